What follows belongs to an exercise in optimizing a design on an open flow for small area and a short achievable clock period; a production flow would make more cautious choices.
Where RTL was checked, it was by simulation tests only, not by an equivalence proof against the original.
The runs stand in the order in which they began. Some may have run side by side, so a run need not build on the results above it, and the first need not be the original design.
The series may have gaps, and a smaller design here may also do less where the tests do not look.
Function not checked in run 3: the RTL went through the layout flow alone.
Power is estimated from default activity; no workload was simulated.

==> flow/config.mk <==
export PLATFORM = sky130hd
export DESIGN_NAME = ama_riscv_icache_resp
export DESIGN_NICKNAME = ama_riscv_icache_resp
export VERILOG_FILES = /design/flow/design.v
export SDC_FILE = /design/flow/constraint.sdc
export NUM_CORES = 4
export LEC_CHECK = 0
export CAP_MARGIN = 20
export CORE_MARGIN = 2
export CORE_UTILIZATION = 40
export SLEW_MARGIN = 20
==> flow/constraint.sdc <==
create_clock -name core_clock -period 4.0 [get_ports {clk}]
set_input_delay 0.8000 -clock core_clock [delete_from_list [all_inputs] [get_ports {clk}]]
set_output_delay 0.8000 -clock core_clock [all_outputs]
set_load 0.01 [all_outputs]
==> flow/design.v <==
module ama_riscv_icache_resp #(
    parameter int unsigned SETS       = 16,
    parameter int unsigned LINE_WORDS = 4
) (
    input  logic                       clk,
    input  logic                       rst,
    input  logic                       imem_req_valid_i,
    output logic                       imem_req_ready_o,
    input  logic [31:0]                imem_req_data_i,
    output logic                       imem_rsp_valid_o,
    input  logic                       imem_rsp_ready_i,
    output logic [31:0]                imem_rsp_data_o,
    output logic                       mem_req_valid_o,
    input  logic                       mem_req_ready_i,
    output logic [31:0]                mem_req_data_o,
    input  logic                       mem_rsp_valid_i,
    output logic                       mem_rsp_ready_o,
    input  logic [32*LINE_WORDS-1:0]   mem_rsp_data_i,
    input  logic                       inv_all_i,
    output logic [31:0]                hit_cnt_o,
    output logic [31:0]                miss_cnt_o
);
    localparam int unsigned OFF_W  = $clog2(LINE_WORDS);
    localparam int unsigned IDX_W  = $clog2(SETS);
    localparam int unsigned TAG_W  = 32 - 2 - OFF_W - IDX_W;
    localparam int unsigned LINE_W = 32 * LINE_WORDS;
    logic               mreq_valid_q, mrsp_ready_q, refill_q, inv_pend_q;
    logic               rsp_valid_q;
    logic               acc_st_q;       
    logic               acc_free_q;     
    logic [SETS-1:0]    valid_q;
    logic [31:0]        hit_cnt_q, miss_cnt_q;
    logic [TAG_W-1:0]   addr_tag_q;
    logic [IDX_W-1:0]   addr_idx_q;
    logic [OFF_W-1:0]   addr_off_q;
    logic [31:0]        rsp_data_q;
    logic [TAG_W-1:0]   tag_q  [SETS];
    logic [LINE_W-1:0]  data_q [SETS];
    logic [TAG_W-1:0]   req_tag;
    logic [IDX_W-1:0]   req_idx;
    logic [OFF_W-1:0]   req_off;
    logic               unused_byte_off;
    assign req_tag         = imem_req_data_i[31 -: TAG_W];
    assign req_idx         = imem_req_data_i[2+OFF_W +: IDX_W];
    assign req_off         = imem_req_data_i[2 +: OFF_W];
    assign unused_byte_off = ^imem_req_data_i[1:0];
    logic req_ready, req_acc, lookup_hit, acc_hit, acc_miss;
    logic mreq_fire, mrsp_fire, rsp_hold;
    assign req_ready  = acc_free_q | (acc_st_q & imem_rsp_ready_i);
    assign req_acc    = imem_req_valid_i & req_ready;
    assign acc_hit    = req_acc & lookup_hit;
    assign acc_miss   = req_acc & ~lookup_hit;
    assign mreq_fire  = mreq_valid_q & mem_req_ready_i;
    assign mrsp_fire  = mrsp_ready_q & mem_rsp_valid_i;
    assign rsp_hold   = rsp_valid_q & ~imem_rsp_ready_i;
    logic [SETS-1:0]       idx_oh;
    logic [LINE_WORDS-1:0] off_oh;
    logic [31:0]           lookup_word, refill_word;
    always_comb begin
        for (int i = 0; i < int'(SETS); i++)
            idx_oh[i] = (req_idx == IDX_W'(i));
        for (int w = 0; w < int'(LINE_WORDS); w++)
            off_oh[w] = (req_off == OFF_W'(w));
        lookup_word = '0;
        for (int i = 0; i < int'(SETS); i++)
            for (int w = 0; w < int'(LINE_WORDS); w++)
                lookup_word = lookup_word |
                    ({32{idx_oh[i] & off_oh[w]}} & data_q[i][w*32 +: 32]);
        refill_word = mem_rsp_data_i[addr_off_q*32 +: 32];
    end
    logic [SETS-1:0] set_eq;
    always_comb begin
        for (int i = 0; i < int'(SETS); i++)
            set_eq[i] = valid_q[i] && (tag_q[i] == req_tag);
        lookup_hit = |(set_eq & idx_oh);
    end
    logic mreq_valid_d, mrsp_ready_d, refill_d, rsp_valid_d, acc_st_d;
    logic inv_clear;
    assign mreq_valid_d = acc_miss | (mreq_valid_q & ~mem_req_ready_i);
    assign mrsp_ready_d = mreq_fire | (mrsp_ready_q & ~mem_rsp_valid_i);
    assign refill_d     = mrsp_fire;
    assign rsp_valid_d  = acc_hit | mrsp_fire | (rsp_hold & ~acc_miss);
    assign acc_st_d     = ~(mreq_valid_d | mrsp_ready_d);
    assign inv_clear    = acc_st_q & (inv_all_i | (refill_q & inv_pend_q));
    always_ff @(posedge clk or posedge rst) begin
        if (rst) begin
            mreq_valid_q <= 1'b0;
            mrsp_ready_q <= 1'b0;
            refill_q     <= 1'b0;
            inv_pend_q   <= 1'b0;
            rsp_valid_q  <= 1'b0;
            acc_st_q     <= 1'b1;
            acc_free_q   <= 1'b1;
            valid_q      <= '0;
            hit_cnt_q    <= '0;
            miss_cnt_q   <= '0;
        end else begin
            mreq_valid_q <= mreq_valid_d;
            mrsp_ready_q <= mrsp_ready_d;
            refill_q     <= refill_d;
            inv_pend_q   <= ~refill_q & (inv_pend_q | (~acc_st_q & inv_all_i));
            rsp_valid_q  <= rsp_valid_d;
            acc_st_q     <= acc_st_d;
            acc_free_q   <= acc_st_d & ~rsp_valid_d;
            for (int i = 0; i < int'(SETS); i++) begin
                if (inv_clear)
                    valid_q[i] <= 1'b0;
                else if (mrsp_fire && addr_idx_q == IDX_W'(i))
                    valid_q[i] <= 1'b1;
            end
            if (acc_hit)
                hit_cnt_q <= hit_cnt_q + 32'd1;
            if (acc_miss)
                miss_cnt_q <= miss_cnt_q + 32'd1;
        end
    end
    always_ff @(posedge clk) begin
        if (acc_st_q) begin
            addr_tag_q <= req_tag;
            addr_idx_q <= req_idx;
            addr_off_q <= req_off;
        end
    end
    always_ff @(posedge clk) begin
        if (!rsp_hold)
            rsp_data_q <= mrsp_ready_q ? refill_word : lookup_word;
    end
    always_ff @(posedge clk) begin
        for (int i = 0; i < int'(SETS); i++) begin
            if (mrsp_ready_q && addr_idx_q == IDX_W'(i)) begin
                tag_q[i]  <= addr_tag_q;
                data_q[i] <= mem_rsp_data_i;
            end
        end
    end
    assign imem_req_ready_o = req_ready;
    assign imem_rsp_valid_o = rsp_valid_q;
    assign imem_rsp_data_o  = rsp_data_q;
    assign mem_req_valid_o  = mreq_valid_q;
    assign mem_req_data_o   = {addr_tag_q, addr_idx_q, (OFF_W+2)'(0)};
    assign mem_rsp_ready_o  = mrsp_ready_q;
    assign hit_cnt_o        = hit_cnt_q;
    assign miss_cnt_o       = miss_cnt_q;
endmodule
==> flow/run.sh <==
#!/bin/bash
# synth_recipe.tcl (not shown) runs the flow's synth.tcl, then flattens the netlist and writes it again
# the make line also repeats each setting of config.mk as NAME=value (left out here)
make -C /OpenROAD-flow-scripts/flow DESIGN_CONFIG=/design/flow/config.mk WORK_HOME=/design/flow/orfs CLKGATE_MAP_FILE= SYNTH_SCRIPT=/design/flow/synth_recipe.tcl finish
==> reports/summary.txt, run 1 <==
Synth cell count leaders -> 2,494 x edfxtp_1, 833 x a22oi_1, 348 x xnor2_1, 215 x nand4_1, 192 x nand2_1
Hold violation count in the final report -> 0
Most used DFF post-synth -> edfxtp_1
Share of cells above drive strength 1 -> 0.174
Flops & latches, synth -> 2,581
Reg2reg setup slack -> 0.87 ns
Unrepaired setup endpoints after global routing -> no
GP Congestion -> 0.892
Status -> complete, no violations
Crit-path cells -> clkdlybuf4s50_1
Via count of the first global-routing pass -> 57,800
Post-synthesis cell type count -> 50
CTS tree -> built
Seq/Total Area, Yosys -> 0.805
YS warnings -> 3
Clock power share -> 0.393
Type of the worst min-delay path -> input port to async pin
Slowest cell on crit path -> edfxtp_1
Final #Nets -> 6,411
Routed via count -> 60,700
Critical path class -> flop to output port
Final Cycle Share -> 0.887
Routed length per instance -> 37.1 um
Top-count cell post-synth -> edfxtp_1
Net Sw Power -> 0.0151 W
Clk slew on worst S/H paths -> 0.06 ns
Area leader, netlist -> edfxtp_1
Avg Inst Size Synth -> 18.0 um^2
Iteration count of the initial detailed-routing pass -> 7
Die ar. -> 243,000 um^2
Post-CTS Setup Bufs -> 0
CP Max Fanout -> 17
# setup viols final -> 0
Fillers -> 19,500
Routed WL -> 356,000 um
Min setup slack post-route -> 0.451 ns
CTS root buffer -> clkbuf_16
Final core occ -> 0.493
Layout area overhead -> 22.6%
# hold bufs at CTS -> 0
Core ar. -> 238,000 um^2
WP data arrival -> 2.75 ns
Largest delay contributor family on the critical path -> flip-flops
First-pass GRT wire length -> 485,000 um
Worst Clk Skew -> 0.106 ns
Multiplexer share of the synthesized area -> 0.00776
Pint -> 0.0478 W
Static Leak -> 38.1 nW
Worst slew margin -> 0.205
Initial Utilization -> 0.402
Worst slack, placed -> -0.376 ns
DR iter-0 viols -> 10,100
Row count -> 179
Comb power frac -> 0.093
Top cell type's share of synthesized area -> 0.782
Simple-gate share of the synthesized area -> 0.0470
Residual DRC -> 0
Post-synth ARST share -> 0.0337
Clock sinks -> 2,581
Worst hold slack -> 0.253 ns
MaxCap Viol Count -> 0
Slew Viols, Final -> 0
Via-to-Cell Ratio -> 6.31
Input/output buffers -> 292
Top area cells in the synthesized netlist -> edfxtp_1 78%, a22oi_1 6.5%, xnor2_1 3.2%
Worst slew pin tran -> 1.19 ns
Initial antenna violation count -> 22
I/O pin count -> 299
Sequential fraction of design power -> 0.514
Cts repair resizes -> 0
Xor and xnor fraction of the mapped netlist area -> 0.0408
Critical path launch point type -> flop
Clk latency of the worst-skew pair -> 0.95 ns
Die X -> 493 um
Worst path max stage delay -> 1.12 ns
Largest net degree at the start of global routing -> 101
Post-DP HPWL -> 211,000 um
CTS HTree Levels -> 5
Adder-cell share of the synthesized area -> 0.000261
Maximum VDD drop -> 0.376 mV
Power Density -> 535 nW/um^2
Maximum clock rate -> 0.282 GHz
Compound-Gate Fraction of Synth Area -> 0.0869
Chip height -> 493 um
Tot GR Track Use -> 0.288
Data required, critical path -> 3.20 ns
Sw Ratio -> 0.240
Final worst path period need -> 3.55 ns
Overflow after GRT -> 0
Total CTS buffers -> 279
Worst setup EP type -> output port
Worst path buffer plus inverter count -> 1
EDFF count, synth -> 2,494
Mapped Cells -> 5,319
Combinational family with the most area after synthesis -> compound AO/OA/AOI/OAI gates
Maximum root-to-sink buffer count -> 4
Post-Syn Area -> 95,800 um^2
Antenna viol nets, final -> 0
-- state kept, by name, indices dropped and copies added, names as in the netlist --
signal and flops:
tag_q 384, mreq_valid_q 1, acc_free_q 1, addr_idx_q 4
addr_off_q 2, acc_st_q 1, addr_tag_q 24, valid_q 16
rsp_valid_q 1, data_q 2048, refill_q 1, mrsp_ready_q 1
miss_cnt_q 32, inv_pend_q 1, rsp_data_q 32, hit_cnt_q 32
-- power by group through the flow --
stage          clock network (W)  registers [W]  logic [W]
3_5_place_dp                   0         0.0329    0.00579
2_1_floorplan                  0         0.0330    0.00191
3_3_place_gp                   0         0.0328    0.00575
6_report                  0.0247         0.0323    0.00587
5_1_grt                   0.0258         0.0324    0.00605
4_1_cts                   0.0248         0.0323    0.00581
-- worst paths after layout --
path	to	cells past startpoint	start
max in group asynchronous	mrsp_ready_q	3	rst
min in group core_clock	inv_pend_q	1	refill_q
max reg2reg	hit_cnt_q[19]	11	tag_q[14][3]
min	hit_cnt_q[27]	2	rst
max	mem_req_data_o[31]	1	addr_tag_q[23]
min reg2reg	inv_pend_q	1	refill_q
-- through the flow --
| stage | TNS [ns] | cells | instance area (um^2) | total power [W] |
|---|---|---|---|---|
| after floorplan | -769.01 | 5322 | 96000 | 0.0349 |
| after global placement | -10.91 | 9128 | 109000 | 0.0386 |
| after detailed placement | -14.04 | 9128 | 109000 | 0.0387 |
| after CTS | 0 | 9598 | 117000 | 0.0629 |
| after global routing | 0 | 9610 | 117000 | 0.0643 |
| final | 0 | 9612 | 117000 | 0.0629 |
-- layout make-up --
cell class	count	area, um^2	area share
timing repair buffer	922	9680	0.0824
clock inverter	128	1110	0.00946
multi-input combinational	2443	18100	0.155
clock buffer	342	7380	0.0628
sequential	2581	77100	0.656
inverter	15	60.1	0.000511
tap	3167	3960	0.0337
antenna	14	35.0	0.000298
-- kinds of logic (layout without fill, tap and decap cells) --
logic type | Yosys count | after routing
compound gates | 1094 | 1094
xor+xnor | 446 | 446
fa+ha+maj | 2 | 2
buf+inv | 298 | 1407
flops | 2581 | 2581
mux | 34 | 34
other cells | 1 | 18
simple gates | 863 | 863
-- routing by layer --
| layer | up-vias | track usage | wire length (um) |
|---|---|---|---|
| met5 | - | 0 | 99 |
| met2 | 4909 | 0.441 | 162000 |
| li1 | 23600 | - | - |
| met4 | 14 | 0.134 | 19100 |
| met3 | 968 | 0.0737 | 46400 |
| met1 | 31200 | 0.385 | 129000 |
-- cell usage in the layout, fill, tap and decap left out, drive strengths merged, types with 14 or more instances in the layout --
cell type and instances:
edfxtp 2494, a22oi 833, buf 630, xnor2 348, clkbuf 342, clkdlybuf4s50 292, nand4 215, nand2 192
nor2 164, clkinv 104, xor2 98, dfrtp 85, nand3 83, a22o 77, nor4 77, a221oi 70
a21oi 53, nor3 40, mux4 32, or4 24, a222oi 20, bufinv 20, inv 17, and3 15
diode 14, a31oi 14
==> inputs of run 2 (changes only) <==
--- a/flow/config.mk
+++ b/flow/config.mk
@@ -8,4 +8,7 @@
 export CAP_MARGIN = 20
 export CORE_MARGIN = 2
-export CORE_UTILIZATION = 40
+export CORE_UTILIZATION = 60
+export CTS_BUF_LIST = sky130_fd_sc_hd__clkbuf_8 sky130_fd_sc_hd__clkbuf_16
+export CTS_CLUSTER_DIAMETER = 80
+export CTS_CLUSTER_SIZE = 30
 export SLEW_MARGIN = 20
==> reports/summary.txt, run 2 <==
Post-synth ARST share -> 0.0337 (unchanged)
Via-to-Cell Ratio -> 7.29 (+15%)
Cts repair resizes -> 0 (unchanged)
Die X -> 404 um (-18%)
Critical path class -> input port to flop
Clk latency of the worst-skew pair -> 0.81 ns (-0.14 ns)
Maximum clock rate -> 0.282 GHz (+0.21%)
Total CTS buffers -> 115 (-59%)
Die ar. -> 163,000 um^2 (-33%)
Avg Inst Size Synth -> 18.0 um^2 (unchanged)
Clock sinks -> 2,581 (unchanged)
Final worst path period need -> 3.54 ns (-0.00729 ns)
Final Cycle Share -> 0.885 (-0.00182)
Critical path launch point type -> input port
Post-DP HPWL -> 193,000 um (-8.7%)
Layout area overhead -> 15.7%
GP Congestion -> 0.888 (-0.40%)
CTS HTree Levels -> 3 (-2)
Clk slew on worst S/H paths -> 0.11 ns (+0.05 ns)
R2r endpoint -> miss_cnt_q[27]
Unrepaired setup endpoints after global routing -> no
Top-count cell post-synth -> edfxtp_1
Final core occ -> 0.700 (+0.206)
Top cell type's share of synthesized area -> 0.782 (unchanged)
Pint -> 0.0397 W (-17%)
Static Leak -> 35.4 nW (-7.2%)
CP Max Fanout -> 15 (-2)
Final setup TNS -> 0 ns (unchanged)
Top area cells in the synthesized netlist -> edfxtp_1 78%, a22oi_1 6.5%, xnor2_1 3.2%
Routed WL -> 337,000 um (-5.5%)
Status -> complete, no violations
Maximum VDD drop -> 0.433 mV (+15%)
Worst hold slack -> 0.409 ns (+0.156 ns)
Residual DRC -> 0 (unchanged)
Most frequent cells in the layout -> 2,494 x edfxtp_1, 833 x a22oi_1, 393 x buf_4
WP data arrival -> 4.26 ns (+1.51 ns)
Chip height -> 404 um (-18%)
Min setup slack post-route -> 0.458 ns (+0.00729 ns)
CTS tree -> built
Most used DFF post-synth -> edfxtp_1
EDFF count, synth -> 2,494 (unchanged)
Commonest non-fill, non-tap cell in the layout -> edfxtp_1
Largest net degree at the start of global routing -> 104 (+3.0%)
# hold bufs at CTS -> 0 (unchanged)
Comb power frac -> 0.110 (+0.017)
Data required, critical path -> 4.72 ns (+1.52 ns)
Initial Utilization -> 0.605 (+0.202)
Hold violation count in the final report -> 0 (unchanged)
Worst slack, placed -> -0.362 ns (+0.0141 ns)
CTS root buffer -> clkbuf_16
Worst Clk Skew -> 0.0507 ns (-0.0551 ns)
I/O pin count -> 299 (unchanged)
FF-to-FF Start -> tag_q[6][19]
Reg2reg path depth -> 12 (+1)
DR iter-0 viols -> 10,400 (+3.3%)
Mapped Cells -> 5,319 (unchanged)
Tot GR Track Use -> 0.413 (+0.126)
Flops & latches, synth -> 2,581 (unchanged)
Worst slew pin tran -> 1.19 ns (-0.00262 ns)
Synth cell count leaders -> 2,494 x edfxtp_1, 833 x a22oi_1, 348 x xnor2_1, 215 x nand4_1, 192 x nand2_1
Antenna viol nets, final -> 0 (unchanged)
Net Sw Power -> 0.0134 W (-11%)
Sw Ratio -> 0.252 (+0.0122)
Sequential fraction of design power -> 0.606 (+0.092)
Core ar. -> 158,000 um^2 (-33%)
YS warnings -> 3 (unchanged)
Worst setup EP type -> flop
Max reg flops -> 2,048 (unchanged)
Iteration count of the initial detailed-routing pass -> 6 (-1)
Maximum root-to-sink buffer count -> 3 (-1)
Post-Syn Area -> 95,800 um^2 (unchanged)
Row count -> 146 (-18%)
First-pass GRT wire length -> 458,000 um (-5.6%)
Routed via count -> 59,500 (-2.0%)
Initial antenna violation count -> 21 (-4.5%)
Most flops, register -> data_q
Slew Viols, Final -> 0 (unchanged)
# setup viols final -> 0 (unchanged)
Seq/Total Area, Yosys -> 0.805 (unchanged)
MaxCap Viol Count -> 0 (unchanged)
Power Density -> 480 nW/um^2 (-10%)
Via count of the first global-routing pass -> 55,200 (-4.4%)
Final #Nets -> 6,160 (-3.9%)
Overflow after GRT -> 0 (unchanged)
Worst slew margin -> 0.210 (+0.00423)
Clock power share -> 0.285 (-0.108)
Area leader, netlist -> edfxtp_1
Share of cells above drive strength 1 -> 0.143 (-0.0305)
Input/output buffers -> 292 (unchanged)
Type of the worst min-delay path -> input port to async pin
Post-synthesis cell type count -> 50 (unchanged)
Post-CTS Setup Bufs -> 0 (unchanged)
Routed length per instance -> 41.3 um (+11%)
Reg2reg setup slack -> 0.93 ns (+0.06 ns)
Largest regs -> data_q (2048), tag_q (384)
run 2: cell counts after synthesis:
Identical to the previous run, type by type.
run 2: metal layers:
| layer | global-route usage | up-vias | wire [um] |
|---|---|---|---|
| met4 | 0.182 | 6 | 16900 |
| met5 | 0 | - | 34 |
| met3 | 0.0969 | 823 | 46800 |
| met2 | 0.627 | 5095 | 153000 |
| li1 | - | 23000 | - |
| met1 | 0.580 | 30600 | 120000 |
run 2: worst max-delay path by stage:
stage | start | to | slack [ns] | cells after the start
finish | imem_req_data_i[4] | hit_cnt_q[11] | 0.46 | 13
global route | imem_req_data_i[5] | hit_cnt_q[11] | 0.29 | 13
CTS | imem_req_data_i[6] | miss_cnt_q[31] | 0.46 | 14
detailed placement | imem_req_data_i[6] | miss_cnt_q[31] | -0.36 | 14
global placement | imem_req_data_i[4] | hit_cnt_q[11] | -0.36 | 13
floorplan | mrsp_ready_q | data_q[1][0] | -1.34 | 5
run 2: critical path, cell delays in order:
cell and delay [ns]:
clkdlybuf4s50_1 0.53, buf_4 0.24, or4_4 0.58, or4_1 0.52
nor3_1 0.27, a22oi_1 0.13, nand4_1 0.27, buf_4 0.18
o21ai_2 0.06, buf_12 0.15, buf_12 0.14, nor3_1 0.23
xor2_1 0.16
run 2: cells by family (layout without fill, tap and decap cells):
logic type	Yosys count	count (layout)	share of synthesized area
muxes	34	34	0.00776
buffers and inverters	298	1046	0.0125
and+or+nand+nor	863	863	0.0470
other	1	21	0.0000392
DFF	2581	2581	0.805
xor gates and xnor gates	446	446	0.0408
adders and majority gates	2	2	0.000261
AOI/OAI and AO/OA	1094	1094	0.0869
run 2: through the flow:
step / cells / power [W] / area, um^2
4_1_cts: 8142 / 0.0530 / 111000
3_5_place_dp: 7946 / 0.0385 / 107000
5_1_grt: 8148 / 0.0543 / 111000
3_3_place_gp: 7946 / 0.0384 / 107000
6_report: 8159 / 0.0531 / 111000
2_1_floorplan: 5322 / 0.0349 / 96000
run 2: power by group through the flow:
stage	combinational, W	sequential [W]	clock, W
floorplan	0.00191	0.0330	0
global placement	0.00570	0.0327	0
detailed placement	0.00573	0.0328	0
CTS	0.00575	0.0322	0.0151
global route	0.00598	0.0323	0.0160
finish	0.00584	0.0322	0.0151
run 2: cell type report:
| cell class | instances | area, um^2 |
|---|---|---|
| Timing Repair Buffer | 835 | 8880 |
| Inverter | 15 | 60.1 |
| Fill cell | 10300 | 47600 |
| Sequential cell | 2581 | 77100 |
| Tap cell | 2072 | 2590 |
| Clock inverter | 76 | 1010 |
| Antenna cell | 17 | 42.5 |
| Multi-Input combinational cell | 2443 | 18100 |
| Clock buffer | 120 | 2990 |
==> inputs of run 3 (changes only) <==
--- a/flow/design.v
+++ b/flow/design.v
@@ -36,5 +36,4 @@
     logic [31:0]        rsp_data_q;
     logic [TAG_W-1:0]   tag_q  [SETS];
-    logic [LINE_W-1:0]  data_q [SETS];
     logic [TAG_W-1:0]   req_tag;
     logic [IDX_W-1:0]   req_idx;
@@ -54,17 +53,48 @@
     assign mrsp_fire  = mrsp_ready_q & mem_rsp_valid_i;
     assign rsp_hold   = rsp_valid_q & ~imem_rsp_ready_i;
-    logic [SETS-1:0]       idx_oh;
+    localparam int unsigned RINGS = (SETS - 1) / 3;
+    logic [LINE_W-1:0]  ring_q [RINGS][3];
+    logic [LINE_W-1:0]  last_q;             
+    logic [LINE_W-1:0]  stg_data_q;
+    logic [IDX_W-1:0]   stg_idx_q;
+    logic               stg_pend_q;
+    logic [2:0]         ph_q;               
+    logic [SETS-1:0]       idx_oh, stg_oh;
     logic [LINE_WORDS-1:0] off_oh;
-    logic [31:0]           lookup_word, refill_word;
+    logic [2:0]            sel    [RINGS];
+    logic [RINGS-1:0]      commit;
+    logic                  bypass;
+    logic [31:0]           lookup_word, ring_word, stg_word, refill_word;
     always_comb begin
-        for (int i = 0; i < int'(SETS); i++)
+        for (int i = 0; i < int'(SETS); i++) begin
             idx_oh[i] = (req_idx == IDX_W'(i));
+            stg_oh[i] = (stg_idx_q == IDX_W'(i));
+        end
         for (int w = 0; w < int'(LINE_WORDS); w++)
             off_oh[w] = (req_off == OFF_W'(w));
-        lookup_word = '0;
-        for (int i = 0; i < int'(SETS); i++)
-            for (int w = 0; w < int'(LINE_WORDS); w++)
-                lookup_word = lookup_word |
-                    ({32{idx_oh[i] & off_oh[w]}} & data_q[i][w*32 +: 32]);
+        for (int g = 0; g < int'(RINGS); g++) begin
+            commit[g] = 1'b0;
+            for (int k = 0; k < 3; k++) begin
+                sel[g][k] = 1'b0;
+                for (int j = 0; j < 3; j++)
+                    sel[g][k] = sel[g][k] | (idx_oh[3*g+j] & ph_q[(k-j+3)%3]);
+            end
+            for (int j = 0; j < 3; j++)
+                commit[g] = commit[g] | (stg_oh[3*g+j] & ph_q[(2-j+3)%3]);
+            commit[g] = commit[g] & stg_pend_q;
+        end
+        bypass = stg_pend_q && (stg_idx_q == req_idx);
+        ring_word = '0;
+        stg_word  = '0;
+        for (int w = 0; w < int'(LINE_WORDS); w++) begin
+            for (int g = 0; g < int'(RINGS); g++)
+                for (int k = 0; k < 3; k++)
+                    ring_word = ring_word |
+                        ({32{sel[g][k] & off_oh[w]}} & ring_q[g][k][w*32 +: 32]);
+            ring_word = ring_word |
+                ({32{idx_oh[SETS-1] & off_oh[w]}} & last_q[w*32 +: 32]);
+            stg_word = stg_word | ({32{off_oh[w]}} & stg_data_q[w*32 +: 32]);
+        end
+        lookup_word = bypass ? stg_word : ring_word;
         refill_word = mem_rsp_data_i[addr_off_q*32 +: 32];
     end
@@ -126,11 +156,31 @@
             rsp_data_q <= mrsp_ready_q ? refill_word : lookup_word;
     end
+    always_ff @(posedge clk or posedge rst) begin
+        if (rst) begin
+            stg_pend_q <= 1'b0;
+            ph_q       <= 3'b001;
+        end else begin
+            stg_pend_q <= (mrsp_fire && addr_idx_q != IDX_W'(SETS-1)) ||
+                          (stg_pend_q && !(|commit));
+            ph_q       <= {ph_q[1:0], ph_q[2]};
+        end
+    end
     always_ff @(posedge clk) begin
-        for (int i = 0; i < int'(SETS); i++) begin
-            if (mrsp_ready_q && addr_idx_q == IDX_W'(i)) begin
-                tag_q[i]  <= addr_tag_q;
-                data_q[i] <= mem_rsp_data_i;
-            end
+        if (mrsp_ready_q) begin
+            stg_data_q <= mem_rsp_data_i;
+            stg_idx_q  <= addr_idx_q;
         end
+        if (mrsp_ready_q && addr_idx_q == IDX_W'(SETS-1))
+            last_q <= mem_rsp_data_i;
+        for (int g = 0; g < int'(RINGS); g++) begin
+            ring_q[g][0] <= commit[g] ? stg_data_q : ring_q[g][2];
+            ring_q[g][1] <= ring_q[g][0];
+            ring_q[g][2] <= ring_q[g][1];
+        end
+    end
+    always_ff @(posedge clk) begin
+        for (int i = 0; i < int'(SETS); i++)
+            if (mrsp_ready_q && addr_idx_q == IDX_W'(i))
+                tag_q[i] <= addr_tag_q;
     end
     assign imem_req_ready_o = req_ready;
--- a/flow/config.mk
+++ b/flow/config.mk
@@ -11,4 +11,6 @@
 export CTS_BUF_LIST = sky130_fd_sc_hd__clkbuf_8 sky130_fd_sc_hd__clkbuf_16
 export CTS_CLUSTER_DIAMETER = 80
-export CTS_CLUSTER_SIZE = 30
+export CTS_CLUSTER_SIZE = 24
+export SETUP_SLACK_MARGIN = 1.4
 export SLEW_MARGIN = 20
+export TNS_END_PERCENT = 100
==> reports/summary.txt, run 3 <==
Status -> complete, no violations
Antenna viol nets, final -> 0 (unchanged)
Final core occ -> 0.759 (+0.0593)
Core ar. -> 152,000 um^2 (-4.3%)
Reg2reg path depth -> 15 (+3)
Slew Viols, Final -> 0 (unchanged)
Worst setup EP type -> flop
Mapped Cells -> 6,420 (+21%)
Inst Count DP -> 9,226 (+16%)
MaxCap Viol Count -> 0 (unchanged)
Max reg flops -> 1,920 (-6.3%)
GP Congestion -> 1.01 (+14%)
EDFF count, synth -> 706 (-72%)
Top area cells in the synthesized netlist -> dfxtp_1 42%, edfxtp_1 23%, mux2_2 8.2%
Area leader, netlist -> dfxtp_1
Overflow after GRT -> 0 (unchanged)
Simple-gate share of the synthesized area -> 0.0580 (+0.0110)
# hold bufs at CTS -> 0 (unchanged)
FF-to-FF Start -> ph_q[0]
Reg2reg setup slack -> 0.67 ns (-0.26 ns)
Post-Syn Area -> 91,400 um^2 (-4.6%)
Initial antenna violation count -> 26 (+24%)
Most used DFF post-synth -> dfxtp_1
Most flops, register -> ring_q
CP Max Fanout -> 10 (-5)
Die X -> 394 um (-2.3%)
Final #Nets -> 7,841 (+27%)
CP Capture Point -> rsp_data_q[25]
Xor and xnor fraction of the mapped netlist area -> 0.0418 (+0.000987)
WP data arrival -> 3.96 ns (-0.30 ns)
Maximum clock rate -> 0.301 GHz (+6.5%)
Final cell count without fillers -> 9,800 (+20%)
Commonest non-fill, non-tap cell in the layout -> dfxtp_1
Combinational family with the most area after synthesis -> multiplexers
Avg Inst Size Synth -> 14.2 um^2 (-21%)
Static Leak -> 45.1 nW (+28%)
Post-synth ARST share -> 0.0335 (-0.000215)
Final setup TNS -> 0 ns (unchanged)
Slowest cell on crit path -> dfstp_4
Design area -> 115,000 um^2 (+3.8%)
Adder-cell share of the synthesized area -> 0.000274 (+0.0000125)
Initial Utilization -> 0.603 (-0.00150)
Via-to-Cell Ratio -> 6.78 (-6.9%)
Chip height -> 394 um (-2.3%)
Type of the worst min-delay path -> input port to flop
Tot GR Track Use -> 0.440 (+0.0264)
Largest net degree at the start of global routing -> 130 (+25%)
Worst path max stage delay -> 0.73 ns (+0.15 ns)
CP Launch Point -> ph_q[0]
Flops & latches, synth -> 2,717 (+5.3%)
Maximum VDD drop -> 0.437 mV (+0.97%)
Maximum root-to-sink buffer count -> 3 (unchanged)
Largest regs -> ring_q (1920), tag_q (384)
Residual DRC -> 0 (unchanged)
CTS tree -> built
Final worst path period need -> 3.33 ns (-0.215 ns)
Clk slew on worst S/H paths -> 0.09 ns (-0.02 ns)
Worst slew pin tran -> 1.02 ns (-0.169 ns)
Post-DP HPWL -> 242,000 um (+26%)
Clk latency of the worst-skew pair -> 0.82 ns (about the same)
Total CTS buffers -> 135 (+17%)
Data required, critical path -> 4.64 ns (-0.08 ns)
Clock sinks -> 2,717 (+5.3%)
Routed WL -> 356,000 um (+5.6%)
CTS root buffer -> clkbuf_16
Top cell by count, worst path -> buf_4
I/O pin count -> 299 (unchanged)
Critical path class -> flop to flop
Top-count cell post-synth -> dfxtp_1
Share of cells above drive strength 1 -> 0.329 (+0.186)
Hold Crit Depth -> 2
First-pass GRT wire length -> 483,000 um (+5.5%)
Most frequent cells in the layout -> 1,920 x dfxtp_1, 835 x buf_4, 706 x edfxtp_1
DR iter-0 viols -> 10,100 (-2.6%)
Crit-path cells -> mux2i_4, a2bb2oi_4, buf_4, buf_6, buf_12, buf_4, nor2_4, buf_12, buf_4, a22o_1, a221oi_2, nand3_1, nor4_4, buf_4, o31ai_1
Multiplexer share of the synthesized area -> 0.113 (+0.105)
Worst path buffer plus inverter count -> 7 (+2)
Seq/Total Area, Yosys -> 0.677 (-0.127)
Worst hold slack -> 0.269 ns (-0.141 ns)
Placed cell area -> 105,000 um^2 (-1.9%)
Top cell type's share of synthesized area -> 0.420 (-0.361)
Unrepaired setup endpoints after global routing -> yes
Via count of the first global-routing pass -> 63,500 (+15%)
Hold violation count in the final report -> 0 (unchanged)
Worst Clk Skew -> 0.0247 ns (-0.0260 ns)
Final Cycle Share -> 0.832 (-0.0538)
# setup viols final -> 0 (unchanged)
Die ar. -> 156,000 um^2 (-4.5%)
Input/output buffers -> 292 (unchanged)
Layout area overhead -> 25.8%
Iteration count of the initial detailed-routing pass -> 8 (+2)
Power Density -> 452 nW/um^2 (-5.8%)
Worst slew margin -> 0.320 (+0.111)
Stages on worst setup path -> 15 (+2)
Routed length per instance -> 36.3 um (-12%)
Critical path launch point type -> flop
Largest delay contributor family on the critical path -> buffers and inverters
Compound-Gate Fraction of Synth Area -> 0.0893 (+0.00239)
Row count -> 143 (-2.1%)
YS warnings -> 4 (+1)
R2r endpoint -> rsp_data_q[25]
Synth cell count leaders -> 1,920 x dfxtp_1, 706 x edfxtp_1, 691 x a22oi_1, 668 x mux2_2, 230 x xnor2_1
Post-synthesis cell type count -> 81 (+62%)
Routed via count -> 66,500 (+12%)
CTS HTree Levels -> 4 (+1)
run 3: changes by cell type in the layout (fill, tap and decap cells not counted), moves of 79 or more:
| cell | before | now |
|---|---|---|
| mux2_2 | 2 | 665 |
| clkdlybuf4s50_1 | 292 | 213 |
| xor2_1 | 98 | 196 |
| dfxtp_1 | 0 | 1920 |
| buf_4 | 393 | 835 |
| buf_12 | 150 | 232 |
| buf_6 | 0 | 99 |
| xnor2_1 | 348 | 216 |
| a22oi_1 | 833 | 632 |
| edfxtp_1 | 2494 | 706 |
run 3: logic make-up after synthesis:
family,count (synthesis)
compound gates,1065
flops,2717
fa+ha+maj,2
xor+xnor,436
mux,818
other cells,1
simple gates,978
buf+inv,403
run 3: layout make-up:
cell class,instances,area (um^2)
Sequential cell,2717,61900
Fill cell,9641,36500
Multi-Input combinational cell,3309,30700
Timing Repair Buffer,1487,15500
Clock buffer,151,3720
Tap cell,2030,2540
Clock inverter,66,444
Inverter,22,85.1
Antenna cell,18,45.0
run 3: worst min-delay path by stage:
stage,from,endpoint,slack (ns)
final,imem_req_data_i[19],addr_tag_q[11],0.27
after global routing,imem_req_data_i[19],addr_tag_q[11],0.26
after CTS,ring_q[6][87],ring_q[7][87],0.34
after detailed placement,ring_q[9][122],ring_q[10][122],0.33
after global placement,ring_q[12][78],ring_q[13][78],0.33
after floorplan,ring_q[9][0],ring_q[10][0],0.32
run 3: metal layers:
| layer | GRT usage | vias to the layer above | share of wire |
|---|---|---|---|
| met3 | 0.121 | 1083 | 0.13 |
| li1 | - | 26800 | - |
| met5 | 0 | - | 0.00021 |
| met2 | 0.635 | 5083 | 0.42 |
| met4 | 0.207 | 8 | 0.058 |
| met1 | 0.617 | 33600 | 0.38 |
run 3: timing repair:
| item | in CTS | in global routing |
|---|---|---|
| gates resized for setup | 400 | 256 |
| setup endpoints to repair | 673 | 447 |
| pin swaps | 126 | 208 |
| cloned | 13 | 7 |
| setup buffers | 215 | 103 |
run 3: where the power goes:
part	switching, W	leakage, nW	internal (W)	total [W]
Clock	0.00890	2.21	0.00695	0.0158
Sequential	0.00107	23.2	0.0296	0.0306
Combinational	0.00332	19.7	0.00213	0.00545
Total	0.0133	45.1	0.0386	0.0519
run 3: per-stage QoR:
stage          worst slack, ns  power [W]
6_report                 0.674     0.0519
5_1_grt                  0.621     0.0530
3_5_place_dp            -0.507     0.0360
4_1_cts                  0.724     0.0514
3_3_place_gp            -0.619     0.0359
2_1_floorplan          -0.0673     0.0328
==> inputs of run 4 (changes only) <==
==> flow/design.v: back to that of run 1 <==
==> reports/summary.txt, run 4 <==
Post-Syn Area -> 95,800 um^2 (+4.8%)
Critical path class -> input port to flop
Final Cycle Share -> 0.731 (-0.100)
Crit-path cells -> dlygate4sd2_1, buf_12, buf_4, buf_4, xnor2_2, nand4_1, nor4_4, a22oi_2, nand4_1, buf_6, buf_6, buf_6, buf_6, o21ai_4, buf_6, buf_6, nor4_4, xor2_1
CTS root buffer -> clkbuf_16
# hold bufs at CTS -> 0 (unchanged)
Via-to-Cell Ratio -> 7.30 (+7.6%)
Layout area overhead -> 21.3%
Die X -> 404 um (+2.3%)
Slew Viols, Final -> 0 (unchanged)
Static Leak -> 38.3 nW (-15%)
CTS HTree Levels -> 4 (unchanged)
Routed WL -> 353,000 um (-0.83%)
Multi-input logic area -> 19,700 um^2 (-36%)
Power Density -> 468 nW/um^2 (+3.6%)
Final #Nets -> 6,469 (-17%)
Worst slew pin tran -> 1.20 ns (+0.183 ns)
EDFF count, synth -> 2,494 (+250%)
Total CTS buffers -> 134 (-0.74%)
Largest net degree at the start of global routing -> 86 (-34%)
Initial Utilization -> 0.605 (+0.00150)
Top cell type's share of synthesized area -> 0.782 (+0.361)
Fillers -> 9,629 (-0.12%)
Chip height -> 404 um (+2.3%)
Routed via count -> 61,800 (-7.1%)
# setup viols final -> 0 (unchanged)
Via count of the first global-routing pass -> 57,400 (-9.7%)
Seq/Total Area, Yosys -> 0.805 (+0.127)
Maximum root-to-sink buffer count -> 3 (unchanged)
Critical path launch point type -> input port
Initial antenna violation count -> 22 (-15%)
Worst hold slack -> 0.308 ns (+0.0394 ns)
Residual DRC -> 0 (unchanged)
First-pass GRT wire length -> 475,000 um (-1.7%)
Top area cells in the synthesized netlist -> edfxtp_1 78%, a22oi_1 6.5%, xnor2_1 3.2%
Input/output buffers -> 292 (unchanged)
Clk slew on worst S/H paths -> 0.09 ns (about the same)
Worst slack, placed -> -0.455 ns (+0.0523 ns)
Post-synthesis cell type count -> 50 (-38%)
Most used DFF post-synth -> edfxtp_1
Clock sinks -> 2,581 (-5.0%)
Final core occ -> 0.733 (-0.0254)
CTS tree -> built
Most frequent cells in the layout -> 2,494 x edfxtp_1, 812 x a22oi_1, 520 x buf_4
Overflow after GRT -> 0 (unchanged)
Maximum clock rate -> 0.342 GHz (+14%)
Min setup slack post-route -> 1.07 ns (+0.401 ns)
DR iter-0 viols -> 11,600 (+15%)
Antenna viol nets, final -> 0 (unchanged)
Unrepaired setup endpoints after global routing -> yes
I/O pin count -> 299 (unchanged)
FF+latch area -> 77,100 um^2 (+24%)
Maximum VDD drop -> 0.489 mV (+12%)
Flops & latches, synth -> 2,581 (-5.0%)
Worst Clk Skew -> 0.0341 ns (+0.00944 ns)
Inst Count DP -> 7,961 (-14%)
Worst slew margin -> 0.200 (-0.120)
Post-DP HPWL -> 196,000 um (-19%)
Synth cell count leaders -> 2,494 x edfxtp_1, 833 x a22oi_1, 348 x xnor2_1, 215 x nand4_1, 192 x nand2_1
Core ar. -> 158,000 um^2 (+4.5%)
GP Congestion -> 0.884 (-12%)
Largest regs -> data_q (2048), tag_q (384)
Tot GR Track Use -> 0.430 (-0.00990)
Final worst path period need -> 2.93 ns (-0.401 ns)
CP Max Fanout -> 7 (-3)
Type of the worst min-delay path -> input port to async pin
Post-synth ARST share -> 0.0337 (+0.000215)
Clk latency of the worst-skew pair -> 0.83 ns (about the same)
Row count -> 146 (+2.1%)
Design Power -> 0.0543 W (+4.6%)
Reg2reg path depth -> 15 (unchanged)
Mapped Cells -> 5,319 (-17%)
YS warnings -> 3 (-1)
Die ar. -> 163,000 um^2 (+4.7%)
Top-count cell post-synth -> edfxtp_1
Iteration count of the initial detailed-routing pass -> 7 (-1)
Max reg flops -> 2,048 (+6.7%)
Top cell by count, worst path -> buf_6
Avg Inst Size Synth -> 18.0 um^2 (+26%)
Worst setup EP type -> flop
Reg2reg setup slack -> 1.12 ns (+0.45 ns)
MaxCap Viol Count -> 0 (unchanged)
WP data arrival -> 3.67 ns (-0.29 ns)
Routed length per instance -> 41.7 um (+15%)
Data required, critical path -> 4.75 ns (+0.11 ns)
Area leader, netlist -> edfxtp_1
Hold violation count in the final report -> 0 (unchanged)
Status -> complete, no violations
Final cell count without fillers -> 8,464 (-14%)
Commonest non-fill, non-tap cell in the layout -> edfxtp_1
Share of cells above drive strength 1 -> 0.214 (-0.114)
Worst path max stage delay -> 0.47 ns (-0.26 ns)
Most flops, register -> data_q
Slowest cell on crit path -> nor4_4
-- run 4: cell count changes after synthesis, sizes merged, moves of 108 or more --
cell    previous run  this run
dfxtp           1920         0
edfxtp           706      2494
mux2             668         2
a22oi            691       833
xnor2            230       348
xor2             206        98
-- run 4: kinds of logic after synthesis --
family / Yosys count / share of synthesized area
AO/OA/AOI/OAI: 1094 / 0.0869
XOR/XNOR: 446 / 0.0408
adder cells (fa/ha/maj): 2 / 0.000261
buffers and inverters: 298 / 0.0125
flip-flops: 2581 / 0.805
multiplexers: 34 / 0.00776
other: 1 / 0.0000392
AND/OR/NAND/NOR: 863 / 0.0470
-- run 4: cell type report --
class,count,share of cell area
Clock inverter,70,0.00495
Tap cell,2072,0.0223
Timing Repair Buffer,1124,0.109
Multi-Input combinational cell,2444,0.169
Clock buffer,140,0.0302
Sequential cell,2581,0.664
Inverter,15,0.000517
Antenna cell,18,0.000388
-- run 4: stage by stage --
stage	setup TNS (ns)	instance area [um^2]
after floorplan	-769.03	96000
after global placement	-13.00	107000
after detailed placement	-12.18	107000
after CTS	0	114000
after global routing	0	116000
final	0	116000
-- run 4: report_power, final --
part           total [W]  switching [W]  internal (W)  leakage, nW
clock network     0.0154        0.00868       0.00675         2.07
logic            0.00678        0.00443       0.00235         12.5
registers         0.0321       0.000537        0.0316         23.7
-- run 4: per-layer routing --
layer / vias up / track usage / share of wire
met3: 977 / 0.113 / 0.15
met4: 12 / 0.200 / 0.054
met2: 5694 / 0.644 / 0.45
met5: - / 0 / 0.00021
li1: 23600 / - / -
met1: 31500 / 0.597 / 0.35
-- run 4: what timing repair did --
item,in CTS,in global routing
endpoints found under the setup margin,351,682
resized for setup,379,182
setup buffers,193,63
endpoints found under the hold margin,0,0
gates cloned,15,4
pin swaps,87,131
-- run 4: path summary, 6_finish.rpt --
kind                                       to                start
worst max-delay path            hit_cnt_q[27]  imem_req_data_i[14]
max in group asynchronous       miss_cnt_q[6]                  rst
min in group core_clock         addr_off_q[0]   imem_req_data_i[2]
worst min register to register     inv_pend_q             refill_q
worst min-delay path            hit_cnt_q[25]                  rst
worst max register to register  hit_cnt_q[27]         tag_q[3][16]
-- run 4: worst max-delay path: cells and delay by family --
family | cells | cell delay [ns]
and+or+nand+nor | 4 | 0.96
AOI/OAI and AO/OA | 2 | 0.21
xor gates and xnor gates | 2 | 0.31
buffers and inverters | 10 | 1.39
==> inputs of run 5 (changes only) <==
--- a/flow/config.mk
+++ b/flow/config.mk
@@ -8,9 +8,10 @@
 export CAP_MARGIN = 20
 export CORE_MARGIN = 2
-export CORE_UTILIZATION = 60
+export CORE_UTILIZATION = 72
 export CTS_BUF_LIST = sky130_fd_sc_hd__clkbuf_8 sky130_fd_sc_hd__clkbuf_16
-export CTS_CLUSTER_DIAMETER = 80
-export CTS_CLUSTER_SIZE = 24
-export SETUP_SLACK_MARGIN = 1.4
+export CTS_CLUSTER_DIAMETER = 60
+export CTS_CLUSTER_SIZE = 30
+export PLACE_DENSITY = 0.78
+export SETUP_SLACK_MARGIN = 2.2
 export SLEW_MARGIN = 20
 export TNS_END_PERCENT = 100
==> reports/summary.txt, run 5 <==
Status -> stopped before the end
Failed at -> 4_1_cts
Stop err -> [ERROR DPL-0038] Utilization greater than 100%, impossible to legalize
Maximum root-to-sink buffer count -> 3 (unchanged)
Seq/Total Area, Yosys -> 0.805 (unchanged)
CTS root buffer -> clkbuf_16
Top cell type's share of synthesized area -> 0.782 (unchanged)
Die X -> 369 um (-8.6%)
Top-count cell post-synth -> edfxtp_1
Area leader, netlist -> edfxtp_1
Clock sinks -> 2,581 (unchanged)
Most used DFF post-synth -> edfxtp_1
Total CTS buffers -> 142 (+6.0%)
Initial Utilization -> 0.727 (+0.122)
Worst slack, placed -> -0.307 ns (+0.148 ns)
EDFF count, synth -> 2,494 (unchanged)
Avg Inst Size Synth -> 18.0 um^2 (unchanged)
Cts repair resizes -> 1,945 (+410%)
Post-synthesis cell type count -> 50 (unchanged)
Post-Syn Area -> 95,800 um^2 (unchanged)
I/O pin count -> 299 (unchanged)
Post-synth ARST share -> 0.0337 (unchanged)
Post-DP HPWL -> 180,000 um (-7.9%)
Placed cell area -> 106,000 um^2 (-1.5%)
Row count -> 133 (-8.9%)
Top area cells in the synthesized netlist -> edfxtp_1 78%, a22oi_1 6.5%, xnor2_1 3.2%
Flops & latches, synth -> 2,581 (unchanged)
GP Congestion -> 0.925 (+4.6%)
Chip height -> 369 um (-8.6%)
Synth cell count leaders -> 2,494 x edfxtp_1, 833 x a22oi_1, 348 x xnor2_1, 215 x nand4_1, 192 x nand2_1
Post-CTS Setup Bufs -> 714 (+270%)
YS warnings -> 3 (unchanged)
Mapped Cells -> 5,319 (unchanged)
CTS HTree Levels -> 4 (unchanged)
# hold bufs at CTS -> 0 (unchanged)
Input/output buffers -> 292 (unchanged)
run 5: cell counts after synthesis:
No cell type changed its count.
run 5: how the worst max path moves through the flow:
stage	startpoint	end	slack, ns	cells past startpoint
after global placement	imem_req_data_i[4]	hit_cnt_q[23]	-0.31	12
after floorplan	mrsp_ready_q	data_q[1][0]	-1.34	5
after detailed placement	imem_req_data_i[5]	rsp_data_q[24]	-0.31	13
run 5: cell families after synthesis:
| kind of cell | count (synthesis) | share of synthesized area |
|---|---|---|
| adders and majority gates | 2 | 0.000261 |
| DFF | 2581 | 0.805 |
| buffers and inverters | 298 | 0.0125 |
| AOI/OAI and AO/OA | 1094 | 0.0869 |
| xor gates and xnor gates | 446 | 0.0408 |
| muxes | 34 | 0.00776 |
| and+or+nand+nor | 863 | 0.0470 |
| other | 1 | 0.0000392 |
run 5: metrics by stage:
| step | cells | power (W) | utilization | TNS [ns] | hold WS [ns] |
|---|---|---|---|---|---|
| 2_1_floorplan | 5322 | 0.0349 | - | -769.03 | 0.404 |
| 3_3_place_gp | 7562 | 0.0381 | 0.801 | -7.38 | 0.411 |
| 3_5_place_dp | 7562 | 0.0383 | 0.801 | -9.37 | 0.417 |
run 5: power by group through the flow:
| stage | clock network [W] | registers, W | logic [W] |
|---|---|---|---|
| detailed placement | 0 | 0.0329 | 0.00542 |
| global placement | 0 | 0.0328 | 0.00534 |
| floorplan | 0 | 0.0330 | 0.00191 |
==> inputs of run 6 (changes only) <==
==> flow/config.mk (replaced) <==
export PLATFORM = sky130hd
export DESIGN_NAME = ama_riscv_icache_resp
export DESIGN_NICKNAME = ama_riscv_icache_resp
export VERILOG_FILES = /design/flow/design.v
export SDC_FILE = /design/flow/constraint.sdc
export NUM_CORES = 4
export LEC_CHECK = 0
export CAP_MARGIN = 20
export CORE_MARGIN = 2
export CORE_UTILIZATION = 60
export CTS_BUF_LIST = sky130_fd_sc_hd__clkbuf_8 sky130_fd_sc_hd__clkbuf_16
export CTS_CLUSTER_DIAMETER = 80
export CTS_CLUSTER_SIZE = 24
export SETUP_SLACK_MARGIN = 1.9
export SLEW_MARGIN = 20
export TNS_END_PERCENT = 5
==> reports/summary.txt, run 6 <==
Initial Utilization -> 0.605 (-0.122)
Min setup slack post-route -> 1.25 ns
Status -> complete, no violations
CP Max Fanout -> 7
Final #Nets -> 6,649
Data required, critical path -> 4.73 ns
Routed WL -> 358,000 um
Initial antenna violation count -> 20
Top area cells in the synthesized netlist -> edfxtp_1 78%, a22oi_1 6.5%, xnor2_1 3.2%
MaxCap Viol Count -> 0
Clock power share -> 0.276
CTS root buffer -> clkbuf_16
# setup viols final -> 0
Most frequent cells in the layout -> 2,494 x edfxtp_1, 773 x a22oi_1, 600 x buf_4
Pint -> 0.0405 W
Comb power frac -> 0.129
Net Sw Power -> 0.0135 W
Routed via count -> 62,500
WP data arrival -> 3.48 ns
Worst slew pin tran -> 1.21 ns
Core ar. -> 158,000 um^2
Share of cells above drive strength 1 -> 0.253
Maximum clock rate -> 0.363 GHz
Tot GR Track Use -> 0.440
Seq/Total Area, Yosys -> 0.805 (unchanged)
Total CTS buffers -> 130 (-8.5%)
Top-count cell post-synth -> edfxtp_1
Chip height -> 404 um (+9.4%)
Flops & latches, synth -> 2,581 (unchanged)
Critical path launch point type -> input port
Largest regs -> data_q (2048), tag_q (384)
Most flops, register -> data_q
Area leader, netlist -> edfxtp_1
Slew Viols, Final -> 0
Via-to-Cell Ratio -> 7.25
CTS HTree Levels -> 4 (unchanged)
Post-synth ARST share -> 0.0337 (unchanged)
Clock sinks -> 2,581 (unchanged)
Via count of the first global-routing pass -> 58,200
Maximum VDD drop -> 0.518 mV
Final Cycle Share -> 0.689
Worst setup EP type -> flop
Worst Clk Skew -> 0.0487 ns
Iteration count of the initial detailed-routing pass -> 6
Maximum root-to-sink buffer count -> 3 (unchanged)
Die ar. -> 163,000 um^2
Max reg flops -> 2,048
Layout area overhead -> 23.9%
Clk latency of the worst-skew pair -> 0.83 ns
Critical path class -> input port to flop
Hold violation count in the final report -> 0
Placed cell area -> 108,000 um^2 (+2.0%)
Synth cell count leaders -> 2,494 x edfxtp_1, 833 x a22oi_1, 348 x xnor2_1, 215 x nand4_1, 192 x nand2_1
Commonest non-fill, non-tap cell in the layout -> edfxtp_1
GP Congestion -> 0.885 (-4.2%)
Sequential fraction of design power -> 0.595
Residual DRC -> 0
Routed length per instance -> 41.6 um
First-pass GRT wire length -> 486,000 um
Static Leak -> 39.6 nW
Clk slew on worst S/H paths -> 0.10 ns
Row count -> 146 (+9.8%)
Overflow after GRT -> 0
Type of the worst min-delay path -> input port to flop
Post-Syn Area -> 95,800 um^2 (unchanged)
CTS tree -> built
Worst slack, placed -> -0.305 ns (+0.00243 ns)
Worst hold slack -> 0.270 ns
Power Density -> 455 nW/um^2
DR iter-0 viols -> 11,200
Input/output buffers -> 292 (unchanged)
Worst slew margin -> 0.194
Final worst path period need -> 2.75 ns
Sw Ratio -> 0.250
Post-synthesis cell type count -> 50 (unchanged)
Antenna viol nets, final -> 0
Mapped Cells -> 5,319 (unchanged)
Largest net degree at the start of global routing -> 102
I/O pin count -> 299 (unchanged)
Most used DFF post-synth -> edfxtp_1
Die X -> 404 um (+9.4%)
Design area -> 119,000 um^2
Avg Inst Size Synth -> 18.0 um^2 (unchanged)
EDFF count, synth -> 2,494 (unchanged)
YS warnings -> 3 (unchanged)
Post-DP HPWL -> 201,000 um (+11%)
Unrepaired setup endpoints after global routing -> yes
Top cell type's share of synthesized area -> 0.782 (unchanged)
==> run 6: cell counts after synthesis <==
Identical to the previous run, type by type.
==> run 6: repair_timing <==
item | CTS | global route
gates resized for setup | 696 | 162
cloned | 36 | 0
setup buffers | 305 | 77
endpoints found under the setup margin | 2689 | 2354
pin swaps | 288 | 71
hold buffers | 0 | 0
==> run 6: through the flow <==
step	instances	total power, W	utilization	setup TNS (ns)
floorplan	5322	0.0349	-	-815.94
global route	8618	0.0550	0.749	0
finish	8625	0.0540	0.749	0
global placement	8001	0.0385	0.680	-12.72
detailed placement	8002	0.0386	0.680	-12.32
CTS	8534	0.0536	0.744	0
==> run 6: layer usage <==
| metal | up-vias | track usage | share of wire |
|---|---|---|---|
| met5 | - | 0 | 0.00052 |
| met4 | 24 | 0.202 | 0.057 |
| met3 | 1058 | 0.129 | 0.15 |
| met1 | 31700 | 0.605 | 0.34 |
| li1 | 24000 | - | - |
| met2 | 5768 | 0.657 | 0.45 |
==> run 6: logic make-up (layout without fill, tap and decap cells) <==
kind of cell	count (synthesis)	after routing	share of synthesized area
DFF	2581	2581	0.805
AOI/OAI and AO/OA	1094	1094	0.0869
and+or+nand+nor	863	864	0.0470
xor gates and xnor gates	446	446	0.0408
buffers and inverters	298	1514	0.0125
muxes	34	34	0.00776
adders and majority gates	2	2	0.000261
other	1	18	0.0000392
==> run 6: area by class of cell <==
class                   count  area [um^2]
diodes                     14         35.0
clock inverters            57          473
fillers                  9415        39700
flip-flops and latches   2581        77100
repair buffers           1308        15000
multi-input cells        2444        20000
well taps                2072         2590
clock buffers             134         3350
inverters                  15         60.1
==> run 6: final timing paths <==
| path | startpoint | cells after the start | endpoint | slack [ns] |
|---|---|---|---|---|
| setup / recovery | imem_req_data_i[4] | 16 | miss_cnt_q[28] | 1.25 |
| hold reg to reg | refill_q | 1 | inv_pend_q | 0.43 |
| setup reg to reg | tag_q[8][18] | 14 | miss_cnt_q[28] | 1.27 |
| min in group asynchronous | rst | 2 | hit_cnt_q[31] | 0.39 |
| max in group asynchronous | rst | 3 | acc_st_q | 2.77 |
| hold / removal | imem_req_data_i[2] | 1 | addr_off_q[0] | 0.27 |
==> run 6: power groups by stage <==
stage | Combinational, W | Clock, W | Sequential [W]
6_report | 0.00695 | 0.0149 | 0.0321
5_1_grt | 0.00707 | 0.0157 | 0.0322
4_1_cts | 0.00667 | 0.0148 | 0.0321
3_5_place_dp | 0.00567 | 0 | 0.0329
3_3_place_gp | 0.00563 | 0 | 0.0329
2_1_floorplan | 0.00191 | 0 | 0.0330
==> run 6: worst max-delay path, stage by stage <==
cell and delay [ns]:
buf_12 0.11, buf_8 0.12, or4b_4 0.58, nor4_4 0.30
buf_4 0.16, and3_4 0.19, a22oi_2 0.07, nand4_1 0.15
buf_6 0.16, buf_6 0.10, nor3_4 0.04, buf_12 0.14
buf_12 0.13, buf_16 0.13, nand3_1 0.10, xnor2_1 0.16
==> inputs of run 7 (changes only) <==
--- a/flow/config.mk
+++ b/flow/config.mk
@@ -12,5 +12,5 @@
 export CTS_CLUSTER_DIAMETER = 80
 export CTS_CLUSTER_SIZE = 24
-export SETUP_SLACK_MARGIN = 1.9
+export SETUP_SLACK_MARGIN = 2.5
 export SLEW_MARGIN = 20
 export TNS_END_PERCENT = 5
==> reports/summary.txt, run 7 <==
Clk slew on worst S/H paths -> 0.10 ns (about the same)
Crit-path cells -> buf_8, buf_6, buf_6, nand4b_1, buf_6, nor2_4, buf_12, buf_12, buf_4, a22oi_1, nand4_1, nor4_4, buf_4, nor2_2
Clock sinks -> 2,581 (unchanged)
Die X -> 404 um (unchanged)
Antenna viol nets, final -> 0 (unchanged)
Clk latency of the worst-skew pair -> 0.82 ns (about the same)
Unrepaired setup endpoints after global routing -> yes
Top cell by count, worst path -> buf_6
EDFF count, synth -> 2,494 (unchanged)
Design area -> 118,000 um^2 (-0.15%)
Synth cell count leaders -> 2,494 x edfxtp_1, 833 x a22oi_1, 348 x xnor2_1, 215 x nand4_1, 192 x nand2_1
Final cell count without fillers -> 8,598 (-0.31%)
Hold violation count in the final report -> 0 (unchanged)
Die ar. -> 163,000 um^2 (unchanged)
Post-synth ARST share -> 0.0337 (unchanged)
Slew Viols, Final -> 0 (unchanged)
Initial Utilization -> 0.605 (unchanged)
Final worst path period need -> 2.71 ns (-0.0482 ns)
Row count -> 146 (unchanged)
Maximum clock rate -> 0.369 GHz (+1.8%)
CP Launch Point -> imem_req_data_i[4]
GP Congestion -> 0.885 (unchanged)
Overflow after GRT -> 0 (unchanged)
Area leader, netlist -> edfxtp_1
Reg2reg setup slack -> 1.34 ns (+0.07 ns)
Post-synthesis cell type count -> 50 (unchanged)
Top area cells in the synthesized netlist -> edfxtp_1 78%, a22oi_1 6.5%, xnor2_1 3.2%
Final #Nets -> 6,623 (-0.39%)
CTS HTree Levels -> 4 (unchanged)
Maximum VDD drop -> 0.515 mV (-0.70%)
Avg Inst Size Synth -> 18.0 um^2 (unchanged)
Worst Clk Skew -> 0.0421 ns (-0.00652 ns)
MaxCap Viol Count -> 0 (unchanged)
R2r endpoint -> miss_cnt_q[30]
Flops & latches, synth -> 2,581 (unchanged)
Iteration count of the initial detailed-routing pass -> 7 (+1)
# hold bufs at CTS -> 0 (unchanged)
Status -> complete, no violations
I/O pin count -> 299 (unchanged)
Slowest cell on crit path -> nor4_4
DR iter-0 viols -> 11,700 (+5.2%)
Type of the worst min-delay path -> input port to flop
Worst path max stage delay -> 0.42 ns (-0.16 ns)
Static Leak -> 39.5 nW (-0.26%)
Worst slew pin tran -> 1.22 ns (+0.0103 ns)
Share of cells above drive strength 1 -> 0.244 (-0.00882)
Critical path class -> input port to flop
CP Max Fanout -> 7 (unchanged)
Largest net degree at the start of global routing -> 102 (unchanged)
Most flops, register -> data_q
Seq/Total Area, Yosys -> 0.805 (unchanged)
YS warnings -> 3 (unchanged)
Final Cycle Share -> 0.677 (-0.0121)
Layout area overhead -> 23.7%
Placed cell area -> 108,000 um^2 (unchanged)
CTS tree -> built
First-pass GRT wire length -> 483,000 um (-0.52%)
Post-Syn Area -> 95,800 um^2 (unchanged)
Max reg flops -> 2,048 (unchanged)
# setup viols final -> 0 (unchanged)
Via-to-Cell Ratio -> 7.25 (about the same)
CP Capture Point -> rsp_data_q[5]
Total CTS buffers -> 130 (unchanged)
Initial antenna violation count -> 15 (-25%)
Routed WL -> 359,000 um (about the same)
Commonest non-fill, non-tap cell in the layout -> edfxtp_1
Post-DP HPWL -> 201,000 um (unchanged)
WP data arrival -> 3.27 ns (-0.21 ns)
Mapped Cells -> 5,319 (unchanged)
Power Density -> 457 nW/um^2 (+0.42%)
Worst slew margin -> 0.187 (-0.00690)
Top-count cell post-synth -> edfxtp_1
Via count of the first global-routing pass -> 58,000 (-0.43%)
Largest regs -> data_q (2048), tag_q (384)
Critical path launch point type -> input port
Top cell type's share of synthesized area -> 0.782 (unchanged)
Core ar. -> 158,000 um^2 (unchanged)
Design Power -> 0.0542 W (+0.27%)
Routed length per instance -> 41.7 um (+0.39%)
Tot GR Track Use -> 0.437 (-0.00236)
Worst setup EP type -> flop
FF-to-FF Start -> tag_q[4][1]
Inst Count DP -> 8,002 (unchanged)
Input/output buffers -> 292 (unchanged)
Reg2reg path depth -> 14 (unchanged)
CTS root buffer -> clkbuf_16
Residual DRC -> 0 (unchanged)
Most used DFF post-synth -> edfxtp_1
Routed via count -> 62,300 (-0.34%)
Chip height -> 404 um (unchanged)
Maximum root-to-sink buffer count -> 3 (unchanged)
Data required, critical path -> 4.57 ns (-0.16 ns)
Most frequent cells in the layout -> 2,494 x edfxtp_1, 766 x a22oi_1, 573 x buf_4
Worst hold slack -> 0.268 ns (-0.00245 ns)
[run 7: kinds of logic (layout without fill, tap and decap cells)]
logic type | after synthesis | after routing | synth area share
and+or+nand+nor | 863 | 863 | 0.0470
buffers and inverters | 298 | 1489 | 0.0125
adders and majority gates | 2 | 2 | 0.000261
muxes | 34 | 34 | 0.00776
other | 1 | 17 | 0.0000392
AOI/OAI and AO/OA | 1094 | 1094 | 0.0869
DFF | 2581 | 2581 | 0.805
xor gates and xnor gates | 446 | 446 | 0.0408
[run 7: routing by layer]
metal  share of wire  track usage
met5         0.00024            0
met4           0.056        0.197
met3            0.15        0.124
met2            0.45        0.658
met1            0.34        0.603
[run 7: critical path, delay by kind of cell]
family                 cells  cell delay (ns)
AO/OA/AOI/OAI              1             0.23
AND/OR/NAND/NOR            5             0.99
buffers and inverters      8             1.22
[run 7: through the flow]
| stage | utilization | TNS, ns | setup slack [ns] |
|---|---|---|---|
| detailed placement | 0.680 | -12.32 | -0.305 |
| floorplan | - | -815.94 | -1.34 |
| finish | 0.748 | 0 | 1.29 |
| global route | 0.748 | 0 | 1.26 |
| global placement | 0.680 | -12.72 | -0.321 |
| CTS | 0.741 | 0 | 1.39 |
[run 7: power breakdown]
group / internal, W / switching (W)
Combinational: 0.00256 / 0.00452
Sequential: 0.0316 / 0.000554
Clock: 0.00643 / 0.00853
Total: 0.0406 / 0.0136
[run 7: how the worst min path moves through the flow]
stage	depth (start not counted)	to	slack, ns	startpoint
2_1_floorplan	1	inv_pend_q	0.40	refill_q
3_3_place_gp	1	inv_pend_q	0.41	refill_q
3_5_place_dp	1	inv_pend_q	0.42	refill_q
4_1_cts	1	addr_off_q[0]	0.23	imem_req_data_i[2]
5_1_grt	1	addr_off_q[0]	0.23	imem_req_data_i[2]
6_report	1	addr_off_q[0]	0.27	imem_req_data_i[2]
[run 7: final cells by class]
cell class | instances | area, um^2
flip-flops and latches | 2581 | 77100
well taps | 2072 | 2590
repair buffers | 1283 | 14900
clock buffers | 134 | 3350
multi-input cells | 2443 | 20000
diodes | 13 | 32.5
clock inverters | 57 | 473
inverters | 15 | 60.1
fillers | 9414 | 39900
[run 7: timing repair]
item | in CTS | in global routing
setup buffers | 308 | 48
pin swaps | 241 | 81
setup endpoints to repair | 2710 | 2725
resized for setup | 651 | 123
gates cloned | 28 | 8
endpoints found under the hold margin | 0 | 0
==> inputs of run 8 (changes only) <==
==> flow/flow/run.sh (new file) <==
#!/bin/bash
# The standard layout (standard.sh, unchanged synthesis and steps), except that
# the port buffers that global placement inserts are plain buffers (buf_2) rather than
# the cell buffer_ports picks by default (a slow delay buffer).
set -euo pipefail
export BUFFER_PORTS_ARGS="-buffer_cell sky130_fd_sc_hd__buf_2"
bash standard.sh finish > standard_flow.log 2>&1
==> flow/standard.sh (new file) <==
#!/bin/bash
# synth_recipe.tcl (not shown) runs the flow's synth.tcl, then flattens the netlist and writes it again
# the make line also repeats each setting of config.mk as NAME=value (left out here)
make -C /OpenROAD-flow-scripts/flow DESIGN_CONFIG=/design/flow/config.mk WORK_HOME=/design/flow/orfs CLKGATE_MAP_FILE= SYNTH_SCRIPT=/design/flow/synth_recipe.tcl "${@:-finish}"
--- a/flow/config.mk
+++ b/flow/config.mk
@@ -12,5 +12,5 @@
 export CTS_CLUSTER_DIAMETER = 80
 export CTS_CLUSTER_SIZE = 24
-export SETUP_SLACK_MARGIN = 2.5
+export SETUP_SLACK_MARGIN = 1.9
 export SLEW_MARGIN = 20
 export TNS_END_PERCENT = 5
removed: flow/run.sh
==> reports/summary.txt, run 8 <==
Slew Viols, Final -> 0 (unchanged)
Clock sinks -> 2,581 (unchanged)
Via count of the first global-routing pass -> 55,100 (-5.0%)
Hold violation count in the final report -> 0 (unchanged)
Largest regs -> data_q (2048), tag_q (384)
Seq/Total Area, Yosys -> 0.805 (unchanged)
Routed WL -> 353,000 um (-1.7%)
Total CTS buffers -> 134 (+3.1%)
GR Util met3 -> 0.108 (-0.0157)
Worst Clk Skew -> 0.0273 ns (-0.0148 ns)
Inst Count DP -> 7,779 (-2.8%)
Antenna viol nets, final -> 0 (unchanged)
Grt peak-use layer -> met2
Via-to-Cell Ratio -> 7.41 (+2.3%)
# setup viols final -> 0 (unchanged)
Flops & latches, synth -> 2,581 (unchanged)
Maximum clock rate -> 0.366 GHz (-1.1%)
Min setup slack post-route -> 1.26 ns (-0.0291 ns)
CTS tree -> built
Commonest non-fill, non-tap cell in the layout -> edfxtp_1
Routed via count -> 61,000 (-2.1%)
Met1 usage -> 0.598 (-0.00496)
Routing usage on met2 -> 0.641 (-0.0167)
First-pass GRT wire length -> 470,000 um (-2.8%)
Post-synthesis cell type count -> 50 (unchanged)
Clk latency of the worst-skew pair -> 0.83 ns (about the same)
Maximum root-to-sink buffer count -> 3 (unchanged)
Worst slew pin tran -> 1.02 ns (-0.201 ns)
MaxCap Viol Count -> 0 (unchanged)
Power Density -> 477 nW/um^2 (+4.4%)
Placed cell area -> 104,000 um^2 (-3.7%)
Layout area overhead -> 17.6%
Reg2reg setup slack -> 1.27 ns (-0.07 ns)
Post-DP HPWL -> 189,000 um (-5.5%)
Initial antenna violation count -> 38 (+23)
Top cell type's share of synthesized area -> 0.782 (unchanged)
Critical path class -> input port to flop
EDFF count, synth -> 2,494 (unchanged)
Synth cell count leaders -> 2,494 x edfxtp_1, 833 x a22oi_1, 348 x xnor2_1, 215 x nand4_1, 192 x nand2_1
Residual DRC -> 0 (unchanged)
CTS HTree Levels -> 4 (unchanged)
Most used DFF post-synth -> edfxtp_1
R2r endpoint -> miss_cnt_q[9]
Worst slack, placed -> 0.0818 ns (+0.387 ns)
Clk slew on worst S/H paths -> 0.10 ns (about the same)
GP Congestion -> 0.882 (-0.44%)
Avg Inst Size Synth -> 18.0 um^2 (unchanged)
Maximum VDD drop -> 0.517 mV (+0.50%)
Die X -> 404 um (unchanged)
Status -> complete, no violations
Die ar. -> 163,000 um^2 (unchanged)
Input/output buffers -> 292 (unchanged)
Routed length per instance -> 42.9 um (+2.7%)
Final #Nets -> 6,243 (-5.7%)
Most flops, register -> data_q
Top area cells in the synthesized netlist -> edfxtp_1 78%, a22oi_1 6.5%, xnor2_1 3.2%
Final worst path period need -> 2.74 ns (+0.0291 ns)
Mapped Cells -> 5,319 (unchanged)
Tot GR Track Use -> 0.427 (-0.0108)
Iteration count of the initial detailed-routing pass -> 8 (+1)
CTS root buffer -> clkbuf_16
Overflow after GRT -> 0 (unchanged)
Area leader, netlist -> edfxtp_1
WP data arrival -> 3.47 ns (+0.20 ns)
Design area -> 113,000 um^2 (-4.9%)
Critical path launch point type -> input port
FF-to-FF Start -> tag_q[6][10]
CP Launch Point -> imem_req_data_i[7]
Reg2reg path depth -> 13 (-1)
Most frequent cells in the layout -> 2,494 x edfxtp_1, 782 x a22oi_1, 341 x xnor2_1
CP Capture Point -> miss_cnt_q[9]
Static Leak -> 36.9 nW (-6.6%)
Post-synth ARST share -> 0.0337 (unchanged)
Final Cycle Share -> 0.684 (+0.00728)
Max reg flops -> 2,048 (unchanged)
Type of the worst min-delay path -> input port to async pin
Chip height -> 404 um (unchanged)
YS warnings -> 3 (unchanged)
Top-count cell post-synth -> edfxtp_1
Post-Syn Area -> 95,800 um^2 (unchanged)
Final cell count without fillers -> 8,231 (-4.3%)
CP Max Fanout -> 8 (+1)
I/O pin count -> 299 (unchanged)
Initial Utilization -> 0.605 (unchanged)
Core ar. -> 158,000 um^2 (unchanged)
Data required, critical path -> 4.73 ns (+0.16 ns)
Row count -> 146 (unchanged)
DR iter-0 viols -> 11,600 (-1.1%)
Share of cells above drive strength 1 -> 0.231 (-0.0133)
Largest net degree at the start of global routing -> 88 (-14%)
Unrepaired setup endpoints after global routing -> yes
Worst slew margin -> 0.319 (+0.132)
Worst setup EP type -> flop
-- run 8: stage by stage --
stage,hold slack (ns),power [W],setup TNS [ns],utilization
final,0.0138,0.0538,0,0.711
after global routing,0.0535,0.0548,0,0.711
after CTS,0.00691,0.0532,0,0.697
after detailed placement,0.425,0.0380,0,0.655
after global placement,0.412,0.0379,0,0.655
after floorplan,0.404,0.0349,-815.94,-
-- run 8: logic make-up (layout without fill, tap and decap cells) --
kind of cell | count (synthesis) | after routing | synth area share
flip-flops | 2581 | 2581 | 0.805
AO/OA/AOI/OAI | 1094 | 1094 | 0.0869
AND/OR/NAND/NOR | 863 | 864 | 0.0470
XOR/XNOR | 446 | 446 | 0.0408
buffers and inverters | 298 | 1115 | 0.0125
multiplexers | 34 | 34 | 0.00776
adder cells (fa/ha/maj) | 2 | 2 | 0.000261
other | 1 | 23 | 0.0000392
-- run 8: what timing repair did --
| action | CTS | global route |
|---|---|---|
| pin swaps | 131 | 129 |
| setup endpoints to repair | 2690 | 2399 |
| setup buffers | 119 | 87 |
| gates cloned | 17 | 8 |
| gates resized for setup | 224 | 248 |
| hold buffers | 0 | 0 |
-- run 8: where the power goes --
group / internal [W] / switching [W] / total, W
clock network: 0.00686 / 0.00868 / 0.0155
logic: 0.00182 / 0.00426 / 0.00609
registers: 0.0316 / 0.000578 / 0.0322
-- run 8: worst min-delay path by stage --
stage               endpoint  slack, ns  cells after the start
3_3_place_gp      inv_pend_q       0.41                      1
2_1_floorplan     inv_pend_q       0.40                      1
4_1_cts        hit_cnt_q[14]      0.007                      2
3_5_place_dp      inv_pend_q       0.43                      1
6_report       hit_cnt_q[29]       0.01                      2
5_1_grt        hit_cnt_q[29]       0.05                      2
-- run 8: layer usage --
layer	routed length, um	vias to the layer above
li1	-	23100
met1	122000	31200
met2	159000	5606
met3	52200	1030
met4	20200	36
met5	279	-
-- run 8: worst max-delay path: stages --
cell,delay (ns)
buf_12,0.12
or4_4,0.57
or4_4,0.55
nor3_4,0.16
a22oi_1,0.12
nand4_1,0.20
buf_6,0.16
buf_4,0.12
nor3_4,0.04
buf_12,0.15
buf_12,0.13
buf_16,0.14
nand3_2,0.06
xnor2_1,0.13
-- run 8: final cells by class --
cell class	instances	area, um^2
antenna	19	47.5
clock buffer	140	3500
clock inverter	62	596
fill	9974	45700
inverter	15	60.1
multi-input combinational	2444	19700
sequential	2581	77100
tap	2072	2590
timing repair buffer	898	9120
==> inputs of run 9 (changes only) <==
--- a/flow/design.v
+++ b/flow/design.v
@@ -69,10 +69,19 @@
         refill_word = mem_rsp_data_i[addr_off_q*32 +: 32];
     end
-    logic [SETS-1:0] set_eq;
-    always_comb begin
-        for (int i = 0; i < int'(SETS); i++)
-            set_eq[i] = valid_q[i] && (tag_q[i] == req_tag);
-        lookup_hit = |(set_eq & idx_oh);
-    end
+    logic [SETS-1:0] set_eq, hit_idx_oh;
+    for (genvar i = 0; i < int'(SETS); i++) begin : g_cmp
+        ama_riscv_icache_tag_eq #(.W(TAG_W)) u_eq (
+            .a(tag_q[i]), .b(req_tag), .eq(set_eq[i])
+        );
+    end
+    ama_riscv_icache_dec #(.W(IDX_W)) u_hit_dec (.sel(req_idx), .oh(hit_idx_oh));
+    logic [SETS/4-1:0] hit_grp_n;
+    for (genvar g = 0; g < int'(SETS/4); g++) begin : g_hit
+        ama_riscv_icache_hit_sel4 u_sel (
+            .eq(set_eq[4*g +: 4]), .valid(valid_q[4*g +: 4]),
+            .oh(hit_idx_oh[4*g +: 4]), .hit_n(hit_grp_n[g])
+        );
+    end
+    assign lookup_hit = ~&hit_grp_n;
     logic mreq_valid_d, mrsp_ready_d, refill_d, rsp_valid_d, acc_st_d;
     logic inv_clear;
@@ -83,4 +92,7 @@
     assign acc_st_d     = ~(mreq_valid_d | mrsp_ready_d);
     assign inv_clear    = acc_st_q & (inv_all_i | (refill_q & inv_pend_q));
+    logic [31:0] hit_cnt_inc, miss_cnt_inc;
+    ama_riscv_icache_inc32 u_hit_inc  (.q(hit_cnt_q),  .q1(hit_cnt_inc));
+    ama_riscv_icache_inc32 u_miss_inc (.q(miss_cnt_q), .q1(miss_cnt_inc));
     always_ff @(posedge clk or posedge rst) begin
         if (rst) begin
@@ -110,7 +122,7 @@
             end
             if (acc_hit)
-                hit_cnt_q <= hit_cnt_q + 32'd1;
+                hit_cnt_q <= hit_cnt_inc;
             if (acc_miss)
-                miss_cnt_q <= miss_cnt_q + 32'd1;
+                miss_cnt_q <= miss_cnt_inc;
         end
     end
@@ -143,2 +155,53 @@
     assign miss_cnt_o       = miss_cnt_q;
 endmodule
+module ama_riscv_icache_tag_eq #(
+    parameter int unsigned W = 24
+) (
+    input  logic [W-1:0] a,
+    input  logic [W-1:0] b,
+    output logic         eq
+);
+    localparam int unsigned G = (W + 3) / 4;
+    logic [G-1:0] grp;
+    for (genvar g = 0; g < int'(G); g++) begin : g_grp
+        localparam int unsigned LO = 4 * g;
+        localparam int unsigned HI = (4 * g + 3 < W) ? 4 * g + 3 : W - 1;
+        ama_riscv_icache_eq4 #(.W(HI - LO + 1)) u_eq4 (
+            .a(a[HI:LO]), .b(b[HI:LO]), .eq(grp[g])
+        );
+    end
+    assign eq = &grp;
+endmodule
+module ama_riscv_icache_eq4 #(
+    parameter int unsigned W = 4
+) (
+    input  logic [W-1:0] a,
+    input  logic [W-1:0] b,
+    output logic         eq
+);
+    assign eq = (a == b);
+endmodule
+module ama_riscv_icache_dec #(
+    parameter int unsigned W = 4
+) (
+    input  logic [W-1:0]      sel,
+    output logic [(1<<W)-1:0] oh
+);
+    always_comb
+        for (int i = 0; i < (1 << W); i++)
+            oh[i] = (sel == W'(i));
+endmodule
+module ama_riscv_icache_hit_sel4 (
+    input  logic [3:0] eq,
+    input  logic [3:0] valid,
+    input  logic [3:0] oh,
+    output logic       hit_n
+);
+    assign hit_n = ~|(eq & valid & oh);
+endmodule
+module ama_riscv_icache_inc32 (
+    input  logic [31:0] q,
+    output logic [31:0] q1
+);
+    assign q1 = q + 32'd1;
+endmodule
--- a/flow/config.mk
+++ b/flow/config.mk
@@ -12,5 +12,6 @@
 export CTS_CLUSTER_DIAMETER = 80
 export CTS_CLUSTER_SIZE = 24
-export SETUP_SLACK_MARGIN = 1.9
+export SETUP_SLACK_MARGIN = 2.5
 export SLEW_MARGIN = 20
+export SYNTH_HIERARCHICAL = 1
 export TNS_END_PERCENT = 5
==> reports/summary.txt, run 9 <==
Final core occ -> 0.705 (-0.00614)
Hold violation count in the final report -> 0 (unchanged)
Post-DP HPWL -> 196,000 um (+3.4%)
Net Sw Power -> 0.0135 W (-0.47%)
GP Congestion -> 0.903 (+2.4%)
Final setup TNS -> 0 ns (unchanged)
Avg Inst Size Synth -> 18.0 um^2 (-0.22%)
Core ar. -> 163,000 um^2 (+2.9%)
Residual DRC -> 0 (unchanged)
Initial Utilization -> 0.605 (about the same)
Mapped Cells -> 5,484 (+3.1%)
Synth cell count leaders -> 2,494 x edfxtp_1, 839 x a22oi_1, 390 x xor2_1, 197 x nand4_1, 152 x nand2_1
Worst path buffer plus inverter count -> 3 (-3)
Critical path class -> flop to flop
Via-to-Cell Ratio -> 7.18 (-3.2%)
Commonest non-fill, non-tap cell in the layout -> edfxtp_1
Final #Nets -> 6,486 (+3.9%)
Die ar. -> 167,000 um^2 (+2.8%)
Top cell type's share of synthesized area -> 0.760 (-0.0219)
Slowest cell on crit path -> nor4_2
Slew Viols, Final -> 0 (unchanged)
Status -> complete, no violations
Via count of the first global-routing pass -> 57,300 (+4.0%)
Pint -> 0.0403 W (about the same)
Post-synthesis cell type count -> 81 (+62%)
Final worst path period need -> 2.85 ns (+0.110 ns)
Max reg flops -> 2,048 (unchanged)
Design area -> 115,000 um^2 (+2.0%)
Sw Ratio -> 0.250 (-0.00103)
Routed length per instance -> 40.6 um (-5.4%)
Unrepaired setup endpoints after global routing -> yes
Sequential fraction of design power -> 0.601 (+0.003)
CTS root buffer -> clkbuf_16
YS warnings -> 12 (+9)
Stages on worst setup path -> 13 (-1)
Static Leak -> 38.4 nW (+4.3%)
Post-Syn Area -> 98,500 um^2 (+2.9%)
MaxCap Viol Count -> 0 (unchanged)
Maximum VDD drop -> 0.466 mV (-10%)
R2r endpoint -> miss_cnt_q[26]
Top-count cell post-synth -> edfxtp_1
Fillers -> 10,400 (+4.7%)
WP data arrival -> 3.53 ns (+0.06 ns)
Comb power frac -> 0.111 (-0.002)
Power Density -> 468 nW/um^2 (-2.0%)
Share of cells above drive strength 1 -> 0.242 (+0.0111)
# setup viols final -> 0 (unchanged)
Top area cells in the synthesized netlist -> edfxtp_1 76%, a22oi_1 6.4%, xor2_1 3.5%
First-pass GRT wire length -> 472,000 um (+0.60%)
Flops & latches, synth -> 2,581 (unchanged)
Type of the worst min-delay path -> input port to async pin
Routed via count -> 61,500 (+0.82%)
Worst path max stage delay -> 0.42 ns (-0.15 ns)
Clock power share -> 0.288 (about the same)
Worst Clk Skew -> 0.0260 ns (-0.00130 ns)
Chip height -> 409 um (+1.4%)
Crit-path cells -> xor2_1, nor4_2, nand4_1, nor2_1, nand3_1, nand2_1, a311oi_2, nand4_1, buf_6, or2_4, buf_6, buf_16, mux2_4
Largest regs -> data_q (2048), tag_q (384)
Maximum root-to-sink buffer count -> 3 (unchanged)
Clock sinks -> 2,581 (unchanged)
Post-synth ARST share -> 0.0337 (unchanged)
Overflow after GRT -> 0 (unchanged)
Reg2reg setup slack -> 1.15 ns (-0.12 ns)
Final Cycle Share -> 0.711 (+0.0274)
Worst hold slack -> 0.117 ns (+0.104 ns)
Clk slew on worst S/H paths -> 0.09 ns (about the same)
Initial antenna violation count -> 28 (-26%)
Largest delay contributor family on the critical path -> simple AND/OR/NAND/NOR gates
Layout area overhead -> 16.6%
Data required, critical path -> 4.69 ns (-0.04 ns)
Most used DFF post-synth -> edfxtp_1
Maximum clock rate -> 0.351 GHz (-3.9%)
Iteration count of the initial detailed-routing pass -> 6 (-2)
Most flops, register -> data_q
DR iter-0 viols -> 10,600 (-9.0%)
Largest net degree at the start of global routing -> 94 (+6.8%)
Area leader, netlist -> edfxtp_1
Design Power -> 0.0537 W (about the same)
Worst setup EP type -> flop
EDFF count, synth -> 2,494 (unchanged)
Row count -> 148 (+1.4%)
Clk latency of the worst-skew pair -> 0.81 ns (-0.02 ns)
Routed WL -> 348,000 um (-1.4%)
CTS HTree Levels -> 4 (unchanged)
Die X -> 409 um (+1.4%)
Placed cell area -> 106,000 um^2 (+2.3%)
Reg2reg path depth -> 13 (unchanged)
FF-to-FF Start -> tag_q[2][17]
Worst slew pin tran -> 1.04 ns (+0.0201 ns)
Critical path launch point type -> flop
Worst slew margin -> 0.308 (-0.0109)
I/O pin count -> 299 (unchanged)
Input/output buffers -> 292 (unchanged)
CP Max Fanout -> 8 (unchanged)
Antenna viol nets, final -> 0 (unchanged)
Seq/Total Area, Yosys -> 0.782 (-0.0225)
Total CTS buffers -> 135 (+0.75%)
Tot GR Track Use -> 0.411 (-0.0153)
Most frequent cells in the layout -> 2,494 x edfxtp_1, 823 x a22oi_1, 410 x buf_4
CTS tree -> built
-- run 9: final cells by class --
type	instances	area, um^2	area share
Clock buffer	141	3530	0.0307
Sequential cell	2581	77100	0.671
Clock inverter	63	573	0.00499
Inverter	10	41.3	0.000359
Tap cell	2175	2720	0.0237
Multi-Input combinational cell	2640	21500	0.187
Timing Repair Buffer	949	9500	0.0827
Antenna cell	14	35.0	0.000305
-- run 9: per-module statistics from Yosys, one instance, submodules excluded, a selection --
module / cell area, um^2 / copies in the design / flops+latches / cells inside
ama_riscv_icache_hit_sel4: 35.0 / 4 / 0 / 5
ama_riscv_icache_inc32: 652 / 2 / 0 / 87
ama_riscv_icache_resp: 92000 / 1 / 2581 / 4742
-- run 9: repair_timing --
action,in CTS,in global routing
setup buffers,192,50
setup endpoints to repair,2724,2729
hold buffers,0,0
hold endpoints to repair,0,0
pin swaps,111,9
cloned,26,8
gates resized for setup,287,40
-- run 9: metal layers --
| layer | wire length, um | vias to the layer above | track usage |
|---|---|---|---|
| met5 | 107 | - | 0 |
| met4 | 23600 | 16 | 0.221 |
| met3 | 48400 | 1094 | 0.111 |
| met2 | 156000 | 5164 | 0.618 |
| met1 | 119000 | 31300 | 0.554 |
| li1 | - | 24000 | - |
-- run 9: worst register-to-register path, delay by kind of cell, from the launching register on --
kind	cells	cell delay (ns)
simple gates	7	1.45
mux	1	0.30
buf+inv	3	0.39
compound gates	1	0.06
flops	1	0.38
xor+xnor	1	0.16
-- run 9: kinds of logic (layout without fill, tap and decap cells) --
group | count (synthesis) | in the layout | share of synthesized area
compound gates | 1060 | 1060 | 0.0804
xor+xnor | 444 | 444 | 0.0395
fa+ha+maj | 2 | 2 | 0.000254
buf+inv | 267 | 1163 | 0.0136
flops | 2581 | 2581 | 0.782
mux | 145 | 145 | 0.0198
other cells | 1 | 18 | 0.0000381
simple gates | 984 | 985 | 0.0642
-- run 9: worst max path at each step --
stage | slack [ns] | startpoint | endpoint
2_1_floorplan | -1.18 | mrsp_ready_q | data_q[4][0]
5_1_grt | 1.08 | tag_q[13][17] | miss_cnt_q[21]
3_3_place_gp | -0.04 | imem_req_data_i[3] | rsp_data_q[8]
4_1_cts | 1.10 | tag_q[13][18] | miss_cnt_q[26]
3_5_place_dp | -0.09 | imem_req_data_i[3] | rsp_data_q[8]
6_report | 1.15 | tag_q[2][17] | miss_cnt_q[26]
-- run 9: metrics by stage --
step                setup slack (ns)  instances
floorplan                      -1.18       5487
detailed placement           -0.0881       8079
global placement             -0.0436       8077
CTS                             1.10       8501
finish                          1.15       8573
global route                    1.08       8563
-- run 9: power by group through the flow --
| stage | combinational [W] | sequential [W] | clock, W |
|---|---|---|---|
| 2_1_floorplan | 0.00209 | 0.0330 | 0 |
| 5_1_grt | 0.00612 | 0.0324 | 0.0163 |
| 4_1_cts | 0.00542 | 0.0325 | 0.0154 |
| 6_report | 0.00598 | 0.0323 | 0.0155 |
| 3_5_place_dp | 0.00494 | 0.0331 | 0 |
| 3_3_place_gp | 0.00484 | 0.0331 | 0 |
==> inputs of run 10 (changes only) <==
==> flow/design.v: back to that of run 1 <==
--- a/flow/config.mk
+++ b/flow/config.mk
@@ -8,5 +8,5 @@
 export CAP_MARGIN = 20
 export CORE_MARGIN = 2
-export CORE_UTILIZATION = 60
+export CORE_UTILIZATION = 66
 export CTS_BUF_LIST = sky130_fd_sc_hd__clkbuf_8 sky130_fd_sc_hd__clkbuf_16
 export CTS_CLUSTER_DIAMETER = 80
@@ -14,4 +14,3 @@
 export SETUP_SLACK_MARGIN = 2.5
 export SLEW_MARGIN = 20
-export SYNTH_HIERARCHICAL = 1
 export TNS_END_PERCENT = 5
==> reports/summary.txt, run 10 <==
Post-Syn Area -> 95,800 um^2 (-2.8%)
Share of cells above drive strength 1 -> 0.248 (+0.00631)
Top cell type's share of synthesized area -> 0.782 (+0.0219)
YS warnings -> 3 (-9)
Worst slew margin -> 0.254 (-0.0546)
DR iter-0 viols -> 12,800 (+21%)
Hold violation count in the final report -> 0 (unchanged)
# hold bufs at CTS -> 0 (unchanged)
Tot GR Track Use -> 0.469 (+0.0574)
Top area cells in the synthesized netlist -> edfxtp_1 78%, a22oi_1 6.5%, xnor2_1 3.2%
Routed via count -> 62,600 (+1.7%)
WP data arrival -> 3.42 ns (-0.11 ns)
Synth cell count leaders -> 2,494 x edfxtp_1, 833 x a22oi_1, 348 x xnor2_1, 215 x nand4_1, 192 x nand2_1
Max reg flops -> 2,048 (unchanged)
Mapped Cells -> 5,319 (-3.0%)
Residual DRC -> 0 (unchanged)
Commonest non-fill, non-tap cell in the layout -> edfxtp_1
I/O pin count -> 299 (unchanged)
Routed length per instance -> 42.7 um (+5.3%)
Avg Inst Size Synth -> 18.0 um^2 (+0.22%)
Design Power -> 0.0524 W (-2.5%)
Net Sw Power -> 0.0131 W (-2.6%)
EDFF count, synth -> 2,494 (unchanged)
Routed WL -> 350,000 um (+0.70%)
Status -> complete, no violations
Worst setup EP type -> flop
Sequential fraction of design power -> 0.614 (+0.013)
Post-DP HPWL -> 183,000 um (-6.4%)
Final core occ -> 0.794 (+0.0883)
Row count -> 139 (-6.1%)
Pint -> 0.0393 W (-2.4%)
Unrepaired setup endpoints after global routing -> yes
Antenna viol nets, final -> 0 (unchanged)
Clk latency of the worst-skew pair -> 0.83 ns (+0.02 ns)
Iteration count of the initial detailed-routing pass -> 8 (+2)
Initial antenna violation count -> 38 (+36%)
Clock sinks -> 2,581 (unchanged)
Area leader, netlist -> edfxtp_1
Die X -> 385 um (-5.9%)
Sw Ratio -> 0.250 (-0.000427)
Critical path launch point type -> input port
Post-synthesis cell type count -> 50 (-38%)
Type of the worst min-delay path -> input port to async pin
First-pass GRT wire length -> 468,000 um (-0.90%)
Initial Utilization -> 0.666 (+0.0613)
CTS tree -> built
Clk slew on worst S/H paths -> 0.09 ns (about the same)
Most flops, register -> data_q
Worst Clk Skew -> 0.0500 ns (+0.0240 ns)
Flops & latches, synth -> 2,581 (unchanged)
Largest regs -> data_q (2048), tag_q (384)
Power Density -> 459 nW/um^2 (-1.8%)
Final #Nets -> 6,374 (-1.7%)
Core ar. -> 144,000 um^2 (-12%)
Clock power share -> 0.267 (-0.021)
Most used DFF post-synth -> edfxtp_1
Seq/Total Area, Yosys -> 0.805 (+0.0225)
Die ar. -> 148,000 um^2 (-12%)
Total CTS buffers -> 121 (-10%)
Fillers -> 7,459 (-29%)
Overflow after GRT -> 0 (unchanged)
Data required, critical path -> 4.73 ns (+0.04 ns)
Final worst path period need -> 2.69 ns (-0.156 ns)
Via-to-Cell Ratio -> 7.63 (+6.3%)
Largest net degree at the start of global routing -> 92 (-2.1%)
Post-synth ARST share -> 0.0337 (unchanged)
CP Max Fanout -> 7 (-1)
Maximum root-to-sink buffer count -> 3 (unchanged)
Static Leak -> 37.8 nW (-1.7%)
Critical path class -> input port to flop
# setup viols final -> 0 (unchanged)
Comb power frac -> 0.120 (+0.009)
Most frequent cells in the layout -> 2,494 x edfxtp_1, 793 x a22oi_1, 406 x buf_4
CTS root buffer -> clkbuf_16
Slew Viols, Final -> 0 (unchanged)
MaxCap Viol Count -> 0 (unchanged)
GP Congestion -> 0.906 (+0.32%)
Worst hold slack -> 0.0601 ns (-0.0573 ns)
Input/output buffers -> 292 (unchanged)
Top-count cell post-synth -> edfxtp_1
Maximum VDD drop -> 0.454 mV (-2.6%)
CTS HTree Levels -> 3 (-1)
Via count of the first global-routing pass -> 57,200 (-0.20%)
Worst slew pin tran -> 1.12 ns (+0.0819 ns)
Chip height -> 385 um (-5.9%)
Layout area overhead -> 19.2%
Maximum clock rate -> 0.372 GHz (+5.8%)
Final Cycle Share -> 0.672 (-0.0391)
-- run 10: layout make-up --
cell class,instances,area (um^2),share of cell area
antenna,45,113,0.000987
clock buffer,123,3080,0.0270
clock inverter,45,353,0.00309
inverter,15,60.1,0.000526
multi-input combinational,2445,19900,0.175
sequential,2581,77100,0.675
tap,1903,2380,0.0209
timing repair buffer,1041,11200,0.0977
-- run 10: worst paths after layout --
kind                                    start             end  slack (ns)  cells after the start
hold / removal                            rst   hit_cnt_q[30]        0.06                      2
max in group asynchronous                 rst   miss_cnt_q[9]        3.14                      3
setup / recovery           imem_req_data_i[4]  miss_cnt_q[10]        1.31                     14
min in group core_clock    imem_req_data_i[3]   addr_off_q[1]        0.25                      1
hold reg to reg                      refill_q      inv_pend_q        0.44                      1
setup reg to reg                 tag_q[11][3]  miss_cnt_q[10]        1.33                     13
-- run 10: worst max-delay path, stage by stage --
cell and delay (ns):
buf_12 0.12, or4b_4 0.56, or4_4 0.55, nor3_2 0.22, a22oi_1 0.11, nand4_1 0.13
buf_6 0.14, buf_6 0.10, nor3_4 0.03, buf_12 0.14, buf_12 0.13, clkbuf_16 0.17
nand3_2 0.07, xnor2_1 0.13
-- run 10: layer usage --
metal,part of all wire,GRT usage
met1,0.31,0.626
met2,0.44,0.674
met3,0.18,0.169
met4,0.074,0.270
met5,0.00043,0
-- run 10: cells by family after synthesis --
| kind of cell | count (synthesis) | share of synthesized area |
|---|---|---|
| AO/OA/AOI/OAI | 1094 | 0.0869 |
| XOR/XNOR | 446 | 0.0408 |
| adder cells (fa/ha/maj) | 2 | 0.000261 |
| buffers and inverters | 298 | 0.0125 |
| flip-flops | 2581 | 0.805 |
| multiplexers | 34 | 0.00776 |
| other | 1 | 0.0000392 |
| AND/OR/NAND/NOR | 863 | 0.0470 |
-- run 10: repair_timing --
action                     in CTS  in global routing
cloned                         31                 11
hold endpoints to repair        0                  0
setup buffers                 261                 70
pin swaps                     177                151
setup endpoints to repair    2702               2703
resized for setup             354                227
-- run 10: through the flow --
| step | cell area [um^2] | TNS (ns) | setup WS, ns | std cells |
|---|---|---|---|---|
| 6_report | 114000 | 0 | 1.31 | 8198 |
| 3_5_place_dp | 103000 | 0 | 0.0246 | 7612 |
| 4_1_cts | 112000 | 0 | 1.40 | 8072 |
| 3_3_place_gp | 103000 | 0 | 0.0552 | 7612 |
| 2_1_floorplan | 96000 | -815.94 | -1.34 | 5322 |
| 5_1_grt | 114000 | 0 | 1.29 | 8167 |
-- run 10: power by group through the flow --
stage	clock network (W)	registers (W)	logic, W
global route	0.0147	0.0322	0.00636
global placement	0	0.0329	0.00478
floorplan	0	0.0330	0.00191
finish	0.0140	0.0322	0.00627
CTS	0.0138	0.0321	0.00572
detailed placement	0	0.0330	0.00482
==> inputs of run 11 (changes only) <==
--- a/flow/config.mk
+++ b/flow/config.mk
@@ -8,9 +8,9 @@
 export CAP_MARGIN = 20
 export CORE_MARGIN = 2
-export CORE_UTILIZATION = 66
+export CORE_UTILIZATION = 60
 export CTS_BUF_LIST = sky130_fd_sc_hd__clkbuf_8 sky130_fd_sc_hd__clkbuf_16
-export CTS_CLUSTER_DIAMETER = 80
-export CTS_CLUSTER_SIZE = 24
-export SETUP_SLACK_MARGIN = 2.5
+export CTS_CLUSTER_DIAMETER = 100
+export CTS_CLUSTER_SIZE = 30
+export SETUP_SLACK_MARGIN = 1.9
 export SLEW_MARGIN = 20
 export TNS_END_PERCENT = 5
==> reports/summary.txt, run 11 <==
Via count of the first global-routing pass -> 55,100 (-3.8%)
# setup viols final -> 0 (unchanged)
Post-synthesis cell type count -> 50 (unchanged)
Core ar. -> 158,000 um^2 (+10%)
Status -> complete, no violations
Slew Viols, Final -> 0 (unchanged)
Clk latency of the worst-skew pair -> 0.81 ns (-0.02 ns)
Xor and xnor fraction of the mapped netlist area -> 0.0408 (unchanged)
Worst slew pin tran -> 1.06 ns (-0.0586 ns)
Data required, critical path -> 4.69 ns (-0.04 ns)
Share of cells above drive strength 1 -> 0.216 (-0.0326)
Tot GR Track Use -> 0.427 (-0.0416)
Worst Clk Skew -> 0.0447 ns (-0.00532 ns)
Top cell type's share of synthesized area -> 0.782 (unchanged)
CTS tree -> built
Antenna viol nets, final -> 0 (unchanged)
Final Cycle Share -> 0.679 (+0.00638)
Row count -> 146 (+5.0%)
Maximum clock rate -> 0.368 GHz (-0.94%)
Post-Syn Area -> 95,800 um^2 (unchanged)
Chip height -> 404 um (+4.8%)
Power Density -> 456 nW/um^2 (-0.80%)
Critical path class -> input port to flop
Total CTS buffers -> 96 (-21%)
Type of the worst min-delay path -> input port to async pin
GP Congestion -> 0.882 (-2.7%)
CP Max Fanout -> 5 (-2)
Synth cell count leaders -> 2,494 x edfxtp_1, 833 x a22oi_1, 348 x xnor2_1, 215 x nand4_1, 192 x nand2_1
Worst slew margin -> 0.290 (+0.0368)
Static Leak -> 36.1 nW (-4.4%)
Max reg flops -> 2,048 (unchanged)
Placed cell area -> 104,000 um^2 (+0.34%)
Die ar. -> 163,000 um^2 (+9.9%)
DR iter-0 viols -> 11,500 (-9.9%)
Post-synth ARST share -> 0.0337 (unchanged)
Unrepaired setup endpoints after global routing -> yes
Routed WL -> 352,000 um (+0.40%)
Input/output buffers -> 292 (unchanged)
First-pass GRT wire length -> 470,000 um (+0.46%)
Final #Nets -> 6,195 (-2.8%)
Residual DRC -> 0 (unchanged)
Clock sinks -> 2,581 (unchanged)
Area leader, netlist -> edfxtp_1
Overflow after GRT -> 0 (unchanged)
Worst setup EP type -> flop
Worst hold slack -> 0.0254 ns (-0.0347 ns)
Largest net degree at the start of global routing -> 88 (-4.3%)
Final worst path period need -> 2.71 ns (+0.0255 ns)
Avg Inst Size Synth -> 18.0 um^2 (unchanged)
Top area cells in the synthesized netlist -> edfxtp_1 78%, a22oi_1 6.5%, xnor2_1 3.2%
Flops & latches, synth -> 2,581 (unchanged)
Critical path launch point type -> input port
Most frequent cells in the layout -> 2,494 x edfxtp_1, 794 x a22oi_1, 341 x xnor2_1
Top-count cell post-synth -> edfxtp_1
Post-DP HPWL -> 189,000 um (+3.3%)
# hold bufs at CTS -> 0 (unchanged)
Largest regs -> data_q (2048), tag_q (384)
Multiplexer share of the synthesized area -> 0.00776 (unchanged)
Die X -> 404 um (+4.8%)
Layout area overhead -> 15.9%
CTS root buffer -> clkbuf_16
Most flops, register -> data_q
Final core occ -> 0.701 (-0.0930)
Iteration count of the initial detailed-routing pass -> 6 (-2)
Via-to-Cell Ratio -> 7.41 (-2.9%)
MaxCap Viol Count -> 0 (unchanged)
CTS HTree Levels -> 3 (unchanged)
Most used DFF post-synth -> edfxtp_1
WP data arrival -> 3.41 ns (about the same)
Routed length per instance -> 43.2 um (+1.1%)
Initial antenna violation count -> 39 (+2.6%)
Mapped Cells -> 5,319 (unchanged)
I/O pin count -> 299 (unchanged)
Combinational family with the most area after synthesis -> compound AO/OA/AOI/OAI gates
Design area -> 111,000 um^2 (-2.8%)
Adder-cell share of the synthesized area -> 0.000261 (unchanged)
Routed via count -> 60,300 (-3.6%)
Clk slew on worst S/H paths -> 0.12 ns (+0.03 ns)
Compound-Gate Fraction of Synth Area -> 0.0869 (unchanged)
Commonest non-fill, non-tap cell in the layout -> edfxtp_1
Hold violation count in the final report -> 0 (unchanged)
Maximum root-to-sink buffer count -> 3 (unchanged)
YS warnings -> 3 (unchanged)
Maximum VDD drop -> 0.489 mV (+7.7%)
Seq/Total Area, Yosys -> 0.805 (unchanged)
EDFF count, synth -> 2,494 (unchanged)
Simple-gate share of the synthesized area -> 0.0470 (unchanged)
Fillers -> 10,100 (+36%)
Initial Utilization -> 0.605 (-0.0612)
## run 11: cell count changes in the layout (fill, tap and decap cells not counted), moves of 8 or more
| cell | before | now |
|---|---|---|
| a221oi_1 | 47 | 64 |
| clkbuf_16 | 133 | 100 |
| bufbuf_16 | 15 | 7 |
| diode_2 | 45 | 21 |
| buf_12 | 206 | 171 |
| buf_4 | 406 | 329 |
| a221oi_2 | 23 | 5 |
| buf_6 | 89 | 69 |
## run 11: per-stage QoR
stage | worst slack [ns] | total power (W) | TNS, ns | instances
after floorplan | -1.34 | 0.0349 | -815.94 | 5322
after global placement | 0.152 | 0.0379 | 0 | 7779
after detailed placement | 0.0818 | 0.0380 | 0 | 7779
after CTS | 1.32 | 0.0502 | 0 | 8076
after global routing | 1.23 | 0.0515 | 0 | 8130
final | 1.29 | 0.0505 | 0 | 8143
## run 11: per-layer routing
metal,vias up,part of all wire,GRT usage
met1,30800,0.35,0.596
met3,1044,0.15,0.109
met2,5520,0.45,0.637
met4,28,0.059,0.204
met5,-,0.00072,0.00387
li1,23000,-,-
## run 11: repair_timing
| action | CTS | global route |
|---|---|---|
| endpoints found under the hold margin | 0 | 0 |
| cloned | 20 | 4 |
| setup endpoints to repair | 2690 | 2270 |
| pin swaps | 141 | 87 |
| setup buffers | 155 | 42 |
| gates resized for setup | 261 | 174 |
## run 11: worst paths after layout
path | to | from | slack, ns | cells past startpoint
max in group asynchronous | miss_cnt_q[14] | rst | 3.12 | 3
setup / recovery | hit_cnt_q[15] | imem_req_data_i[7] | 1.29 | 13
hold / removal | hit_cnt_q[30] | rst | 0.03 | 2
hold reg to reg | inv_pend_q | refill_q | 0.43 | 1
min in group core_clock | mrsp_ready_q | mem_req_ready_i | 0.26 | 2
setup reg to reg | hit_cnt_q[15] | tag_q[11][3] | 1.31 | 11
## run 11: report_power, final
| part | switching [W] | total, W | leakage [nW] | internal [W] |
|---|---|---|---|---|
| clock network | 0.00801 | 0.0125 | 1.35 | 0.00445 |
| registers | 0.000587 | 0.0322 | 23.7 | 0.0316 |
| logic | 0.00420 | 0.00593 | 11.1 | 0.00173 |
| total | 0.0128 | 0.0505 | 36.1 | 0.0377 |
## run 11: critical path, stage by stage
cell and delay [ns]:
buf_12 0.11, or4b_4 0.54, or4_4 0.52, nor3_2 0.12, buf_4 0.16, a22oi_2 0.05
nand4_1 0.22, buf_12 0.16, o21ai_4 0.10, buf_12 0.16, buf_8 0.13, nand3b_1 0.17
xnor2_1 0.15
## run 11: kinds of logic (layout without fill, tap and decap cells)
group	count (synthesis)	in the layout
mux	34	34
compound gates	1094	1094
fa+ha+maj	2	2
simple gates	863	864
other cells	1	25
xor+xnor	446	446
flops	2581	2581
buf+inv	298	1025
## run 11: layout make-up
cell class / instances / area (um^2) / share of cell area
antenna: 21 / 52.6 / 0.000474
clock buffer: 96 / 2400 / 0.0217
clock inverter: 26 / 231 / 0.00209
inverter: 15 / 60.1 / 0.000541
multi-input combinational: 2444 / 19500 / 0.176
sequential: 2581 / 77100 / 0.695
tap: 2072 / 2590 / 0.0234
timing repair buffer: 888 / 9060 / 0.0817
==> inputs of run 12 (changes only) <==
--- a/flow/config.mk
+++ b/flow/config.mk
@@ -12,5 +12,5 @@
 export CTS_CLUSTER_DIAMETER = 100
 export CTS_CLUSTER_SIZE = 30
-export SETUP_SLACK_MARGIN = 1.9
+export SETUP_SLACK_MARGIN = 2.2
 export SLEW_MARGIN = 20
 export TNS_END_PERCENT = 5
==> reports/summary.txt, run 12 <==
Status -> complete, no violations
Commonest non-fill, non-tap cell in the layout -> edfxtp_1
Reg2reg setup slack -> 1.30 ns (about the same)
Clock sinks -> 2,581 (unchanged)
FF-to-FF Start -> tag_q[1][21]
Final #Nets -> 6,266 (+1.1%)
Routed WL -> 356,000 um (+1.3%)
Mapped Cells -> 5,319 (unchanged)
CTS root buffer -> clkbuf_16
# hold bufs at CTS -> 0 (unchanged)
Worst path max stage delay -> 0.54 ns (about the same)
Most flops, register -> data_q
Type of the worst min-delay path -> input port to async pin
Maximum root-to-sink buffer count -> 3 (unchanged)
Input/output buffers -> 292 (unchanged)
Flops & latches, synth -> 2,581 (unchanged)
Residual DRC -> 0 (unchanged)
Top area cells in the synthesized netlist -> edfxtp_1 78%, a22oi_1 6.5%, xnor2_1 3.2%
Static Leak -> 36.7 nW (+1.7%)
Avg Inst Size Synth -> 18.0 um^2 (unchanged)
Share of cells above drive strength 1 -> 0.228 (+0.0124)
I/O pin count -> 299 (unchanged)
FF+latch area -> 77,100 um^2 (unchanged)
Net Sw Power -> 0.0129 W (+1.0%)
Top-count cell post-synth -> edfxtp_1
Pint -> 0.0379 W (+0.49%)
Most frequent cells in the layout -> 2,494 x edfxtp_1, 790 x a22oi_1, 346 x buf_4
Clock power share -> 0.245 (about the same)
CTS tree -> built
Layout area overhead -> 17.2%
First-pass GRT wire length -> 471,000 um (+0.19%)
Top cell type's share of synthesized area -> 0.782 (unchanged)
CTS HTree Levels -> 3 (unchanged)
Largest regs -> data_q (2048), tag_q (384)
Worst slew pin tran -> 1.05 ns (-0.00800 ns)
Iteration count of the initial detailed-routing pass -> 6 (unchanged)
Post-DP HPWL -> 189,000 um (unchanged)
Critical path class -> input port to flop
Largest delay contributor family on the critical path -> simple AND/OR/NAND/NOR gates
Fillers -> 9,970 (-1.7%)
Worst setup EP type -> flop
Antenna viol nets, final -> 0 (unchanged)
Maximum VDD drop -> 0.490 mV (+0.35%)
Data required, critical path -> 4.69 ns (about the same)
Tot GR Track Use -> 0.428 (+0.000910)
Seq/Total Area, Yosys -> 0.805 (unchanged)
Post-Syn Area -> 95,800 um^2 (unchanged)
Clk slew on worst S/H paths -> 0.12 ns (about the same)
Reg2reg path depth -> 12 (+1)
EDFF count, synth -> 2,494 (unchanged)
MaxCap Viol Count -> 0 (unchanged)
Final worst path period need -> 2.75 ns (+0.0348 ns)
Maximum clock rate -> 0.364 GHz (-1.3%)
CP Max Fanout -> 5 (unchanged)
Worst slew margin -> 0.296 (+0.00535)
DR iter-0 viols -> 11,900 (+2.6%)
Crit-path cells -> buf_12, or4b_4, or4_4, nor3_4, buf_4, a22oi_2, nand4_1, buf_12, o21ai_4, buf_12, buf_8, nand3b_1, xnor2_1
Row count -> 146 (unchanged)
Max reg flops -> 2,048 (unchanged)
WP data arrival -> 3.44 ns (+0.03 ns)
Most used DFF post-synth -> edfxtp_1
Clk latency of the worst-skew pair -> 0.81 ns (about the same)
Hold violation count in the final report -> 0 (unchanged)
Die X -> 404 um (unchanged)
Area leader, netlist -> edfxtp_1
Via count of the first global-routing pass -> 55,100 (+0.17%)
R2r endpoint -> hit_cnt_q[15]
Worst hold slack -> 0.0230 ns (-0.00237 ns)
Die ar. -> 163,000 um^2 (unchanged)
Overflow after GRT -> 0 (unchanged)
Power Density -> 453 nW/um^2 (-0.55%)
Unrepaired setup endpoints after global routing -> yes
Slowest cell on crit path -> or4b_4
Critical path launch point type -> input port
# setup viols final -> 0 (unchanged)
Largest net degree at the start of global routing -> 88 (unchanged)
Initial Utilization -> 0.605 (unchanged)
Routed length per instance -> 43.4 um (+0.42%)
Routed via count -> 61,000 (+1.1%)
Post-synthesis cell type count -> 50 (unchanged)
Via-to-Cell Ratio -> 7.42 (+0.19%)
Core ar. -> 158,000 um^2 (unchanged)
Top cell by count, worst path -> buf_12
Sequential fraction of design power -> 0.632 (-0.004)
Chip height -> 404 um (unchanged)
YS warnings -> 3 (unchanged)
Comb power frac -> 0.122 (+0.005)
Final Cycle Share -> 0.687 (+0.00871)
Worst path buffer plus inverter count -> 5 (unchanged)
Total CTS buffers -> 96 (unchanged)
Design Power -> 0.0509 W (+0.62%)
Multi-input logic area -> 19,600 um^2 (+0.56%)
Worst Clk Skew -> 0.0415 ns (-0.00321 ns)
Post-synth ARST share -> 0.0337 (unchanged)
Slew Viols, Final -> 0 (unchanged)
Sw Ratio -> 0.254 (+0.000955)
Synth cell count leaders -> 2,494 x edfxtp_1, 833 x a22oi_1, 348 x xnor2_1, 215 x nand4_1, 192 x nand2_1
Initial antenna violation count -> 42 (+7.7%)
GP Congestion -> 0.882 (unchanged)
run 12: cell counts after synthesis:
No cell type changed its count.
run 12: final cells by class:
| cell class | instances | area share |
|---|---|---|
| tap | 2072 | 0.0231 |
| antenna | 24 | 0.000535 |
| inverter | 15 | 0.000568 |
| sequential | 2581 | 0.687 |
| clock inverter | 26 | 0.00206 |
| clock buffer | 96 | 0.0214 |
| timing repair buffer | 959 | 0.0913 |
| multi-input combinational | 2444 | 0.175 |
run 12: how the worst max path moves through the flow:
stage,from,endpoint,cells after the start
after floorplan,mrsp_ready_q,data_q[1][0],5
after global placement,imem_req_data_i[4],hit_cnt_q[25],11
after detailed placement,imem_req_data_i[4],hit_cnt_q[25],11
after CTS,imem_req_data_i[7],hit_cnt_q[15],13
after global routing,imem_req_data_i[7],hit_cnt_q[15],13
final,imem_req_data_i[7],hit_cnt_q[15],13
run 12: repair_timing:
action | 4_1_cts | 5_1_grt
pin swaps | 141 | 103
setup buffers | 160 | 91
cloned | 22 | 19
endpoints found under the setup margin | 2707 | 2704
gates resized for setup | 276 | 258
run 12: routing by layer:
metal	wire, um	GRT usage
met5	170	0
met4	21300	0.202
met3	53700	0.106
met2	160000	0.640
met1	121000	0.599
run 12: through the flow:
stage	instance area [um^2]	setup TNS, ns	std cells	setup slack [ns]	utilization
finish	112000	0	8217	1.25	0.709
global route	112000	0	8200	1.19	0.709
CTS	110000	0	8083	1.32	0.694
detailed placement	104000	0	7779	0.0818	0.655
global placement	104000	0	7779	0.152	0.655
floorplan	96000	-815.94	5322	-1.34	-
run 12: power groups by stage:
stage / combinational [W] / sequential, W / clock, W
2_1_floorplan: 0.00191 / 0.0330 / 0
3_3_place_gp: 0.00503 / 0.0329 / 0
3_5_place_dp: 0.00506 / 0.0329 / 0
4_1_cts: 0.00569 / 0.0321 / 0.0124
5_1_grt: 0.00632 / 0.0323 / 0.0132
6_report: 0.00622 / 0.0322 / 0.0125
run 12: worst reg2reg max path: cells and delay by family (launching register included):
kind	cells	cell delay (ns)
XOR/XNOR	2	0.31
buffers and inverters	4	0.61
AND/OR/NAND/NOR	4	1.12
AO/OA/AOI/OAI	2	0.15
flip-flops	1	0.40
run 12: cells by family after synthesis:
family	Yosys count	synth area share
compound gates	1094	0.0869
other cells	1	0.0000392
fa+ha+maj	2	0.000261
xor+xnor	446	0.0408
mux	34	0.00776
simple gates	863	0.0470
buf+inv	298	0.0125
flops	2581	0.805
==> inputs of run 13 (changes only) <==
--- a/flow/config.mk
+++ b/flow/config.mk
@@ -12,5 +12,5 @@
 export CTS_CLUSTER_DIAMETER = 100
 export CTS_CLUSTER_SIZE = 30
-export SETUP_SLACK_MARGIN = 2.2
+export SETUP_SLACK_MARGIN = 1.6
 export SLEW_MARGIN = 20
 export TNS_END_PERCENT = 5
==> reports/summary.txt, run 13 <==
Top cell type's share of synthesized area -> 0.782 (unchanged)
Slowest cell on crit path -> nor4_1
WP data arrival -> 3.43 ns (about the same)
Max reg flops -> 2,048 (unchanged)
Unrepaired setup endpoints after global routing -> yes
Layout area overhead -> 14.1%
Clk latency of the worst-skew pair -> 0.81 ns (about the same)
Routed via count -> 59,600 (-2.3%)
Initial Utilization -> 0.605 (unchanged)
Most frequent cells in the layout -> 2,494 x edfxtp_1, 827 x a22oi_1, 343 x xnor2_1
Largest regs -> data_q (2048), tag_q (384)
Mapped Cells -> 5,319 (unchanged)
Multi-input logic area -> 19,100 um^2 (-2.7%)
Antenna viol nets, final -> 0 (unchanged)
Most flops, register -> data_q
Commonest non-fill, non-tap cell in the layout -> edfxtp_1
Overflow after GRT -> 0 (unchanged)
R2r endpoint -> hit_cnt_q[19]
Worst setup EP type -> flop
Worst slew margin -> 0.324 (+0.0278)
CTS root buffer -> clkbuf_16
Data required, critical path -> 4.71 ns (+0.02 ns)
Tot GR Track Use -> 0.423 (-0.00514)
Clk slew on worst S/H paths -> 0.12 ns (about the same)
Top area cells in the synthesized netlist -> edfxtp_1 78%, a22oi_1 6.5%, xnor2_1 3.2%
Routed WL -> 346,000 um (-3.0%)
Post-DP HPWL -> 189,000 um (unchanged)
Critical path launch point type -> input port
Share of cells above drive strength 1 -> 0.195 (-0.0334)
Final Cycle Share -> 0.680 (-0.00693)
# setup viols final -> 0 (unchanged)
# hold bufs at CTS -> 0 (unchanged)
Die X -> 404 um (unchanged)
CTS tree -> built
Largest net degree at the start of global routing -> 88 (unchanged)
Post-Syn Area -> 95,800 um^2 (unchanged)
YS warnings -> 3 (unchanged)
Fillers -> 10,400 (+4.1%)
First-pass GRT wire length -> 466,000 um (-1.1%)
Worst path buffer plus inverter count -> 7 (+2)
Seq/Total Area, Yosys -> 0.805 (unchanged)
Hold violation count in the final report -> 0 (unchanged)
CTS HTree Levels -> 3 (unchanged)
Clock sinks -> 2,581 (unchanged)
Initial antenna violation count -> 33 (-21%)
Min setup slack post-route -> 1.28 ns (+0.0277 ns)
Power Density -> 461 nW/um^2 (+1.7%)
Largest delay contributor family on the critical path -> buffers and inverters
Worst slew pin tran -> 1.01 ns (-0.0421 ns)
Post-synth ARST share -> 0.0337 (unchanged)
Top cell by count, worst path -> nand4_1
Post-synthesis cell type count -> 50 (unchanged)
Worst path max stage delay -> 0.49 ns (-0.05 ns)
Crit-path cells -> buf_4, buf_4, xnor2_1, nand4_1, nor4_1, a22oi_2, nand4_1, buf_6, buf_6, nor3_4, buf_12, buf_12, buf_16, nand4_1, xnor2_1
Final #Nets -> 6,124 (-2.3%)
Inst Count DP -> 7,779 (unchanged)
Area leader, netlist -> edfxtp_1
I/O pin count -> 299 (unchanged)
GP Congestion -> 0.882 (unchanged)
Maximum VDD drop -> 0.487 mV (-0.74%)
DR iter-0 viols -> 11,400 (-3.5%)
Die ar. -> 163,000 um^2 (unchanged)
EDFF count, synth -> 2,494 (unchanged)
Row count -> 146 (unchanged)
Synth cell count leaders -> 2,494 x edfxtp_1, 833 x a22oi_1, 348 x xnor2_1, 215 x nand4_1, 192 x nand2_1
MaxCap Viol Count -> 0 (unchanged)
Most used DFF post-synth -> edfxtp_1
Avg Inst Size Synth -> 18.0 um^2 (unchanged)
Final worst path period need -> 2.72 ns (-0.0277 ns)
Residual DRC -> 0 (unchanged)
CP Max Fanout -> 9 (+4)
Flops & latches, synth -> 2,581 (unchanged)
Via count of the first global-routing pass -> 54,600 (-0.98%)
Chip height -> 404 um (unchanged)
Core ar. -> 158,000 um^2 (unchanged)
Via-to-Cell Ratio -> 7.39 (-0.49%)
Total CTS buffers -> 96 (unchanged)
Reg2reg setup slack -> 1.29 ns (about the same)
Input/output buffers -> 292 (unchanged)
Static Leak -> 35.5 nW (-3.5%)
Reg2reg path depth -> 12 (unchanged)
Routed length per instance -> 42.8 um (-1.2%)
Maximum root-to-sink buffer count -> 3 (unchanged)
Iteration count of the initial detailed-routing pass -> 8 (+2)
FF-to-FF Start -> tag_q[1][21]
Status -> complete, no violations
Type of the worst min-delay path -> input port to async pin
Maximum clock rate -> 0.367 GHz (+1.0%)
Slew Viols, Final -> 0 (unchanged)
Critical path class -> input port to flop
Final cell count without fillers -> 8,069 (-1.8%)
FF+latch area -> 77,100 um^2 (unchanged)
Worst Clk Skew -> 0.0466 ns (+0.00509 ns)
Top-count cell post-synth -> edfxtp_1
Worst slack, placed -> 0.0818 ns (unchanged)
## run 13: cell counts after synthesis
No cell type changed its count.
## run 13: power by group
part / switching (W) / total [W] / internal (W)
logic: 0.00411 / 0.00575 / 0.00163
registers: 0.000599 / 0.0322 / 0.0316
clock network: 0.00800 / 0.0124 / 0.00445
total: 0.0127 / 0.0504 / 0.0377
## run 13: stage by stage
| step | instance area, um^2 | util | setup TNS (ns) | hold WS (ns) | total power [W] |
|---|---|---|---|---|---|
| after detailed placement | 104000 | 0.655 | 0 | 0.425 | 0.0380 |
| final | 109000 | 0.690 | 0 | 0.0258 | 0.0504 |
| after global routing | 109000 | 0.690 | 0 | 0.0593 | 0.0513 |
| after global placement | 104000 | 0.655 | 0 | 0.412 | 0.0379 |
| after floorplan | 96000 | - | -815.94 | 0.404 | 0.0349 |
| after CTS | 109000 | 0.687 | 0 | 0.0191 | 0.0501 |
## run 13: how the worst max path moves through the flow
stage / start / endpoint / depth (start not counted)
floorplan: mrsp_ready_q / data_q[1][0] / 5
global placement: imem_req_data_i[4] / hit_cnt_q[25] / 11
detailed placement: imem_req_data_i[4] / hit_cnt_q[25] / 11
CTS: addr_tag_q[1] / mem_req_data_o[9] / 1
global route: tag_q[1][21] / hit_cnt_q[11] / 13
finish: imem_req_data_i[31] / miss_cnt_q[26] / 15
## run 13: cell type report
class                   count  area share
flip-flops and latches   2581       0.705
multi-input cells        2444       0.174
repair buffers            817      0.0717
well taps                2072      0.0237
clock buffers              96      0.0220
clock inverters            26     0.00212
inverters                  15    0.000549
diodes                     18    0.000412
## run 13: kinds of logic after synthesis
kind of cell               after synthesis  synth area share
AOI/OAI and AO/OA                     1094            0.0869
xor gates and xnor gates               446            0.0408
adders and majority gates                2          0.000261
buffers and inverters                  298            0.0125
DFF                                   2581             0.805
muxes                                   34           0.00776
other                                    1         0.0000392
and+or+nand+nor                        863            0.0470
## run 13: metal layers
layer,wire length [um],share of wire,global-route usage
met5,229,0.00066,0.00565
met4,18900,0.055,0.183
met3,48900,0.14,0.0976
met1,121000,0.35,0.598
met2,156000,0.45,0.639
## run 13: what timing repair did
item                        CTS  global route
setup endpoints to repair  2478          1347
setup buffers               111            25
resized for setup           209            56
cloned                       14             0
pin swaps                   115            61
==> inputs of run 14 (changes only) <==
--- a/flow/config.mk
+++ b/flow/config.mk
@@ -12,5 +12,6 @@
 export CTS_CLUSTER_DIAMETER = 100
 export CTS_CLUSTER_SIZE = 30
-export SETUP_SLACK_MARGIN = 1.6
+export GPL_TIMING_DRIVEN = 0
+export SETUP_SLACK_MARGIN = 1.9
 export SLEW_MARGIN = 20
 export TNS_END_PERCENT = 5
==> reports/summary.txt, run 14 <==
Reg2reg setup slack -> 1.15 ns (-0.14 ns)
FF-to-FF Start -> mrsp_ready_q
Clk slew on worst S/H paths -> 0.12 ns (about the same)
CTS root buffer -> clkbuf_16
Die ar. -> 163,000 um^2 (unchanged)
Die X -> 404 um (unchanged)
Synth cell count leaders -> 2,494 x edfxtp_1, 833 x a22oi_1, 348 x xnor2_1, 215 x nand4_1, 192 x nand2_1
Share of cells above drive strength 1 -> 0.266 (+0.0713)
Worst Clk Skew -> 0.0400 ns (-0.00658 ns)
Clock sinks -> 2,581 (unchanged)
Row count -> 146 (unchanged)
Crit-path cells -> buf_12, buf_4, nand4bb_4, nor2_4, clkbuf_2, buf_12, buf_4, a222oi_1, nand4_1, nor4_2, a21oi_2
# setup viols final -> 0 (unchanged)
CP Launch Point -> imem_req_data_i[5]
Tot GR Track Use -> 0.499 (+0.0758)
Power Density -> 440 nW/um^2 (-4.5%)
Final cell count without fillers -> 8,629 (+6.9%)
Slowest cell on crit path -> buf_4
Post-Syn Area -> 95,800 um^2 (unchanged)
Routed via count -> 66,800 (+12%)
Final worst path period need -> 2.98 ns (+0.257 ns)
Critical path launch point type -> input port
Most used DFF post-synth -> edfxtp_1
Maximum clock rate -> 0.336 GHz (-8.6%)
Flops & latches, synth -> 2,581 (unchanged)
Routed length per instance -> 48.3 um (+13%)
# hold bufs at CTS -> 0 (unchanged)
Max reg flops -> 2,048 (unchanged)
Iteration count of the initial detailed-routing pass -> 8 (unchanged)
Clk latency of the worst-skew pair -> 0.79 ns (-0.02 ns)
Type of the worst min-delay path -> input port to async pin
Sequential fraction of design power -> 0.616 (-0.023)
Worst setup EP type -> flop
Data required, critical path -> 4.55 ns (-0.16 ns)
Mapped Cells -> 5,319 (unchanged)
Status -> complete, no violations
Final setup TNS -> 0 ns (unchanged)
EDFF count, synth -> 2,494 (unchanged)
CP Max Fanout -> 10 (+1)
Net Sw Power -> 0.0136 W (+7.1%)
First-pass GRT wire length -> 532,000 um (+14%)
Total CTS buffers -> 96 (unchanged)
R2r endpoint -> data_q[1][17]
Top-count cell post-synth -> edfxtp_1
Pint -> 0.0385 W (+2.2%)
CTS tree -> built
Final Cycle Share -> 0.745 (+0.0643)
Layout area overhead -> 23.6%
Overflow after GRT -> 0 (unchanged)
Unrepaired setup endpoints after global routing -> yes
Input/output buffers -> 292 (unchanged)
Top area cells in the synthesized netlist -> edfxtp_1 78%, a22oi_1 6.5%, xnor2_1 3.2%
Final #Nets -> 6,616 (+8.0%)
Initial antenna violation count -> 68 (+110%)
Reg2reg path depth -> 12 (unchanged)
WP data arrival -> 3.52 ns (+0.09 ns)
Worst path buffer plus inverter count -> 5 (-2)
Chip height -> 404 um (unchanged)
Post-synth ARST share -> 0.0337 (unchanged)
Top cell type's share of synthesized area -> 0.782 (unchanged)
I/O pin count -> 299 (unchanged)
Sw Ratio -> 0.261 (+0.00904)
DR iter-0 viols -> 14,500 (+27%)
Post-DP HPWL -> 267,000 um (+41%)
Largest net degree at the start of global routing -> 51 (-42%)
Most frequent cells in the layout -> 2,494 x edfxtp_1, 809 x a22oi_1, 363 x buf_4
Slew Viols, Final -> 0 (unchanged)
Initial Utilization -> 0.605 (unchanged)
Largest delay contributor family on the critical path -> buffers and inverters
Most flops, register -> data_q
CTS HTree Levels -> 3 (unchanged)
Hold violation count in the final report -> 0 (unchanged)
Routed WL -> 417,000 um (+21%)
Maximum VDD drop -> 0.450 mV (-7.6%)
Clock power share -> 0.240 (-0.007)
Area leader, netlist -> edfxtp_1
Residual DRC -> 0 (unchanged)
Worst slew margin -> 0.438 (+0.114)
Worst path max stage delay -> 0.52 ns (+0.03 ns)
Critical path class -> input port to flop
Largest regs -> data_q (2048), tag_q (384)
Via count of the first global-routing pass -> 57,900 (+6.1%)
Worst hold slack -> 0.118 ns (+0.0922 ns)
MaxCap Viol Count -> 0 (unchanged)
Static Leak -> 39.4 nW (+11%)
FF+latch area -> 77,100 um^2 (about the same)
Via-to-Cell Ratio -> 7.74 (+4.8%)
YS warnings -> 3 (unchanged)
Avg Inst Size Synth -> 18.0 um^2 (unchanged)
Post-synthesis cell type count -> 50 (unchanged)
Antenna viol nets, final -> 0 (unchanged)
Core ar. -> 158,000 um^2 (unchanged)
Seq/Total Area, Yosys -> 0.805 (unchanged)
Maximum root-to-sink buffer count -> 3 (unchanged)
Fillers -> 9,170 (-12%)
Comb power frac -> 0.143 (+0.029)
Commonest non-fill, non-tap cell in the layout -> edfxtp_1
Inst Count DP -> 7,998 (+2.8%)
GP Congestion -> 0.919 (+4.3%)
Multi-input logic area -> 19,700 um^2 (+3.4%)
Worst slew pin tran -> 0.843 ns (-0.167 ns)
## run 14: stage by stage
stage / setup slack [ns] / cell area [um^2] / util / power [W]
after floorplan: -1.34 / 96000 / - / 0.0349
after global placement: -7.10 / 100000 / 0.631 / 0.0380
after detailed placement: -1.48 / 107000 / 0.676 / 0.0385
after CTS: 1.27 / 115000 / 0.727 / 0.0511
after global routing: 1.14 / 118000 / 0.746 / 0.0527
final: 1.02 / 118000 / 0.748 / 0.0521
## run 14: kinds of logic (layout without fill, tap and decap cells)
logic type / Yosys count / in the layout / synth area share
simple gates: 863 / 863 / 0.0470
xor+xnor: 446 / 446 / 0.0408
flops: 2581 / 2581 / 0.805
buf+inv: 298 / 1447 / 0.0125
other cells: 1 / 90 / 0.0000392
fa+ha+maj: 2 / 2 / 0.000261
compound gates: 1094 / 1094 / 0.0869
mux: 34 / 34 / 0.00776
## run 14: worst reg2reg max path: stages (launching register included)
cell and delay (ns):
dfrtp_2 0.39, buf_12 0.15, clkbuf_16 0.25, buf_12 0.18, clkbuf_16 0.17, nand3b_1 0.11, buf_6 0.19, nor3_4 0.24
buf_6 0.18, buf_12 0.17, buf_12 0.17, buf_12 0.17, buf_8 0.19
## run 14: final cells by class
type                            count  area share
Buffer                            283      0.0269
Sequential cell                  2581       0.651
Clock inverter                     26     0.00159
Timing Repair Buffer             1027       0.109
Clock buffer                       96      0.0203
Antenna cell                       86     0.00182
Tap cell                         2072      0.0219
Inverter                           15    0.000623
Multi-Input combinational cell   2443       0.166
## run 14: power by group through the flow
| stage | clock network [W] | logic [W] | registers (W) |
|---|---|---|---|
| finish | 0.0125 | 0.00746 | 0.0321 |
| global route | 0.0131 | 0.00742 | 0.0322 |
| CTS | 0.0123 | 0.00675 | 0.0321 |
| detailed placement | 0 | 0.00519 | 0.0333 |
| global placement | 0 | 0.00443 | 0.0336 |
| floorplan | 0 | 0.00191 | 0.0330 |
## run 14: metal layers
layer	GRT usage	part of all wire
met5	0	0.0010
met4	0.344	0.089
met3	0.221	0.19
met2	0.690	0.41
met1	0.634	0.31
## run 14: how the worst max path moves through the flow
| stage | end | cells past startpoint |
|---|---|---|
| after global routing | hit_cnt_q[28] | 13 |
| after detailed placement | rsp_data_q[6] | 10 |
| after CTS | hit_cnt_q[19] | 11 |
| final | rsp_data_q[8] | 11 |
| after global placement | data_q[1][118] | 5 |
| after floorplan | data_q[1][0] | 5 |
## run 14: repair_timing
action                                  4_1_cts  5_1_grt
endpoints found under the setup margin     2675     2636
setup buffers                               217      171
resized for setup                           715      281
cloned                                       14       21
pin swaps                                   121      107

## port drivers added, routing unchanged
The flow's constraints put no driver on any port. The routed layouts listed below were extracted and timed again, unchanged, in two steps.
Step 1 (the two cells are an assumption about what drives the block):
set clk [get_ports {clk}]
set_driving_cell -lib_cell sky130_fd_sc_hd__clkbuf_16 $clk
set_driving_cell -lib_cell sky130_fd_sc_hd__buf_2 [delete_from_list [all_inputs] $clk]
Step 2, shift: input delay + t, output delay - t, t = (earliest + latest rising clock arrival at the registers) / 2. This alone moves slack from input paths to output paths.
Three values: ideal ports, drivers, drivers and shift; two values: the first two.
run | t (ns) | setup slack, ns | worst hold slack (ns) | worst setup path at the end | pins driven straight from the clock port
run 1 | 0.992 | 0.451 / 0.356 / -0.439 | 0.253 / 0.181 / 0.420 | input to register | 1
run 2 | 0.871 | 0.458 / 0.522 / -0.350 | 0.409 / 0.344 / 0.430 | input to register | 1
run 3 | 0.893 | 0.674 / 0.674 / -0.075 | 0.269 / 0.216 / 0.342 | input to register | 1
run 4 | 0.909 | 1.074 / 1.120 / 0.237 | 0.308 / 0.234 / 0.439 | input to register | 1
run 6 | 0.893 | 1.245 / 1.273 / 0.396 | 0.270 / 0.240 / 0.431 | input to register | 1
run 7 | 0.893 | 1.293 / 1.321 / 0.438 | 0.268 / 0.233 / 0.430 | input to register | 1
run 8 | 0.895 | 1.264 / 1.267 / 0.382 | 0.014 / -0.055 / 0.436 | input to register | 1
run 9 | 0.883 | 1.155 / 1.155 / 0.348 | 0.117 / 0.053 / 0.441 | input to register | 1
run 10 | 0.890 | 1.311 / 1.327 / 0.440 | 0.060 / -0.004 / 0.438 | input to register | 1
run 11 | 0.872 | 1.285 / 1.253 / 0.381 | 0.025 / -0.039 / 0.428 | input to register | 1
run 12 | 0.877 | 1.250 / 1.220 / 0.344 | 0.023 / -0.041 / 0.436 | input to register | 1
run 13 | 0.873 | 1.278 / 1.271 / 0.398 | 0.026 / -0.046 / 0.429 | input to register | 1
run 14 | 0.871 | 1.021 / 1.060 / 0.189 | 0.118 / 0.045 / 0.451 | input to register | 1
Met with ideal ports but missed after step 2: setup timing in run 1, run 2 and run 3. For run 12, which loses most, drivers alone change the setup slack by -0.030 ns; drivers and shift together by -0.906 ns.
